Source: an optimization exercise on an open RTL-to-GDS flow (aim: small area). Production flows keep margins and buffers that such runs may drop.
Function was checked by simulation only, so behaviour that the tests miss may differ from the original.
The runs stand in the order in which they began. Some may have run side by side, so a run need not build on the results above it, and the first need not be the original design.
Some runs may be left out. An edit can pass the tests and still lose a function that they never use.
No activity file was given, so power comes from the tool's default toggle rates.

===== flow/config.mk =====
export PLATFORM = sky130hd
export DESIGN_NAME = axi_delayer
export DESIGN_NICKNAME = axi_delayer
export VERILOG_FILES = /design/flow/design.v
export SDC_FILE = /design/flow/constraint.sdc
export NUM_CORES = 4
export LEC_CHECK = 0
export CAP_MARGIN = 20
export CORE_MARGIN = 2
export CORE_UTILIZATION = 40
export SLEW_MARGIN = 20

===== flow/constraint.sdc =====
create_clock -name core_clock -period 10.0 [get_ports {clk_i}]
set_input_delay 2.0000 -clock core_clock [delete_from_list [all_inputs] [get_ports {clk_i}]]
set_output_delay 2.0000 -clock core_clock [all_outputs]
set_load 0.01 [all_outputs]

===== flow/design.v =====
`timescale 1ns/10ps
package video_pkg;
   typedef logic [23:0] pixel_t;
   localparam int PIXEL_BYTES = 3;
endpackage
package axi_pkg;
   typedef logic [31:0] axi_addr_t;
   typedef logic [63:0] axi_data_t;
   localparam int BEAT_BYTES  = 8;
   localparam int BURST_BEATS = 16;
   localparam int BURST_BYTES = BEAT_BYTES * BURST_BEATS;
   localparam int AXI_LEN        = BURST_BEATS - 1;
   localparam int AXI_SIZE       = 3;   
   localparam int AXI_BURST_INCR = 1;
   typedef enum logic [1:0] {
      WR_IDLE,
      WR_ADDR,   
      WR_DATA    
   } wr_state_t;
endpackage
`timescale 1ns/10ps
module repacker #(
   parameter int IN   = 3,
   parameter int OUT  = 8,
   parameter int BUFF = 11
) (
   input  logic            clk_i,
   input  logic            rst_ni,
   input  logic            srst_i,
   input  logic            in_val_i,
   output logic            in_rdy_o,
   input  logic [IN*8-1:0] in_data_i,
   output logic            out_val_o,
   input  logic            out_rdy_i,
   output logic [OUT*8-1:0] out_data_o
);
   localparam int FW = $clog2(BUFF + 1);
   logic [BUFF*8-1:0] buf_q;
   logic [BUFF*8-1:0] buf_d;
   logic [FW-1:0]     fill_q;
   logic [FW-1:0]     fill_d;
   logic              in_fire;
   logic              out_fire;
   assign in_rdy_o   = (BUFF - int'(fill_q)) >= IN;
   assign out_val_o  = int'(fill_q) >= OUT;
   assign out_data_o = buf_q[OUT*8-1:0];
   assign in_fire  = in_val_i && in_rdy_o;
   assign out_fire = out_val_o && out_rdy_i;
   always_comb begin
      buf_d  = buf_q;
      fill_d = fill_q;
      if (out_fire) begin
         buf_d  = buf_d >> (OUT * 8);   
         fill_d = fill_d - FW'(OUT);
      end
      if (in_fire) begin
         buf_d  = buf_d | ({{((BUFF - IN) * 8){1'b0}}, in_data_i} << {fill_d, 3'b000});
         fill_d = fill_d + FW'(IN);
      end
   end
   always_ff @(posedge clk_i or negedge rst_ni) begin
      if (!rst_ni) begin
         buf_q  <= '0;
         fill_q <= '0;
      end else if (srst_i) begin
         buf_q  <= '0;
         fill_q <= '0;
      end else begin
         buf_q  <= buf_d;
         fill_q <= fill_d;
      end
   end
endmodule
`timescale 1ns/10ps
module frame_fifo #(
   parameter int WIDTH     = 64,
   parameter int DEPTH     = 64,
   parameter int BURST_LEN = 16
) (
   input  logic             clk_i,
   input  logic             rst_ni,
   input  logic             srst_i,
   input  logic             in_val_i,
   output logic             in_rdy_o,
   input  logic [WIDTH-1:0] in_data_i,
   input  logic             pop_i,
   output logic [WIDTH-1:0] data_o,
   output logic             burst_avail_o
);
   localparam int AW = $clog2(DEPTH);
   localparam int CW = $clog2(DEPTH + 1);
   logic [WIDTH-1:0] mem_q [DEPTH];
   logic [AW-1:0]    wr_ptr_q;
   logic [AW-1:0]    rd_ptr_q;
   logic [CW-1:0]    count_q;
   logic             push;
   logic             pop;
   assign in_rdy_o      = count_q != CW'(DEPTH);
   assign push          = in_val_i && in_rdy_o;
   assign pop           = pop_i && (count_q != '0);   
   assign data_o        = mem_q[rd_ptr_q];
   assign burst_avail_o = count_q >= CW'(BURST_LEN);
   always_ff @(posedge clk_i) begin
      if (push) begin
         mem_q[wr_ptr_q] <= in_data_i;
      end
   end
   always_ff @(posedge clk_i or negedge rst_ni) begin
      if (!rst_ni) begin
         wr_ptr_q <= '0;
         rd_ptr_q <= '0;
         count_q  <= '0;
      end else if (srst_i) begin
         wr_ptr_q <= '0;
         rd_ptr_q <= '0;
         count_q  <= '0;
      end else begin
         if (push) begin
            wr_ptr_q <= (wr_ptr_q == AW'(DEPTH - 1)) ? '0 : wr_ptr_q + 1'b1;
         end
         if (pop) begin
            rd_ptr_q <= (rd_ptr_q == AW'(DEPTH - 1)) ? '0 : rd_ptr_q + 1'b1;
         end
         case ({push, pop})
            2'b10:   count_q <= count_q + 1'b1;
            2'b01:   count_q <= count_q - 1'b1;
            default: count_q <= count_q;
         endcase
      end
   end
endmodule
`timescale 1ns/10ps
module frame_reader #(
   parameter int FRAME_BYTES = 384
) (
   input  logic               clk_i,
   input  logic               rst_ni,
   input  logic               frame_start_i,
   input  axi_pkg::axi_addr_t bank_base_i,
   input  logic               enable_i,
   input  logic               m_axi_arready_i,
   output logic               m_axi_arvalid_o,
   output axi_pkg::axi_addr_t m_axi_araddr_o,
   input  logic               m_axi_rvalid_i,
   input  axi_pkg::axi_data_t m_axi_rdata_i,
   input  logic               m_axi_rlast_i,
   output logic               m_axi_rready_o,
   output logic               beats_val_o,
   input  logic               beats_rdy_i,
   output axi_pkg::axi_data_t beats_data_o
);
   localparam int NBURST = FRAME_BYTES / axi_pkg::BURST_BYTES;
   localparam int PW     = $clog2(NBURST + 1);
   logic               arvalid_q;
   axi_pkg::axi_addr_t addr_q;
   axi_pkg::axi_addr_t last_q;
   logic [PW-1:0]      pend_q;   
   logic               beat_val_q;
   axi_pkg::axi_data_t beat_data_q;
   logic               ar_fire;
   logic               r_fire;
   logic               burst_done;
   assign ar_fire    = arvalid_q && m_axi_arready_i;
   assign r_fire     = m_axi_rvalid_i && m_axi_rready_o;
   assign burst_done = r_fire && m_axi_rlast_i;
   assign m_axi_arvalid_o = arvalid_q;
   assign m_axi_araddr_o  = addr_q;
   assign m_axi_rready_o  = beats_rdy_i && (pend_q != '0);
   assign beats_val_o     = beat_val_q;
   assign beats_data_o    = beat_data_q;
   always_ff @(posedge clk_i or negedge rst_ni) begin
      if (!rst_ni) begin
         arvalid_q <= 1'b0;
         addr_q    <= '0;
         last_q    <= '0;
      end else if (frame_start_i) begin
         arvalid_q <= enable_i;
         addr_q    <= bank_base_i;
         last_q    <= bank_base_i + axi_pkg::axi_addr_t'(FRAME_BYTES - axi_pkg::BURST_BYTES);
      end else if (ar_fire) begin
         arvalid_q <= enable_i && (addr_q != last_q);   
         addr_q    <= addr_q + axi_pkg::axi_addr_t'(axi_pkg::BURST_BYTES);
      end
   end
   always_ff @(posedge clk_i or negedge rst_ni) begin
      if (!rst_ni) begin
         pend_q <= '0;
      end else if (frame_start_i) begin
         pend_q <= '0;
      end else begin
         case ({ar_fire, burst_done})
            2'b10:   pend_q <= pend_q + 1'b1;
            2'b01:   pend_q <= pend_q - 1'b1;
            default: pend_q <= pend_q;
         endcase
      end
   end
   always_ff @(posedge clk_i or negedge rst_ni) begin
      if (!rst_ni) begin
         beat_val_q <= 1'b0;
      end else if (frame_start_i) begin
         beat_val_q <= 1'b0;
      end else if (r_fire) begin
         beat_val_q <= 1'b1;
      end else if (beats_rdy_i) begin
         beat_val_q <= 1'b0;   
      end
   end
   always_ff @(posedge clk_i) begin
      if (r_fire) begin
         beat_data_q <= m_axi_rdata_i;
      end
   end
endmodule
`timescale 1ns/10ps
module frame_writer #(
   parameter int FRAME_BYTES = 384
) (
   input  logic               clk_i,
   input  logic               rst_ni,
   input  logic               frame_start_i,
   input  axi_pkg::axi_addr_t bank_base_i,
   input  logic               enable_i,
   input  logic               burst_avail_i,
   input  axi_pkg::axi_data_t fifo_data_i,
   output logic               fifo_pop_o,
   input  logic               m_axi_awready_i,
   output logic               m_axi_awvalid_o,
   output axi_pkg::axi_addr_t m_axi_awaddr_o,
   input  logic               m_axi_wready_i,
   output logic               m_axi_wvalid_o,
   output axi_pkg::axi_data_t m_axi_wdata_o,
   output logic               m_axi_wlast_o
);
   axi_pkg::wr_state_t state_q;
   axi_pkg::axi_addr_t addr_q;
   axi_pkg::axi_addr_t last_q;
   logic               done_q;   
   logic [3:0]         beat_q;
   logic               w_fire;
   assign m_axi_awvalid_o = state_q == axi_pkg::WR_ADDR;
   assign m_axi_awaddr_o  = addr_q;
   assign m_axi_wvalid_o  = state_q == axi_pkg::WR_DATA;
   assign m_axi_wdata_o   = fifo_data_i;   
   assign m_axi_wlast_o   = m_axi_wvalid_o && (beat_q == 4'(axi_pkg::AXI_LEN));
   assign w_fire     = m_axi_wvalid_o && m_axi_wready_i;
   assign fifo_pop_o = w_fire;
   always_ff @(posedge clk_i or negedge rst_ni) begin
      if (!rst_ni) begin
         state_q <= axi_pkg::WR_IDLE;
         addr_q  <= '0;
         last_q  <= '0;
         done_q  <= 1'b1;   
         beat_q  <= '0;
      end else if (frame_start_i) begin
         state_q <= axi_pkg::WR_IDLE;
         addr_q  <= bank_base_i;
         last_q  <= bank_base_i + axi_pkg::axi_addr_t'(FRAME_BYTES - axi_pkg::BURST_BYTES);
         done_q  <= 1'b0;
         beat_q  <= '0;
      end else begin
         case (state_q)
            axi_pkg::WR_IDLE: begin
               if (enable_i && burst_avail_i && !done_q) begin
                  state_q <= axi_pkg::WR_ADDR;
               end
            end
            axi_pkg::WR_ADDR: begin
               if (m_axi_awready_i) begin
                  state_q <= axi_pkg::WR_DATA;
                  beat_q  <= '0;
               end
            end
            axi_pkg::WR_DATA: begin
               if (w_fire) begin
                  beat_q <= beat_q + 1'b1;
                  if (beat_q == 4'(axi_pkg::AXI_LEN)) begin
                     state_q <= axi_pkg::WR_IDLE;
                     done_q  <= addr_q == last_q;
                     addr_q  <= addr_q + axi_pkg::axi_addr_t'(axi_pkg::BURST_BYTES);
                  end
               end
            end
            default: state_q <= axi_pkg::WR_IDLE;
         endcase
      end
   end
endmodule
`timescale 1ns/10ps
module axi_delayer #(
   parameter int          H_WIDTH     = 64,
   parameter int          V_HEIGHT    = 16,
   parameter logic [31:0] BASE        = 32'h2000_0000,
   parameter int          RFIFO_DEPTH = 24,
   parameter int          WFIFO_DEPTH = 64
) (
   input  logic        clk_i,
   input  logic        rst_ni,
   input  logic        ren_i,
   input  logic        wen_i,
   input  logic        vs_i,
   input  logic        de_i,
   input  logic [23:0] data_i,
   output logic [23:0] data_o,
   output logic        m_axi_arvalid_o,
   input  logic        m_axi_arready_i,
   output logic [31:0] m_axi_araddr_o,
   input  logic        m_axi_rvalid_i,
   output logic        m_axi_rready_o,
   input  logic [63:0] m_axi_rdata_i,
   input  logic        m_axi_rlast_i,
   output logic        m_axi_awvalid_o,
   input  logic        m_axi_awready_i,
   output logic [31:0] m_axi_awaddr_o,
   output logic        m_axi_wvalid_o,
   input  logic        m_axi_wready_i,
   output logic [63:0] m_axi_wdata_o,
   output logic        m_axi_wlast_o,
   input  logic        m_axi_bvalid_i,
   output logic        m_axi_bready_o
);
   localparam int PB = video_pkg::PIXEL_BYTES;
   localparam int BB = axi_pkg::BEAT_BYTES;
   localparam int                 FRAME_BYTES = H_WIDTH * V_HEIGHT * PB;
   localparam axi_pkg::axi_addr_t BANK_A      = BASE;
   localparam axi_pkg::axi_addr_t BANK_B      = BASE + axi_pkg::axi_addr_t'(FRAME_BYTES);
   logic               vs_q;
   logic               vs_rise;
   logic               bank_q;
   axi_pkg::axi_addr_t wr_base;
   axi_pkg::axi_addr_t rd_base;
   axi_pkg::axi_data_t wf_data;
   logic               wf_avail;
   logic               wf_pop;
   logic               wp_rdy;
   logic               ww_val;
   logic               ww_rdy;
   logic [BB*8-1:0]    ww_data;
   logic               rb_val;
   logic               rb_rdy;
   logic [BB*8-1:0]    rb_data;
   logic               rp_val;
   logic               rp_rdy;
   logic [PB*8-1:0]    rp_data;
   assign vs_rise = vs_i && !vs_q;
   always_ff @(posedge clk_i or negedge rst_ni) begin
      if (!rst_ni) begin
         vs_q   <= 1'b0;
         bank_q <= 1'b0;
      end else begin
         vs_q   <= vs_i;
         bank_q <= bank_q ^ vs_rise;
      end
   end
   assign wr_base = bank_q ? BANK_A : BANK_B;
   assign rd_base = bank_q ? BANK_B : BANK_A;
   repacker #(.IN(PB), .OUT(BB), .BUFF(PB + BB)) w_pack_inst (
      .clk_i(clk_i), .rst_ni(rst_ni), .srst_i(vs_rise),
      .in_val_i(de_i), .in_rdy_o(wp_rdy), .in_data_i(data_i),
      .out_val_o(ww_val), .out_rdy_i(ww_rdy), .out_data_o(ww_data)
   );
   frame_fifo #(.WIDTH(BB * 8), .DEPTH(WFIFO_DEPTH), .BURST_LEN(axi_pkg::BURST_BEATS))
      w_fifo_inst (
         .clk_i(clk_i), .rst_ni(rst_ni), .srst_i(vs_rise),
         .in_val_i(ww_val), .in_rdy_o(ww_rdy), .in_data_i(ww_data), .pop_i(wf_pop),
         .data_o(wf_data), .burst_avail_o(wf_avail)
      );
   frame_writer #(.FRAME_BYTES(FRAME_BYTES)) writer_inst (
      .clk_i(clk_i), .rst_ni(rst_ni), .frame_start_i(vs_rise), .bank_base_i(wr_base),
      .enable_i(wen_i), .burst_avail_i(wf_avail), .fifo_data_i(wf_data), .fifo_pop_o(wf_pop),
      .m_axi_awready_i(m_axi_awready_i), .m_axi_awvalid_o(m_axi_awvalid_o),
      .m_axi_awaddr_o(m_axi_awaddr_o), .m_axi_wready_i(m_axi_wready_i),
      .m_axi_wvalid_o(m_axi_wvalid_o), .m_axi_wdata_o(m_axi_wdata_o),
      .m_axi_wlast_o(m_axi_wlast_o)
   );
   frame_reader #(.FRAME_BYTES(FRAME_BYTES)) reader_inst (
      .clk_i(clk_i), .rst_ni(rst_ni), .frame_start_i(vs_rise), .bank_base_i(rd_base),
      .enable_i(ren_i), .m_axi_arready_i(m_axi_arready_i), .m_axi_arvalid_o(m_axi_arvalid_o),
      .m_axi_araddr_o(m_axi_araddr_o), .m_axi_rvalid_i(m_axi_rvalid_i),
      .m_axi_rdata_i(m_axi_rdata_i), .m_axi_rlast_i(m_axi_rlast_i),
      .m_axi_rready_o(m_axi_rready_o),
      .beats_val_o(rb_val), .beats_rdy_i(rb_rdy), .beats_data_o(rb_data)
   );
   repacker #(.IN(BB), .OUT(PB), .BUFF(2 * BB * PB)) r_pack_inst (
      .clk_i(clk_i), .rst_ni(rst_ni), .srst_i(vs_rise),
      .in_val_i(rb_val), .in_rdy_o(rb_rdy), .in_data_i(rb_data),
      .out_val_o(rp_val), .out_rdy_i(rp_rdy), .out_data_o(rp_data)
   );
   frame_fifo #(.WIDTH(PB * 8), .DEPTH(RFIFO_DEPTH), .BURST_LEN(1)) r_fifo_inst (
      .clk_i(clk_i), .rst_ni(rst_ni), .srst_i(vs_rise),
      .in_val_i(rp_val), .in_rdy_o(rp_rdy), .in_data_i(rp_data), .pop_i(de_i),
      .data_o(data_o), .burst_avail_o()
   );
   assign m_axi_bready_o = 1'b1;   
endmodule

===== flow/run.sh =====
#!/bin/bash
# synth_recipe.tcl (not shown) runs the flow's synth.tcl, then flattens the netlist and writes it again
# the make line also repeats each setting of config.mk as NAME=value (left out here)
make -C /OpenROAD-flow-scripts/flow DESIGN_CONFIG=/design/flow/config.mk WORK_HOME=/design/flow/orfs CLKGATE_MAP_FILE= SYNTH_SCRIPT=/design/flow/synth_recipe.tcl finish

==> flow_metrics.env, run 1 <==
export IMPL_p_sw_uw=21300
export IMPL_multi_input_area_um2=54400
export IMPL_ctsRootBufferMaster="clkbuf_16"
export IMPL_final_cell_mix="edfxtp_1 (4736), mux4_2 (1523), clkbuf_16 (574)"
export IMPL_antenna_found_initial=22
export IMPL_final_min_clock_period_ns=7.47
export IMPL_cts_buffer_depth=4
export IMPL_drc=0
export IMPL_grt_pass1_wl_um=867000
export IMPL_cts_tree="built"
export IMPL_area_growth_pct=14.2
export IMPL_grt_overflow=0
export IMPL_antenna_left=0
export IMPL_critPathKind="register to output port"
export IMPL_cts_buffers=562
export IMPL_dr_first_iter_drc_count=15700
export IMPL_fill_cells=44000
export IMPL_nNetsFinal=11200
export IMPL_cts_resized=0
export IMPL_worstSkewPairLatency_ns=1.08
export IMPL_status="complete, no violations"
export IMPL_max_freq_mhz=134
export IMPL_cts_max_level=6
export IMPL_grt_max_degree=169
export IMPL_p_leak_uw=0.0774
export IMPL_die_w_um=735
export IMPL_worstHoldPathCells=2
export IMPL_syn_cell_area_um2=214000
export IMPL_seqPwrFrac=0.433
export IMPL_whs_ns=0.476
export IMPL_rsz0062_at_grt="false"
export IMPL_cp_start_kind="register"
export IMPL_cp_common_cell="mux4_2"
export IMPL_p_comb_frac=0.265
export IMPL_seqCellArea_um2=157000
export IMPL_cts_sinks=5321
export IMPL_hold_path_class="register to register"
export IMPL_cpMaxStageDelayCell="dfrtp_4"
export IMPL_die_y_um=735
export IMPL_post_cts_setup_buffer_count=0
export IMPL_io_pins=258
export IMPL_drv_cap=0
export IMPL_cp_data_arrival_time_ns=5.47
export IMPL_ys_seq_area_frac=0.734
export IMPL_ff2ff_path_depth=10
export IMPL_wirelength_um=621000
export IMPL_firstDrtPassIters=7
export IMPL_ys_seq_elements=5321
export IMPL_path_depth=6
export IMPL_powerDensity_nw_per_um2=274
export IMPL_fin_setup_tns_ns=0
export IMPL_globalRouteTotalUtil=0.224
export IMPL_hold_buffers=0
export IMPL_core_area_um2=532000
export IMPL_path_max_fanout=41
export IMPL_die_area_um2=540000
export IMPL_clock_skew_ns=0.0853
export IMPL_drv_slew=0
export IMPL_gp_congestion=0.897
export IMPL_setup_viol=0
export IMPL_clk_pin_slew_ns=0.06
export IMPL_vias=114000
export IMPL_drive_above_1_share=0.251
export IMPL_path_cells="buf_4, buf_4, mux4_2, mux4_2, mux4_2, clkdlybuf4s50_1"
export IMPL_crit_path_end_kind="output port"
export IMPL_internal_power_uw=45400
export IMPL_timing_slew_headroom=0.113
export IMPL_ys_warn_count=7
export IMPL_grt_pass1_vias=113000
export IMPL_critPathTopFamily="multiplexers"
export IMPL_finalHoldViolCount=0
export IMPL_portBuffers=241
export IMPL_via_per_inst=6.13
export IMPL_initial_utilization=0.401
export IMPL_rows=268
export IMPL_yosysUniqueCellTypes=90
export IMPL_max_stage_delay_ns=1.08
export IMPL_synth_cells=10600
export IMPL_ir_drop_uv=381
export IMPL_synth_edf_count=4736
export IMPL_avgRoutedWirePerCell_um=33.4
export IMPL_critical_path_required_ns=8.00
export IMPL_ys_flop_type="edfxtp_1"
export IMPL_finalCritPeriodShare=0.747
export IMPL_async_reset_ff_frac=0.110
export IMPL_path_buf_inv=3
export IMPL_syn_area_per_cell_um2=20.1
export IMPL_worst_pin_slew_ns=1.33
export IMPL_dp_hpwl_um=338000
export IMPL_clkPwrFrac=0.302
export IMPL_switching_share=0.320
export IMPL_layout_commonest_cell="edfxtp_1"
-- cells by family (layout without fill, tap and decap cells) --
kind of cell             Yosys count  after routing  synth area share
buffers and inverters            731           1652            0.0148
multiplexers                    1961           1961             0.181
XOR/XNOR                          72             72           0.00295
AND/OR/NAND/NOR                 1308           1308            0.0265
AO/OA/AOI/OAI                   1192           1192            0.0381
adder cells (fa/ha/maj)           28             28           0.00175
other                              2             26         0.0000352
flip-flops                      5321           5321             0.734
-- layer usage --
metal | vias up | global-route usage | share of wire
li1 | 45200 | - | -
met1 | 61400 | 0.316 | 0.40
met2 | 6129 | 0.355 | 0.47
met3 | 1113 | 0.0453 | 0.093
met4 | 16 | 0.0661 | 0.032
met5 | - | 0 | 0.00017
-- synthesized netlist by cell type, types with 37 or more instances --
master    number  share of area
buf_2        205         0.0048
o22ai_1      194         0.0057
inv_1         50        0.00088
a22oi_1       85         0.0030
mux2i_1      382          0.018
nand2_1      496         0.0087
a21oi_1      202         0.0047
xor2_1        42         0.0017
a211oi_1      40         0.0014
a22o_1        52         0.0021
buf_1         49        0.00086
edfxtp_1    4736           0.67
nor2_1       482         0.0085
nor3_1        41        0.00096
dfrtp_1      584          0.068
clkbuf_1     387         0.0068
a31oi_1       83         0.0024
mux4_2      1523           0.16
nand4_1       37         0.0011
o21ai_0      210         0.0049
a221oi_1      62         0.0025
mux2_2        55         0.0029
nand3_1       77         0.0018
-- final timing paths --
kind                                               from                     end  slack, ns
worst max-delay path            w_fifo_inst.rd_ptr_q[0]       m_axi_wdata_o[55]       2.53
worst min-delay path             r_pack_inst.buf_q[365]  r_pack_inst.buf_q[365]       0.48
worst max register to register    r_pack_inst.fill_q[1]  r_pack_inst.buf_q[130]       4.43
worst min register to register   r_pack_inst.buf_q[365]  r_pack_inst.buf_q[365]       0.48
max in group asynchronous                        rst_ni   w_pack_inst.buf_q[53]       7.01
min in group asynchronous                        rst_ni  r_pack_inst.buf_q[174]       0.98
-- per-stage QoR --
step	total power [µW]	cells	instance area, µm²	setup WS (ns)	utilization
6_report	66700	18600	244000	2.53	0.458
5_1_grt	68900	18600	244000	2.23	0.458
4_1_cts	66700	18600	244000	2.30	0.458
3_5_place_dp	46600	17600	226000	3.50	0.425
3_3_place_gp	46200	17500	226000	3.51	0.424
2_1_floorplan	40300	10600	214000	3.17	-
-- tightest hold or removal path: stages (launching register included) --
cell and delay (ns):
dfrtp_1 0.34, nand2_1 0.04, o21ai_0 0.06
-- final cells by class --
cell class	count	share of cell area
diodes	11	0.000113
clock buffers	709	0.0615
clock inverters	298	0.0108
inverters	51	0.000785
multi-input cells	4576	0.223
flip-flops and latches	5321	0.644
well taps	7020	0.0360
repair buffers	594	0.0240
-- power groups by stage --
stage          Sequential [µW]  Combinational, µW  Clock [µW]
6_report                 28900              17700       20200
5_1_grt                  29000              18600       21300
4_1_cts                  28900              17400       20400
3_5_place_dp             29300              17300           0
3_3_place_gp             29200              17000           0
2_1_floorplan            29500              10800           0
-- flip-flops by register name, indices dropped and copies added, names as in the netlist --
register	cells
w_fifo_inst.rd_ptr_q	6
reader_inst.addr_q	25
w_fifo_inst.count_q	7
r_fifo_inst.wr_ptr_q	5
writer_inst.done_q	1
w_pack_inst.buf_q	88
r_fifo_inst.mem_q	576
reader_inst.arvalid_q	1
r_pack_inst.fill_q	6
reader_inst.beat_val_q	1
reader_inst.beat_data_q	64
writer_inst.beat_q	4
bank_q	1
r_fifo_inst.count_q	5
w_pack_inst.fill_q	4
w_fifo_inst.mem_q	4096
w_fifo_inst.wr_ptr_q	6
reader_inst.pend_q	5
vs_q	1
r_pack_inst.buf_q	384
writer_inst.addr_q	25
r_fifo_inst.rd_ptr_q	5
writer_inst.state_q	2
writer_inst.last_q	3
==> inputs of run 2 (changes only) <==
==> flow/design.v (replaced) <==
`timescale 1ns/10ps
module axi_delayer #(
   parameter int          H_WIDTH     = 64,
   parameter int          V_HEIGHT    = 16,
   parameter logic [31:0] BASE        = 32'h2000_0000,
   parameter int          RFIFO_DEPTH = 24,
   parameter int          WFIFO_DEPTH = 64
) (
   input  logic        clk_i,
   input  logic        rst_ni,
   input  logic        ren_i,
   input  logic        wen_i,
   input  logic        vs_i,
   input  logic        de_i,
   input  logic [23:0] data_i,
   output logic [23:0] data_o,
   output logic        m_axi_arvalid_o,
   input  logic        m_axi_arready_i,
   output logic [31:0] m_axi_araddr_o,
   input  logic        m_axi_rvalid_i,
   output logic        m_axi_rready_o,
   input  logic [63:0] m_axi_rdata_i,
   input  logic        m_axi_rlast_i,
   output logic        m_axi_awvalid_o,
   input  logic        m_axi_awready_i,
   output logic [31:0] m_axi_awaddr_o,
   output logic        m_axi_wvalid_o,
   input  logic        m_axi_wready_i,
   output logic [63:0] m_axi_wdata_o,
   output logic        m_axi_wlast_o,
   input  logic        m_axi_bvalid_i,
   output logic        m_axi_bready_o
);
   localparam int NBURST = H_WIDTH * V_HEIGHT * 3 / 128;   
   localparam int WSLOTS = 176;   
   localparam int WWORDS = 66;
   localparam int RSLOTS = 40;    
   localparam int RWORDS = 15;
   logic vs_q, bank_q, fs;
   assign fs = vs_i && !vs_q;
   always_ff @(posedge clk_i or negedge rst_ni) begin
      if (!rst_ni) begin
         vs_q   <= 1'b0;
         bank_q <= 1'b0;
      end else begin
         vs_q   <= vs_i;
         bank_q <= bank_q ^ fs;
      end
   end
   logic [3:0]  wfill_q;   
   logic [6:0]  wcnt_q;    
   logic [7:0]  wpix_q;    
   logic [6:0]  wrd_q;     
   logic        w_in, w_push, w_pop;
   logic [WSLOTS*24-1:0] wm_q;
   assign w_in   = de_i && (wfill_q <= 4'd8);
   assign w_push = (wfill_q >= 4'd8) && (wcnt_q != 7'd64);
   always_ff @(posedge clk_i or negedge rst_ni) begin
      if (!rst_ni) begin
         wfill_q <= '0;
         wcnt_q  <= '0;
         wpix_q  <= '0;
         wrd_q   <= '0;
      end else if (fs) begin
         wfill_q <= '0;
         wcnt_q  <= '0;
         wpix_q  <= '0;
         wrd_q   <= '0;
      end else begin
         wfill_q <= wfill_q - (w_push ? 4'd8 : 4'd0) + (w_in ? 4'd3 : 4'd0);
         wcnt_q  <= wcnt_q + 7'(w_push) - 7'(w_pop);
         if (w_in) wpix_q <= (wpix_q == 8'(WSLOTS - 1)) ? '0 : wpix_q + 1'b1;
         if (w_pop) wrd_q <= (wrd_q == 7'(WWORDS - 1)) ? '0 : wrd_q + 1'b1;
      end
   end
   logic [15:0] wpix_lo;
   logic [10:0] wpix_hi;
   always_comb begin
      for (int i = 0; i < 16; i++) wpix_lo[i] = w_in && (wpix_q[3:0] == 4'(i));
      for (int i = 0; i < 11; i++) wpix_hi[i] = wpix_q[7:4] == 4'(i);
   end
   always_ff @(posedge clk_i) begin
      for (int p = 0; p < WSLOTS; p++) begin
         if (wpix_hi[p / 16] && wpix_lo[p % 16]) wm_q[24*p +: 24] <= data_i;
      end
   end
   logic [7:0]  wrd_lo;
   logic [8:0]  wrd_hi;
   logic [WWORDS-1:0] wsel;
   always_comb begin
      for (int i = 0; i < 8; i++) wrd_lo[i] = wrd_q[2:0] == 3'(i);
      for (int i = 0; i < 9; i++) wrd_hi[i] = wrd_q[6:3] == 4'(i);
      for (int w = 0; w < WWORDS; w++) wsel[w] = wrd_hi[w / 8] && wrd_lo[w % 8];
   end
   logic [22*64-1:0] wgrp_n;
   for (genvar g = 0; g < 22; g++) begin : g_wg
      for (genvar b = 0; b < 64; b++) begin : g_b
         aoi3 u_aoi (
            .a0(wm_q[64*(3*g) + b]),     .s0(wsel[3*g]),
            .a1(wm_q[64*(3*g + 1) + b]), .s1(wsel[3*g + 1]),
            .a2(wm_q[64*(3*g + 2) + b]), .s2(wsel[3*g + 2]),
            .y_n(wgrp_n[64*g + b])
         );
      end
   end
   always_comb begin
      m_axi_wdata_o = '0;
      for (int g = 0; g < 22; g++) m_axi_wdata_o = m_axi_wdata_o | ~wgrp_n[64*g +: 64];
   end
   logic       awv_q, wv_q;
   logic [4:0] wk_q;     
   logic [3:0] wbeat_q;
   assign m_axi_awvalid_o = awv_q;
   assign m_axi_wvalid_o  = wv_q;
   assign m_axi_wlast_o   = wv_q && (wbeat_q == 4'd15);
   assign w_pop           = wv_q && m_axi_wready_i && (wcnt_q != '0);
   assign m_axi_awaddr_o  = BASE | {19'd0, (bank_q ? wk_q + 6'd24 : {1'b0, wk_q}), 7'd0};
   always_ff @(posedge clk_i or negedge rst_ni) begin
      if (!rst_ni) begin
         awv_q   <= 1'b0;
         wv_q    <= 1'b0;
         wk_q    <= 5'(NBURST);   
         wbeat_q <= '0;
      end else if (fs) begin
         awv_q   <= 1'b0;
         wv_q    <= 1'b0;
         wk_q    <= '0;
         wbeat_q <= '0;
      end else begin
         if (!awv_q && !wv_q) begin
            if (wen_i && (wcnt_q >= 7'd16) && !(wk_q[4] && wk_q[3])) awv_q <= 1'b1;
         end
         if (awv_q && m_axi_awready_i) begin
            awv_q <= 1'b0;
            wv_q  <= 1'b1;
         end
         if (wv_q && m_axi_wready_i) begin
            wbeat_q <= wbeat_q + 1'b1;
            if (wbeat_q == 4'd15) begin
               wv_q <= 1'b0;
               wk_q <= wk_q + 1'b1;
            end
         end
      end
   end
   logic       arv_q;
   logic [4:0] rk_q;     
   logic [4:0] pend_q;   
   logic       bval_q;
   logic [63:0] beat_q;
   logic [5:0] rfill_q;  
   logic [4:0] rcnt_q;   
   logic [3:0] rw_q;     
   logic [5:0] rh_q;     
   logic       ar_fire, r_fire, r_in, r_push, r_pop, r_rdy;
   logic [RWORDS*64-1:0] rm_q;
   assign ar_fire = arv_q && m_axi_arready_i;
   assign r_rdy   = rfill_q <= 6'd40;
   assign m_axi_rready_o  = r_rdy && (pend_q != '0);
   assign r_fire  = m_axi_rvalid_i && m_axi_rready_o;
   assign r_in    = bval_q && r_rdy;
   assign r_push  = (rfill_q >= 6'd3) && (rcnt_q != 5'd24);
   assign r_pop   = de_i && (rcnt_q != '0);
   assign m_axi_arvalid_o = arv_q;
   assign m_axi_araddr_o  = BASE | {19'd0, (bank_q ? {1'b0, rk_q} : rk_q + 6'd24), 7'd0};
   always_ff @(posedge clk_i or negedge rst_ni) begin
      if (!rst_ni) begin
         arv_q   <= 1'b0;
         rk_q    <= '0;
         pend_q  <= '0;
         bval_q  <= 1'b0;
         rfill_q <= '0;
         rcnt_q  <= '0;
         rw_q    <= '0;
         rh_q    <= '0;
      end else if (fs) begin
         arv_q   <= ren_i;
         rk_q    <= '0;
         pend_q  <= '0;
         bval_q  <= 1'b0;
         rfill_q <= '0;
         rcnt_q  <= '0;
         rw_q    <= '0;
         rh_q    <= '0;
      end else begin
         if (ar_fire) begin
            arv_q <= ren_i && (rk_q != 5'(NBURST - 1));
            rk_q  <= rk_q + 1'b1;
         end
         pend_q  <= pend_q + 5'(ar_fire) - 5'(r_fire && m_axi_rlast_i);
         if (r_fire) bval_q <= 1'b1;
         else if (r_rdy) bval_q <= 1'b0;
         rfill_q <= rfill_q - (r_push ? 6'd3 : 6'd0) + (r_in ? 6'd8 : 6'd0);
         rcnt_q  <= rcnt_q + 5'(r_push) - 5'(r_pop);
         if (r_in) rw_q <= (rw_q == 4'(RWORDS - 1)) ? '0 : rw_q + 1'b1;
         if (r_pop) rh_q <= (rh_q == 6'(RSLOTS - 1)) ? '0 : rh_q + 1'b1;
      end
   end
   always_ff @(posedge clk_i) begin
      if (r_fire) beat_q <= m_axi_rdata_i;
   end
   always_ff @(posedge clk_i) begin
      for (int w = 0; w < RWORDS; w++) begin
         if (r_in && rw_q == 4'(w)) rm_q[64*w +: 64] <= beat_q;
      end
   end
   logic [7:0] rh_lo;
   logic [4:0] rh_hi;
   logic [RSLOTS-1:0] rsel;
   always_comb begin
      for (int i = 0; i < 8; i++) rh_lo[i] = rh_q[2:0] == 3'(i);
      for (int i = 0; i < 5; i++) rh_hi[i] = rh_q[5:3] == 3'(i);
      for (int k = 0; k < RSLOTS; k++) rsel[k] = rh_hi[k / 8] && rh_lo[k % 8];
   end
   logic [14*24-1:0] rgrp_n;
   for (genvar g = 0; g < 13; g++) begin : g_rg
      for (genvar b = 0; b < 24; b++) begin : g_b
         aoi3 u_aoi (
            .a0(rm_q[24*(3*g) + b]),     .s0(rsel[3*g]),
            .a1(rm_q[24*(3*g + 1) + b]), .s1(rsel[3*g + 1]),
            .a2(rm_q[24*(3*g + 2) + b]), .s2(rsel[3*g + 2]),
            .y_n(rgrp_n[24*g + b])
         );
      end
   end
   assign rgrp_n[24*13 +: 24] = ~(rm_q[24*39 +: 24] & {24{rsel[39]}});
   always_comb begin
      data_o = '0;
      for (int g = 0; g < 14; g++) data_o = data_o | ~rgrp_n[24*g +: 24];
   end
   assign m_axi_bready_o = 1'b1;   
endmodule
module aoi3 (
   input  logic a0, s0, a1, s1, a2, s2,
   output logic y_n
);
   assign y_n = !((a0 && s0) || (a1 && s1) || (a2 && s2));
endmodule
==> flow/flow/run.sh (new file) <==
#!/bin/bash
# The standard ORFS layout (standard.sh), with two changes: ports are buffered
# with the smallest buffer instead of a delay buffer, and clock tree synthesis
# adds no dummy loads. Make's full output goes to flow_make.log.
set -euo pipefail
bash standard.sh \
   "BUFFER_PORTS_ARGS=-buffer_cell sky130_fd_sc_hd__buf_1" \
   "CTS_ARGS=-sink_clustering_enable -repair_clock_nets -sink_clustering_size 24 -sink_clustering_max_diameter 60 -buf_list sky130_fd_sc_hd__clkbuf_16 -dont_use_dummy_load" \
   finish > flow_make.log 2>&1
==> flow/standard.sh (new file) <==
#!/bin/bash
# synth_recipe.tcl (not shown) runs the flow's synth.tcl, then flattens the netlist and writes it again
# the make line also repeats each setting of config.mk as NAME=value (left out here)
make -C /OpenROAD-flow-scripts/flow DESIGN_CONFIG=/design/flow/config.mk WORK_HOME=/design/flow/orfs CLKGATE_MAP_FILE= SYNTH_SCRIPT=/design/flow/synth_recipe.tcl "${@:-finish}"
--- a/flow/config.mk
+++ b/flow/config.mk
@@ -6,6 +6,14 @@
 export NUM_CORES = 4
 export LEC_CHECK = 0
-export CAP_MARGIN = 20
+export CAP_MARGIN = 0
+export CELL_PAD_IN_SITES_DETAIL_PLACEMENT = 1
+export CELL_PAD_IN_SITES_GLOBAL_PLACEMENT = 1
 export CORE_MARGIN = 2
-export CORE_UTILIZATION = 40
-export SLEW_MARGIN = 20
+export CORE_UTILIZATION = 35
+export CTS_BUF_LIST = sky130_fd_sc_hd__clkbuf_16
+export CTS_CLUSTER_DIAMETER = 60
+export CTS_CLUSTER_SIZE = 24
+export PLACE_DENSITY = 0.5
+export SLEW_MARGIN = 0
+export SYNTH_HIERARCHICAL = 1
+export SYNTH_MINIMUM_KEEP_SIZE = 0
removed: flow/run.sh
==> run 2 against run 1 <==
Effect of this change:
- still clean
- sequential power down 11%
- register-to-register slack improved by 1.9 ns
- utilization down 5.9 points
- clock skew is 0.063 ns higher
- final cell count shrank 11%
- total power fell by 31%
- critical path type unchanged
==> flow_metrics.env, run 2 <==
export IMPL_final_cell_mix="edfxtp_1 (5248), a222oi_1 (1720), clkbuf_16 (437)"
export IMPL_dr_first_iter_drc_count=19900
export IMPL_die_area_um2=535000
export IMPL_nNetsFinal=9711
export IMPL_core_area_um2=528000
export IMPL_cp_data_arrival_time_ns=6.42
export IMPL_top_register="wm_q"
export IMPL_fill_cells=49600
export IMPL_final_area_um2=211000
export IMPL_ys_seq_elements=5320
export IMPL_area_growth_pct=13.9
export IMPL_io_pins=258
export IMPL_place_area_um2=200000
export IMPL_synth_largest_area_cell="edfxtp_1"
export IMPL_final_min_clock_period_ns=8.42
export IMPL_status="complete, no violations"
export IMPL_drv_slew=0
export IMPL_p_leak_uw=0.0632
export IMPL_portBuffers=203
export IMPL_via_per_inst=6.41
export IMPL_cts_max_level=5
export IMPL_cts_buffer_depth=4
export IMPL_fin_setup_tns_ns=0
export IMPL_worst_pin_slew_ns=1.31
export IMPL_powerDensity_nw_per_um2=219
export IMPL_cts_sinks=5320
export IMPL_vias=106000
export IMPL_initial_utilization=0.351
export IMPL_netlist_area_leader_share=0.850
export IMPL_drv_cap=0
export IMPL_ys_seq_area_frac=0.860
export IMPL_wirelength_um=701000
export IMPL_path_max_fanout=55
export IMPL_cp_start_kind="register"
export IMPL_dp_hpwl_um=385000
export IMPL_ctsRootBufferMaster="clkbuf_16"
export IMPL_hold_path_class="register to register"
export IMPL_syn_area_per_cell_um2=21.7
export IMPL_synth_cells=8538
export IMPL_syn_cell_area_um2=185000
export IMPL_finalCritPeriodShare=0.842
export IMPL_drive_above_1_share=0.131
export IMPL_ir_drop_uv=184
export IMPL_antenna_found_initial=32
export IMPL_ys_warn_count=7
export IMPL_grt_max_degree=131
export IMPL_synth_common_cells="edfxtp_1 (5248), a222oi_1 (1720), nand4_1 (375)"
export IMPL_dpl_worst_slack_ns=2.67
export IMPL_max_freq_mhz=119
export IMPL_die_w_um=732
export IMPL_critPathKind="register to output port"
export IMPL_synthTopCellsByArea="edfxtp_1 (85%), a222oi_1 (9.3%), nand4_1 (1.3%)"
export IMPL_firstDrtPassIters=14
export IMPL_grt_overflow=0
export IMPL_setup_ws_ns=1.58
export IMPL_setup_viol=0
export IMPL_rsz0062_at_grt="false"
export IMPL_globalRouteTotalUtil=0.253
export IMPL_hold_buffers=0
export IMPL_synth_most_common_cell="edfxtp_1"
export IMPL_whs_ns=0.539
export IMPL_layout_commonest_cell="edfxtp_1"
export IMPL_clk_pin_slew_ns=0.07
export IMPL_timing_slew_headroom=0.125
export IMPL_synth_edf_count=5248
export IMPL_crit_path_end_kind="output port"
export IMPL_clock_skew_ns=0.149
export IMPL_cts_tree="built"
export IMPL_rows=267
export IMPL_largest_register_ffs=4224
export IMPL_cts_buffers=437
export IMPL_reg_largest_list="wm_q: 4224 flops, rm_q: 960 flops, beat_q: 64 flops"
export IMPL_async_reset_ff_frac=0.0135
export IMPL_critical_path_required_ns=8.00
export IMPL_yosysUniqueCellTypes=71
export IMPL_gp_congestion=0.804
export IMPL_grt_pass1_vias=108000
export IMPL_post_cts_setup_buffer_count=0
export IMPL_die_y_um=732
export IMPL_cts_resized=0
export IMPL_grt_pass1_wl_um=944000
export IMPL_finalHoldViolCount=0
export IMPL_drc=0
export IMPL_ys_flop_type="edfxtp_1"
export IMPL_worstSkewPairLatency_ns=1.05
export IMPL_avgRoutedWirePerCell_um=42.3
export IMPL_antenna_left=0
[run 2: changes by cell type after synthesis, sizes merged, moves of 86 or more]
cell    before   now
o22ai      196     2
o21ai      214    19
nor2       483   334
nand4       37   375
a222oi      16  1720
mux2i      383     2
edfxtp    4736  5248
a21oi      212    33
a22oi       87     1
clkbuf     387    36
buf        293    79
mux4      1523     0
dfrtp      584    70
nand2      498   138
[run 2: Yosys stat by module (local to each module, per instance)]
module,area [µm²],copies in the design
aoi3,10.0,1720
axi_delayer,168000,1
[run 2: logic make-up after synthesis]
kind of cell | Yosys count | synth area share
and+or+nand+nor | 1145 | 0.0333
xor gates and xnor gates | 28 | 0.00140
DFF | 5320 | 0.860
muxes | 2 | 0.000108
buffers and inverters | 171 | 0.00483
adders and majority gates | 64 | 0.00448
other | 2 | 0.0000405
AOI/OAI and AO/OA | 1806 | 0.0959
[run 2: per-stage QoR]
| step | power, µW | std cells | util |
|---|---|---|---|
| floorplan | 27800 | 8589 | - |
| CTS | 46400 | 16500 | 0.400 |
| global route | 47300 | 16500 | 0.400 |
| detailed placement | 31600 | 16100 | 0.379 |
| finish | 46200 | 16500 | 0.400 |
| global placement | 31500 | 16100 | 0.379 |
[run 2: worst max-delay path, stage by stage (launching register included)]
cell and delay [ns]:
dfrtp_1 0.49, nor2b_1 0.20, nand2_1 0.92, nor2_4 0.31, buf_12 0.37, a222oi_1 0.43, nand4_1 0.77, nor4_1 1.21
nand4_1 0.38, buf_1 0.25
[run 2: final timing paths]
path / start / end / slack [ns] / depth (start not counted)
setup / recovery: wrd_q[4] / m_axi_wdata_o[47] / 1.58 / 9
hold / removal: wbeat_q[3] / wbeat_q[3] / 0.54 / 2
setup reg to reg: wpix_q[6] / wm_q[1456] / 6.37 / 4
hold reg to reg: wbeat_q[3] / wbeat_q[3] / 0.54 / 2
max in group asynchronous: rst_ni / rfill_q[4] / 7.90 / 2
min in group asynchronous: rst_ni / wk_q[0] / 0.87 / 1
[run 2: cell type report]
cell class / instances / area [µm²] / share of cell area
Antenna cell: 10 / 25.0 / 0.000119
Clock buffer: 437 / 10900 / 0.0518
Inverter: 56 / 210 / 0.000996
Multi-Input combinational cell: 3098 / 27200 / 0.129
Sequential cell: 5320 / 159000 / 0.755
Tap cell: 6994 / 8750 / 0.0415
Timing Repair Buffer: 634 / 4490 / 0.0213
[run 2: layer usage]
metal | vias to the layer above | global-route usage | share of wire
met3 | 975 | 0.0396 | 0.088
met4 | 8 | 0.0871 | 0.039
li1 | 41200 | - | -
met5 | - | 0.00320 | 0.00042
met1 | 57800 | 0.341 | 0.39
met2 | 6098 | 0.417 | 0.48
[run 2: power breakdown]
group / internal, µW / switching (µW) / leakage (µW)
logic: 1180 / 4070 / 0.00965
registers: 25300 / 589 / 0.0482
clock network: 7630 / 7440 / 0.00539
total: 34100 / 12100 / 0.0632
==> inputs of run 3 (changes only) <==
==> flow/run.sh (new file) <==
#!/bin/bash
# synth_recipe.tcl (not shown) runs the flow's synth.tcl, then flattens the netlist and writes it again
# the make line also repeats each setting of config.mk as NAME=value (left out here)
make -C /OpenROAD-flow-scripts/flow DESIGN_CONFIG=/design/flow/config.mk WORK_HOME=/design/flow/orfs CLKGATE_MAP_FILE= SYNTH_SCRIPT=/design/flow/synth_recipe.tcl finish
--- a/flow/config.mk
+++ b/flow/config.mk
@@ -11,7 +11,4 @@
 export CORE_MARGIN = 2
 export CORE_UTILIZATION = 35
-export CTS_BUF_LIST = sky130_fd_sc_hd__clkbuf_16
-export CTS_CLUSTER_DIAMETER = 60
-export CTS_CLUSTER_SIZE = 24
 export PLACE_DENSITY = 0.5
 export SLEW_MARGIN = 0
removed: flow/flow/run.sh
removed: flow/standard.sh
==> run 3 against run 2 <==
Effect of this change:
- still clean
- combinational power rose by 4.4%
- synthesized cell count did not move
- non-clock buffer count decreased by 23
- final cell count grew 3.4%
- via count increased by 1.2%
- sequential share of layout area down 2.8 points
- fmax shrank 4.3%
- total power increased by 13%
- worst setup slack got worse by 0.38 ns
- design area up 3.8%
- first-iteration DRC count up 3.4%
- count of clock-buffer cells in the layout up 276
- highest routed layer unchanged
==> flow_metrics.env, run 3 <==
export IMPL_die_y_um=732
export IMPL_nNetsFinal=9815
export IMPL_synth_most_common_cell="edfxtp_1"
export IMPL_powerDensity_nw_per_um2=238
export IMPL_worstSkewPairLatency_ns=1.11
export IMPL_cpMaxStageDelayCell="nor4_2"
export IMPL_synth_cells=8538
export IMPL_ys_flop_type="edfxtp_1"
export IMPL_worstHoldPathCells=2
export IMPL_firstDrtPassIters=10
export IMPL_async_reset_ff_frac=0.0135
export IMPL_die_area_um2=535000
export IMPL_drv_cap=0
export IMPL_area_growth_pct=18.2
export IMPL_path_buf_inv=3
export IMPL_drc=0
export IMPL_p_total_uw=52100
export IMPL_critPathKind="register to output port"
export IMPL_portBuffers=203
export IMPL_ir_drop_uv=280
export IMPL_clock_skew_ns=0.0615
export IMPL_worst_pin_slew_ns=1.35
export IMPL_avgRoutedWirePerCell_um=41.0
export IMPL_grt_pass1_vias=110000
export IMPL_clk_pin_slew_ns=0.06
export IMPL_critical_path_required_ns=8.00
export IMPL_layout_commonest_cell="edfxtp_1"
export IMPL_max_freq_mhz=114
export IMPL_syn_cell_area_um2=185000
export IMPL_ys_warn_count=7
export IMPL_timing_slew_headroom=0.0999
export IMPL_ff2ff_path_depth=7
export IMPL_syn_area_per_cell_um2=21.7
export IMPL_wirelength_um=702000
export IMPL_dr_first_iter_drc_count=20600
export IMPL_top_register="wm_q"
export IMPL_synth_largest_area_cell="edfxtp_1"
export IMPL_synth_edf_count=5248
export IMPL_cp_start_kind="register"
export IMPL_synth_common_cells="edfxtp_1 (5248), a222oi_1 (1720), nand4_1 (375)"
export IMPL_die_w_um=732
export IMPL_hold_buffers=0
export IMPL_netlist_area_leader_share=0.850
export IMPL_place_area_um2=201000
export IMPL_fill_cells=49300
export IMPL_globalRouteTotalUtil=0.254
export IMPL_grt_pass1_wl_um=951000
export IMPL_antenna_left=0
export IMPL_rows=267
export IMPL_setup_viol=0
export IMPL_cts_max_level=6
export IMPL_via_per_inst=6.27
export IMPL_hold_path_class="register to register"
export IMPL_path_max_fanout=23
export IMPL_max_stage_delay_ns=1.22
export IMPL_status="complete, no violations"
export IMPL_whs_ns=0.551
export IMPL_vias=107000
export IMPL_gp_congestion=0.818
export IMPL_finalHoldViolCount=0
export IMPL_final_min_clock_period_ns=8.80
export IMPL_reg_largest_list="wm_q: 4224 flops, rm_q: 960 flops, beat_q: 64 flops"
export IMPL_grt_max_degree=126
export IMPL_cts_tree="built"
export IMPL_rsz0062_at_grt="false"
export IMPL_cts_sinks=5320
export IMPL_critPathTopFamily="simple AND/OR/NAND/NOR gates"
export IMPL_final_cell_mix="edfxtp_1 (5248), a222oi_1 (1720), clkbuf_16 (573)"
export IMPL_synthTopCellsByArea="edfxtp_1 (85%), a222oi_1 (9.3%), nand4_1 (1.3%)"
export IMPL_ctsRootBufferMaster="clkbuf_16"
export IMPL_cts_resized=0
export IMPL_largest_register_ffs=4224
export IMPL_drv_slew=0
export IMPL_path_cells="ha_1, ha_1, inv_1, nor2_4, buf_4, a222oi_1, nand4_1, nor4_2, nand4_1, clkdlybuf4s50_1"
export IMPL_crit_path_end_kind="output port"
export IMPL_cts_buffer_depth=4
export IMPL_path_depth=10
export IMPL_cp_data_arrival_time_ns=6.80
export IMPL_finalCritPeriodShare=0.880
export IMPL_dp_hpwl_um=386000
export IMPL_ys_seq_area_frac=0.860
export IMPL_ys_seq_elements=5320
export IMPL_antenna_found_initial=47
export IMPL_initial_utilization=0.351
export IMPL_io_pins=258
export IMPL_drive_above_1_share=0.153
export IMPL_p_leak_uw=0.0670
export IMPL_post_cts_setup_buffer_count=0
export IMPL_yosysUniqueCellTypes=71
export IMPL_core_area_um2=528000
export IMPL_timing_reg2reg_setup_slack_ns=6.20
export IMPL_cts_buffers=564
export IMPL_fin_setup_tns_ns=0
export IMPL_grt_overflow=0
export IMPL_final_area_um2=219000
==> run 3: cell counts after synthesis <==
Identical to the previous run, type by type.
==> run 3: path summary, 6_finish.rpt <==
check,start,end
worst max-delay path,wrd_q[0],m_axi_wdata_o[5]
worst min-delay path,wbeat_q[3],wbeat_q[3]
worst max register to register,rfill_q[4],rm_q[16]
worst min register to register,wbeat_q[3],wbeat_q[3]
max in group asynchronous,rst_ni,rfill_q[1]
min in group asynchronous,rst_ni,arv_q
==> run 3: final cells by class <==
cell class,count,area [µm²],share of cell area
Tap cell,6994,8750,0.0399
Inverter,56,210,0.000959
Clock inverter,305,3260,0.0149
Timing Repair Buffer,611,5360,0.0245
Clock buffer,713,14900,0.0679
Antenna cell,20,50.0,0.000228
Sequential cell,5320,159000,0.728
Multi-Input combinational cell,3098,27200,0.124
==> run 3: kinds of logic after synthesis <==
family	Yosys count	synth area share
buffers and inverters	171	0.00483
flip-flops	5320	0.860
adder cells (fa/ha/maj)	64	0.00448
other	2	0.0000405
AND/OR/NAND/NOR	1145	0.0333
XOR/XNOR	28	0.00140
AO/OA/AOI/OAI	1806	0.0959
multiplexers	2	0.000108
==> run 3: tightest hold or removal path, delay by kind of cell, from the launching register on <==
kind / cells / cell delay, ns
and+or+nand+nor: 1 / 0.08
xor gates and xnor gates: 1 / 0.08
DFF: 1 / 0.36
==> run 3: metrics by stage <==
stage | utilization | worst slack (ns) | instances
floorplan | - | 2.11 | 8589
global placement | 0.380 | 2.32 | 16100
detailed placement | 0.380 | 2.28 | 16100
CTS | 0.415 | 1.10 | 17100
global route | 0.415 | 1.19 | 17100
finish | 0.415 | 1.20 | 17100
==> run 3: where the power goes <==
group | leakage, µW | internal [µW] | switching [µW] | total (µW)
logic | 0.0100 | 1520 | 3970 | 5490
registers | 0.0482 | 25300 | 586 | 25900
clock network | 0.00881 | 11800 | 8940 | 20800
==> run 3: metal layers <==
| metal | global-route usage | part of all wire |
|---|---|---|
| met4 | 0.0932 | 0.040 |
| met1 | 0.342 | 0.39 |
| met2 | 0.411 | 0.47 |
| met3 | 0.0509 | 0.096 |
| met5 | 0 | 0.00025 |
==> run 3: Yosys stat by module, one instance, submodules excluded <==
module,cells,times used
aoi3,1,1720
axi_delayer,6818,1
==> inputs of run 4 (changes only) <==
==> flow/flow/run.sh (new file) <==
#!/bin/bash
# The standard ORFS layout (standard.sh), with two changes: ports are buffered
# with the smallest buffer instead of a delay buffer, and clock tree synthesis
# adds no dummy loads. Make's full output goes to flow_make.log.
set -euo pipefail
bash standard.sh \
   "BUFFER_PORTS_ARGS=-buffer_cell sky130_fd_sc_hd__buf_1" \
   "CTS_ARGS=-sink_clustering_enable -repair_clock_nets -sink_clustering_size 24 -sink_clustering_max_diameter 90 -buf_list sky130_fd_sc_hd__clkbuf_16 -dont_use_dummy_load" \
   finish > flow_make.log 2>&1
==> flow/standard.sh (new file) <==
#!/bin/bash
# synth_recipe.tcl (not shown) runs the flow's synth.tcl, then flattens the netlist and writes it again
# the make line also repeats each setting of config.mk as NAME=value (left out here)
make -C /OpenROAD-flow-scripts/flow DESIGN_CONFIG=/design/flow/config.mk WORK_HOME=/design/flow/orfs CLKGATE_MAP_FILE= SYNTH_SCRIPT=/design/flow/synth_recipe.tcl "${@:-finish}"
removed: flow/run.sh
==> run 4 against run 3 <==
Effect of this change:
- still clean
- utilization is 2.3 points lower
- global-route usage shrank 0.31 points
- non-clock buffer count rose by 23
- wire length decreased by 0.80%
- first-iteration DRC count shrank 3.0%
- die area did not move
- area after synthesis unchanged
- via count shrank 2.3%
- synthesized cell count unchanged
- critical endpoint is now m_axi_wdata_o[47]
- largest cell class unchanged
- largest power group unchanged
==> flow_metrics.env, run 4 <==
export IMPL_globalRouteTotalUtil=0.251
export IMPL_yosysUniqueCellTypes=71
export IMPL_critPathKind="register to output port"
export IMPL_timing_reg2reg_setup_slack_ns=6.38
export IMPL_reg_largest_list="wm_q: 4224 flops, rm_q: 960 flops, beat_q: 64 flops"
export IMPL_drv_slew=0
export IMPL_top_register="wm_q"
export IMPL_drive_above_1_share=0.115
export IMPL_final_min_clock_period_ns=8.55
export IMPL_cp_data_arrival_time_ns=6.55
export IMPL_drc=0
export IMPL_core_area_um2=528000
export IMPL_cts_buffer_depth=4
export IMPL_setup_viol=0
export IMPL_die_y_um=732
export IMPL_drv_cap=0
export IMPL_powerDensity_nw_per_um2=207
export IMPL_synth_common_cells="edfxtp_1 (5248), a222oi_1 (1720), nand4_1 (375)"
export IMPL_worstSkewPairLatency_ns=1.01
export IMPL_synth_largest_area_cell="edfxtp_1"
export IMPL_finalHoldViolCount=0
export IMPL_synth_most_common_cell="edfxtp_1"
export IMPL_clk_pin_slew_ns=0.10
export IMPL_rows=267
export IMPL_grt_max_degree=131
export IMPL_cts_tree="built"
export IMPL_clock_skew_ns=0.139
export IMPL_cts_buffers=266
export IMPL_initial_utilization=0.351
export IMPL_path_max_fanout=55
export IMPL_cp_start_kind="register"
export IMPL_synth_edf_count=5248
export IMPL_area_growth_pct=11.6
export IMPL_p_leak_uw=0.0611
export IMPL_ctsRootBufferMaster="clkbuf_16"
export IMPL_ys_flop_type="edfxtp_1"
export IMPL_die_area_um2=535000
export IMPL_final_area_um2=207000
export IMPL_cts_sinks=5320
export IMPL_dr_first_iter_drc_count=19900
export IMPL_p_sw_uw=11500
export IMPL_final_cell_mix="edfxtp_1 (5248), a222oi_1 (1720), buf_4 (399)"
export IMPL_synthTopCellsByArea="edfxtp_1 (85%), a222oi_1 (9.3%), nand4_1 (1.3%)"
export IMPL_firstDrtPassIters=14
export IMPL_ys_seq_area_frac=0.860
export IMPL_layout_commonest_cell="edfxtp_1"
export IMPL_wirelength_um=697000
export IMPL_syn_area_per_cell_um2=21.7
export IMPL_place_area_um2=200000
export IMPL_clkPwrFrac=0.272
export IMPL_io_pins=258
export IMPL_syn_cell_area_um2=185000
export IMPL_netlist_area_leader_share=0.850
export IMPL_critical_path_required_ns=8.00
export IMPL_post_cts_setup_buffer_count=0
export IMPL_status="complete, no violations"
export IMPL_worst_pin_slew_ns=1.31
export IMPL_largest_register_ffs=4224
export IMPL_finalCritPeriodShare=0.855
export IMPL_seqPwrFrac=0.604
export IMPL_crit_path_end_kind="output port"
export IMPL_grt_overflow=0
export IMPL_cts_max_level=5
export IMPL_ys_warn_count=7
export IMPL_timing_slew_headroom=0.125
export IMPL_ir_drop_uv=182
export IMPL_portBuffers=203
export IMPL_max_freq_mhz=117
export IMPL_hold_buffers=0
export IMPL_async_reset_ff_frac=0.0135
export IMPL_p_comb_frac=0.123
export IMPL_ys_seq_elements=5320
export IMPL_vias=105000
export IMPL_grt_pass1_wl_um=938000
export IMPL_rsz0062_at_grt="false"
export IMPL_synth_cells=8538
export IMPL_die_w_um=732
export IMPL_via_per_inst=6.40
export IMPL_internal_power_uw=31200
export IMPL_fin_setup_tns_ns=0
export IMPL_nNetsFinal=9540
export IMPL_antenna_found_initial=36
export IMPL_hold_path_class="register to register"
export IMPL_avgRoutedWirePerCell_um=42.5
export IMPL_grt_pass1_vias=106000
export IMPL_gp_congestion=0.804
export IMPL_switching_share=0.270
export IMPL_cts_resized=0
export IMPL_dp_hpwl_um=385000
export IMPL_antenna_left=0
[run 4: cell count changes in the layout (fill, tap and decap cells not counted), sizes merged]
cell           delta
clkbuf          -446
clkinv          -229
buf             +200
clkdlybuf4s50   -178
bufinv           -47
inv              -23
clkinvlp          -6
diode             -6
[run 4: final timing paths]
kind,start,cells after the start,end
min in group asynchronous,rst_ni,1,wk_q[2]
min reg2reg,wbeat_q[3],2,wbeat_q[3]
min,wbeat_q[3],2,wbeat_q[3]
max reg2reg,pend_q[2],13,pend_q[4]
max,wrd_q[4],9,m_axi_wdata_o[47]
max in group asynchronous,rst_ni,2,rw_q[3]
[run 4: routing by layer]
metal	vias up	wire length [µm]	global-route usage
met4	10	27200	0.0865
met5	-	69	0
li1	40800	-	-
met1	57300	274000	0.341
met3	818	62200	0.0392
met2	5982	333000	0.413
[run 4: kinds of logic (layout without fill, tap and decap cells)]
| group | after synthesis | in the layout | share of synthesized area |
|---|---|---|---|
| adder cells (fa/ha/maj) | 64 | 64 | 0.00448 |
| AO/OA/AOI/OAI | 1806 | 1806 | 0.0959 |
| multiplexers | 2 | 2 | 0.000108 |
| flip-flops | 5320 | 5320 | 0.860 |
| other | 2 | 67 | 0.0000405 |
| XOR/XNOR | 28 | 28 | 0.00140 |
| buffers and inverters | 171 | 956 | 0.00483 |
| AND/OR/NAND/NOR | 1145 | 1145 | 0.0333 |
[run 4: power groups by stage]
stage / sequential [µW] / combinational [µW] / clock (µW)
global route: 25900 / 5430 / 12400
finish: 25800 / 5270 / 11600
floorplan: 26000 / 1820 / 0
CTS: 25900 / 5270 / 11800
detailed placement: 26400 / 5250 / 0
global placement: 26300 / 5200 / 0
[run 4: worst max-delay path, stage by stage (launching register included)]
cell      delay, ns
dfrtp_1        0.50
nor2b_1        0.20
nand2_1        0.93
nor2_4         0.31
buf_12         0.37
a222oi_1       0.43
nand4_1        0.77
nor4_1         1.30
nand4_1        0.42
buf_1          0.26
[run 4: per-stage QoR]
stage / hold slack, ns / util / worst slack [ns] / cells / total power, µW
after global placement: 0.518 / 0.379 / 2.78 / 16100 / 31500
final: 0.545 / 0.392 / 1.45 / 16400 / 42700
after floorplan: 0.498 / - / 2.11 / 8589 / 27800
after global routing: 0.572 / 0.391 / 1.54 / 16400 / 43700
after detailed placement: 0.523 / 0.379 / 2.67 / 16100 / 31600
after CTS: 0.549 / 0.391 / 1.59 / 16400 / 42900
[run 4: cell type report]
cell class | instances | area (µm²)
well taps | 6994 | 8750
flip-flops and latches | 5320 | 159000
clock buffers | 266 | 6660
inverters | 56 | 210
fillers | 49900 | 321000
diodes | 14 | 35.0
multi-input cells | 3098 | 27200
repair buffers | 634 | 4490
[run 4: per-module statistics from Yosys, one instance, submodules excluded]
module,area [µm²],cells inside
aoi3,10.0,1
axi_delayer,168000,6818
==> inputs of run 5 (changes only) <==
--- a/flow/flow/run.sh
+++ b/flow/flow/run.sh
@@ -6,4 +6,4 @@
 bash standard.sh \
    "BUFFER_PORTS_ARGS=-buffer_cell sky130_fd_sc_hd__buf_1" \
-   "CTS_ARGS=-sink_clustering_enable -repair_clock_nets -sink_clustering_size 24 -sink_clustering_max_diameter 90 -buf_list sky130_fd_sc_hd__clkbuf_16 -dont_use_dummy_load" \
+   "CTS_ARGS=-sink_clustering_enable -repair_clock_nets -sink_clustering_size 28 -sink_clustering_max_diameter 100 -buf_list sky130_fd_sc_hd__clkbuf_16 -dont_use_dummy_load" \
    finish > flow_make.log 2>&1
==> run 5 against run 4 <==
Effect of this change:
- global-route usage fell by 0.050 points
- total power is 2.5% lower
- clock power decreased by 9%
- worst setup slack improved by 0.18 ns
- critical path type unchanged
- largest power group unchanged
==> flow_metrics.env, run 5 <==
export IMPL_status="complete, no violations"
export IMPL_clock_skew_ns=0.153
export IMPL_clk_pin_slew_ns=0.10
export IMPL_layout_commonest_cell="edfxtp_1"
export IMPL_vias=105000
export IMPL_max_freq_mhz=119
export IMPL_initial_utilization=0.351
export IMPL_ys_flop_type="edfxtp_1"
export IMPL_hold_start="wbeat_q[3]"
export IMPL_drv_slew=0
export IMPL_ys_warn_count=7
export IMPL_ir_drop_uv=184
export IMPL_grt_max_degree=131
export IMPL_regToRegStartpoint="pend_q[2]"
export IMPL_firstDrtPassIters=13
export IMPL_setup_ws_ns=1.62
export IMPL_crit_path_end_kind="output port"
export IMPL_globalRouteTotalUtil=0.251
export IMPL_grt_pass1_vias=106000
export IMPL_portBuffers=203
export IMPL_finalCritPeriodShare=0.838
export IMPL_final_cell_mix="edfxtp_1 (5248), a222oi_1 (1720), buf_4 (399)"
export IMPL_synth_most_common_cell="edfxtp_1"
export IMPL_antenna_left=0
export IMPL_finalHoldViolCount=0
export IMPL_via_per_inst=6.42
export IMPL_final_min_clock_period_ns=8.38
export IMPL_hold_buffers=0
export IMPL_yosysUniqueCellTypes=71
export IMPL_setup_viol=0
export IMPL_grt_overflow=0
export IMPL_path_max_fanout=55
export IMPL_cp_data_arrival_time_ns=6.38
export IMPL_async_reset_ff_frac=0.0135
export IMPL_gp_congestion=0.804
export IMPL_dr_first_iter_drc_count=20000
export IMPL_netlist_area_leader_share=0.850
export IMPL_crit_path_start="wrd_q[4]"
export IMPL_avgRoutedWirePerCell_um=42.6
export IMPL_critPathKind="register to output port"
export IMPL_area_growth_pct=10.9
export IMPL_cts_buffers=217
export IMPL_die_area_um2=535000
export IMPL_largest_register_ffs=4224
export IMPL_cts_resized=0
export IMPL_synthTopCellsByArea="edfxtp_1 (85%), a222oi_1 (9.3%), nand4_1 (1.3%)"
export IMPL_timing_slew_headroom=0.0967
export IMPL_synth_largest_area_cell="edfxtp_1"
export IMPL_rows=267
export IMPL_top_register="wm_q"
export IMPL_ys_seq_elements=5320
export IMPL_worst_pin_slew_ns=1.35
export IMPL_synth_edf_count=5248
export IMPL_whs_ns=0.544
export IMPL_rsz0062_at_grt="false"
export IMPL_drc=0
export IMPL_synth_cells=8538
export IMPL_drv_cap=0
export IMPL_wirelength_um=696000
export IMPL_cp_start_kind="register"
export IMPL_dp_hpwl_um=385000
export IMPL_cts_buffer_depth=4
export IMPL_p_leak_uw=0.0605
export IMPL_cts_tree="built"
export IMPL_grt_pass1_wl_um=936000
export IMPL_dpl_worst_slack_ns=2.67
export IMPL_powerDensity_nw_per_um2=203
export IMPL_ctsRootBufferMaster="clkbuf_16"
export IMPL_nNetsFinal=9491
export IMPL_fin_setup_tns_ns=0
export IMPL_post_cts_setup_buffer_count=0
export IMPL_cts_max_level=4
export IMPL_drive_above_1_share=0.110
export IMPL_io_pins=258
export IMPL_synth_common_cells="edfxtp_1 (5248), a222oi_1 (1720), nand4_1 (375)"
export IMPL_reg_largest_list="wm_q: 4224 flops, rm_q: 960 flops, beat_q: 64 flops"
export IMPL_cts_sinks=5320
export IMPL_die_w_um=732
export IMPL_antenna_found_initial=33
export IMPL_worstSkewPairLatency_ns=1.02
export IMPL_critical_path_required_ns=8.00
export IMPL_die_y_um=732
export IMPL_syn_area_per_cell_um2=21.7
export IMPL_ys_seq_area_frac=0.860
export IMPL_syn_cell_area_um2=185000
export IMPL_hold_path_class="register to register"
export IMPL_core_area_um2=528000
-- run 5: cell counts after synthesis --
No cell type changed its count.
-- run 5: layout make-up --
class | count | area, µm²
fillers | 50000 | 323000
inverters | 56 | 210
clock buffers | 217 | 5430
diodes | 10 | 25.0
flip-flops and latches | 5320 | 159000
well taps | 6994 | 8750
multi-input cells | 3098 | 27200
repair buffers | 634 | 4490
-- run 5: per-module statistics from Yosys (local to each module, per instance) --
module,flops+latches,copies in the design,cells,cell area [µm²]
axi_delayer,5320,1,6818,168000
aoi3,0,1720,1,10.0
-- run 5: final timing paths --
check	endpoint	slack [ns]	cells past startpoint
min in group asynchronous	wk_q[0]	0.90	1
setup / recovery	m_axi_wdata_o[47]	1.62	9
setup reg to reg	pend_q[4]	6.38	13
max in group asynchronous	pend_q[3]	7.87	2
hold / removal	wbeat_q[3]	0.54	2
hold reg to reg	wbeat_q[3]	0.54	2
-- run 5: cells by family after synthesis --
group / count (synthesis) / share of synthesized area
DFF: 5320 / 0.860
AOI/OAI and AO/OA: 1806 / 0.0959
and+or+nand+nor: 1145 / 0.0333
buffers and inverters: 171 / 0.00483
adders and majority gates: 64 / 0.00448
xor gates and xnor gates: 28 / 0.00140
other: 2 / 0.0000405
muxes: 2 / 0.000108
-- run 5: through the flow --
step	instances	power, µW	area (µm²)	util
4_1_cts	16300	41800	206000	0.389
3_3_place_gp	16100	31500	200000	0.379
2_1_floorplan	8589	27800	186000	-
5_1_grt	16300	42600	206000	0.389
6_report	16300	41600	206000	0.389
3_5_place_dp	16100	31600	200000	0.379
-- run 5: critical path, cell delays in order, from the launching register on --
cell and delay [ns]:
dfrtp_1 0.50, nor2b_1 0.20, nand2_1 0.91, nor2_4 0.31
buf_12 0.37, a222oi_1 0.44, nand4_1 0.76, nor4_1 1.21
nand4_1 0.38, buf_1 0.25
-- run 5: report_power, final --
group	switching (µW)	total, µW	leakage, µW	internal [µW]
sequential	587	25800	0.0482	25200
combinational	4080	5270	0.00965	1180
clock	6650	10600	0.00267	3900
-- run 5: layer usage --
layer  vias to the layer above  routed length (µm)  GRT usage
met4                        10               26500     0.0835
met3                       787               62200     0.0396
met1                     57400              274000      0.340
met2                      5974              333000      0.414
li1                      40700                   -          -
met5                         -                  80          0
==> inputs of run 6 (changes only) <==
--- a/flow/flow/run.sh
+++ b/flow/flow/run.sh
@@ -6,4 +6,4 @@
 bash standard.sh \
    "BUFFER_PORTS_ARGS=-buffer_cell sky130_fd_sc_hd__buf_1" \
-   "CTS_ARGS=-sink_clustering_enable -repair_clock_nets -sink_clustering_size 28 -sink_clustering_max_diameter 100 -buf_list sky130_fd_sc_hd__clkbuf_16 -dont_use_dummy_load" \
+   "CTS_ARGS=-sink_clustering_enable -repair_clock_nets -sink_clustering_size 24 -sink_clustering_max_diameter 90 -buf_list sky130_fd_sc_hd__clkbuf_16 -dont_use_dummy_load" \
    finish > flow_make.log 2>&1
--- a/flow/config.mk
+++ b/flow/config.mk
@@ -10,6 +10,6 @@
 export CELL_PAD_IN_SITES_GLOBAL_PLACEMENT = 1
 export CORE_MARGIN = 2
-export CORE_UTILIZATION = 35
-export PLACE_DENSITY = 0.5
+export CORE_UTILIZATION = 40
+export PLACE_DENSITY = 0.56
 export SLEW_MARGIN = 0
 export SYNTH_HIERARCHICAL = 1
==> run 6 against run 5 <==
Effect of this change:
- the layout now fails its checks (max-slew violations)
- design area is 0.12% lower
- die area fell by 12%
- hold slack better by 0.024 ns
- final cell count down 4.8%
- area after synthesis unchanged
- fmax shrank 0.28%
- worst setup slack got worse by 0.024 ns
- global-route usage increased by 2.8 points
- clock skew shrank 0.031 ns
- utilization grew 5.5 points
- register-to-register slack worse by 0.79 ns
- combinational power grew 2%
- critical endpoint is now m_axi_wdata_o[36]
==> flow_metrics.env, run 6 <==
export IMPL_status="finished with violations"
export IMPL_violatedChecks="max-slew violations"
export IMPL_layout_commonest_cell="edfxtp_1"
export IMPL_crit_path_start="wrd_q[0]"
export IMPL_final_area_um2=205000
export IMPL_grt_pass1_wl_um=913000
export IMPL_critPathKind="register to output port"
export IMPL_final_min_clock_period_ns=8.40
export IMPL_synth_edf_count=5248
export IMPL_dp_cells=15300
export IMPL_synthTopCellsByArea="edfxtp_1 (85%), a222oi_1 (9.3%), nand4_1 (1.3%)"
export IMPL_p_leak_uw=0.0610
export IMPL_worst_pin_slew_ns=1.54
export IMPL_timing_slew_headroom=-0.0248
export IMPL_globalRouteTotalUtil=0.279
export IMPL_async_reset_ff_frac=0.0135
export IMPL_ir_drop_uv=195
export IMPL_fin_setup_tns_ns=0
export IMPL_core_area_um2=463000
export IMPL_cp_start_kind="register"
export IMPL_path_max_fanout=33
export IMPL_grt_overflow=0
export IMPL_final_cell_mix="edfxtp_1 (5248), a222oi_1 (1720), buf_4 (392)"
export IMPL_max_freq_mhz=119
export IMPL_die_area_um2=469000
export IMPL_die_y_um=685
export IMPL_cts_buffer_depth=4
export IMPL_antenna_found_initial=39
export IMPL_place_area_um2=199000
export IMPL_via_per_inst=6.82
export IMPL_timing_reg2reg_setup_slack_ns=5.59
export IMPL_finalCritPeriodShare=0.840
export IMPL_setup_viol=0
export IMPL_hold_path_class="register to register"
export IMPL_grt_max_degree=144
export IMPL_crit_path_end_kind="output port"
export IMPL_rsz0062_at_grt="false"
export IMPL_reg_largest_list="wm_q: 4224 flops, rm_q: 960 flops, beat_q: 64 flops"
export IMPL_regToRegStartpoint="wcnt_q[2]"
export IMPL_critical_path_required_ns=8.00
export IMPL_hold_buffers=0
export IMPL_ff2ff_path_depth=13
export IMPL_initial_utilization=0.401
export IMPL_grt_pass1_vias=106000
export IMPL_post_cts_setup_buffer_count=0
export IMPL_nNetsFinal=9524
export IMPL_timing_rr_end="wcnt_q[6]"
export IMPL_drv_slew=24
export IMPL_wirelength_um=673000
export IMPL_cts_buffers=263
export IMPL_fill_cells=42400
export IMPL_crit_path_end="m_axi_wdata_o[36]"
export IMPL_drive_above_1_share=0.114
export IMPL_ys_warn_count=7
export IMPL_dr_first_iter_drc_count=22200
export IMPL_cts_tree="built"
export IMPL_worstSkewPairLatency_ns=0.97
export IMPL_netlist_area_leader_share=0.850
export IMPL_clock_skew_ns=0.122
export IMPL_cts_resized=0
export IMPL_dp_hpwl_um=370000
export IMPL_cp_data_arrival_time_ns=6.40
export IMPL_ys_seq_area_frac=0.860
export IMPL_syn_cell_area_um2=185000
export IMPL_synth_most_common_cell="edfxtp_1"
export IMPL_vias=106000
export IMPL_largest_register_ffs=4224
export IMPL_antenna_left=0
export IMPL_ctsRootBufferMaster="clkbuf_16"
export IMPL_firstDrtPassIters=14
export IMPL_drc=0
export IMPL_avgRoutedWirePerCell_um=43.3
export IMPL_cts_sinks=5320
export IMPL_syn_area_per_cell_um2=21.7
export IMPL_drv_cap=0
export IMPL_cts_max_level=5
export IMPL_die_w_um=685
export IMPL_finalHoldViolCount=0
export IMPL_clk_pin_slew_ns=0.08
export IMPL_synth_common_cells="edfxtp_1 (5248), a222oi_1 (1720), nand4_1 (375)"
export IMPL_rows=250
export IMPL_portBuffers=203
export IMPL_final_cells=15500
export IMPL_gp_congestion=0.854
export IMPL_synth_cells=8538
export IMPL_io_pins=258
export IMPL_yosysUniqueCellTypes=71
export IMPL_ys_seq_elements=5320
export IMPL_synth_largest_area_cell="edfxtp_1"
export IMPL_top_register="wm_q"
export IMPL_ys_flop_type="edfxtp_1"
export IMPL_area_growth_pct=10.8
export IMPL_powerDensity_nw_per_um2=208
==> run 6: cell types whose count changed in the layout (fill, tap and decap cells not counted), sizes merged <==
| cell | before | now |
|---|---|---|
| clkbuf | 242 | 288 |
| diode | 10 | 6 |
| buf | 609 | 596 |
==> run 6: kinds of logic after synthesis <==
| logic type | after synthesis | synth area share |
|---|---|---|
| flip-flops | 5320 | 0.860 |
| AO/OA/AOI/OAI | 1806 | 0.0959 |
| AND/OR/NAND/NOR | 1145 | 0.0333 |
| buffers and inverters | 171 | 0.00483 |
| adder cells (fa/ha/maj) | 64 | 0.00448 |
| XOR/XNOR | 28 | 0.00140 |
| other | 2 | 0.0000405 |
| multiplexers | 2 | 0.000108 |
==> run 6: how the worst min path moves through the flow <==
stage | start | end | slack, ns | cells after the start
after floorplan | wbeat_q[3] | wbeat_q[3] | 0.50 | 2
after global placement | wbeat_q[3] | wbeat_q[3] | 0.52 | 2
after detailed placement | wbeat_q[3] | wbeat_q[3] | 0.56 | 2
after CTS | wbeat_q[1] | wbeat_q[1] | 0.58 | 2
after global routing | wbeat_q[3] | wbeat_q[3] | 0.61 | 2
final | wbeat_q[3] | wbeat_q[3] | 0.57 | 2
==> run 6: per-stage QoR <==
stage	setup slack [ns]	utilization	total power [µW]	hold slack (ns)
6_report	1.60	0.444	42700	0.568
2_1_floorplan	2.11	-	27800	0.498
4_1_cts	1.58	0.444	42800	0.582
3_3_place_gp	2.68	0.430	31500	0.516
5_1_grt	1.57	0.444	43600	0.614
3_5_place_dp	2.62	0.430	31600	0.560
==> run 6: cell type report <==
cell class / instances / area (µm²) / area share
timing repair buffer: 621 / 4320 / 0.0210
antenna: 6 / 15.0 / 0.0000731
clock buffer: 263 / 6580 / 0.0321
tap: 6174 / 7720 / 0.0376
inverter: 56 / 210 / 0.00102
multi-input combinational: 3098 / 27100 / 0.132
sequential: 5320 / 159000 / 0.776
==> run 6: power by group <==
| part | switching, µW | total [µW] | internal (µW) | leakage, µW |
|---|---|---|---|---|
| clock network | 6790 | 11500 | 4730 | 0.00324 |
| registers | 585 | 25800 | 25200 | 0.0482 |
| logic | 4170 | 5350 | 1180 | 0.00956 |
| total | 11500 | 42700 | 31100 | 0.0610 |
==> run 6: layer usage <==
| metal | routed length [µm] | part of all wire | GRT usage | up-vias |
|---|---|---|---|---|
| li1 | - | - | - | 40700 |
| met1 | 260000 | 0.39 | 0.389 | 57000 |
| met2 | 308000 | 0.46 | 0.437 | 7280 |
| met3 | 76000 | 0.11 | 0.0576 | 960 |
| met4 | 28100 | 0.042 | 0.0999 | 24 |
| met5 | 160 | 0.00024 | 0 | - |
==> run 6: per-module statistics from Yosys, one instance, submodules excluded <==
module,copies in the design,cell area [µm²],cells,flops+latches
axi_delayer,1,168000,6818,5320
aoi3,1720,10.0,1,0
==> run 6: worst max-delay path, stage by stage, from the launching register on <==
cell and delay [ns]:
dfrtp_1 0.45, inv_1 0.11, ha_1 0.23, nand2_1 0.40, buf_4 0.30, nor2_4 0.05
buf_4 0.30, buf_4 0.38, a222oi_1 0.35, nand4_1 0.82, nor4_2 1.22, nand4_1 0.51
buf_1 0.26

[what the ideal ports hide]
In the flow no input, the clock included, has a driving cell. The finished layouts below were timed again as built, in two steps. Step 1 (the two cells are an assumption about what drives the block):
set clk [get_ports {clk_i}]
set_driving_cell -lib_cell sky130_fd_sc_hd__clkbuf_16 $clk
set_driving_cell -lib_cell sky130_fd_sc_hd__buf_2 [delete_from_list [all_inputs] $clk]
Step 2 adds t to the input delays and takes it off the output delays; t is the mean of the earliest and latest rising clock arrival at the registers after step 1. Input paths then give back, and output paths get back, about the clock's delay inside the block. Slacks: ideal ports / drivers / drivers and shift; pairs: ideal ports / drivers.
| run | t, ns | setup WS [ns] | worst setup path after step 2 | worst slew at a driven data input, ns | pins driven straight from the clock port |
|---|---|---|---|---|---|
| run 1 | 1.164 | 2.526 / 2.408 / 3.572 | register to output | 0.25 | 1 |
| run 2 | 1.111 | 1.582 / 1.455 / 2.566 | register to output | 0.09 | 1 |
| run 3 | 1.191 | 1.202 / 1.077 / 2.268 | register to output | 0.11 | 1 |
| run 4 | 1.067 | 1.447 / 1.319 / 2.387 | register to output | 0.09 | 1 |
| run 5 | 1.071 | 1.624 / 1.497 / 2.568 | register to output | 0.10 | 1 |
| run 6 | 1.044 | 1.601 / 1.481 / 2.525 | register to output | 0.12 | 1 |
